This design comes from an exercise in tuning for a short achievable clock period and few clock cycles on the open sky130 flow, not from production work.
In this exercise RTL edits were held to simulation tests only and were not proved equivalent to the original.
Runs are listed by start time; runs that overlapped did not see each other's results, and the first one shown may already differ from the original design.
The series may have gaps, and a smaller design here may also do less where the tests do not look.

$ cat run.sh
#!/bin/bash
# synth_recipe.tcl (not shown) runs the flow's synth.tcl, then flattens the netlist and writes it again
# the make line also repeats each setting of config.mk as NAME=value (left out here)
make -C /OpenROAD-flow-scripts/flow DESIGN_CONFIG=/design/flow/config.mk WORK_HOME=/design/flow/orfs CLKGATE_MAP_FILE= SYNTH_SCRIPT=/design/flow/synth_recipe.tcl finish
$ cat config.mk
export PLATFORM = sky130hd
export DESIGN_NAME = rv_core_top
export DESIGN_NICKNAME = rv_core_top
export VERILOG_FILES = /design/flow/design.v
export SDC_FILE = /design/flow/constraint.sdc
export NUM_CORES = 4
export LEC_CHECK = 0
export CAP_MARGIN = 20
export CORE_MARGIN = 2
export CORE_UTILIZATION = 40
export PLACE_DENSITY = 0.6
export SLEW_MARGIN = 20
$ cat constraint.sdc
create_clock -name core_clock -period 7.0 [get_ports {clk}]
set_input_delay 1.4000 -clock core_clock [delete_from_list [all_inputs] [get_ports {clk}]]
set_output_delay 1.4000 -clock core_clock [all_outputs]
set_load 0.01 [all_outputs]
$ cat design.v
`default_nettype none
package rv_pkg;
    localparam int XLEN   = 32;
    localparam int REG_AW = 5;
    typedef logic [XLEN-1:0]   word_t;
    typedef logic [REG_AW-1:0] reg_addr_t;
    localparam logic [6:0] OPC_OP     = 7'b0110011;
    localparam logic [6:0] OPC_IMM    = 7'b0010011;
    localparam logic [6:0] OPC_LOAD   = 7'b0000011;
    localparam logic [6:0] OPC_STORE  = 7'b0100011;
    localparam logic [6:0] OPC_BRANCH = 7'b1100011;
    localparam logic [6:0] OPC_JAL    = 7'b1101111;
    localparam word_t NOP_INSTR = 32'h0000_0013;  
    typedef struct packed {
        logic [6:0] funct7;
        reg_addr_t  rs2;
        reg_addr_t  rs1;
        logic [2:0] funct3;
        reg_addr_t  rd;
        logic [6:0] opcode;
    } r_type_t;
    typedef struct packed {
        logic [11:0] imm;
        reg_addr_t   rs1;
        logic [2:0]  funct3;
        reg_addr_t   rd;
        logic [6:0]  opcode;
    } i_type_t;
    typedef struct packed {
        logic [6:0] imm_hi;
        reg_addr_t  rs2;
        reg_addr_t  rs1;
        logic [2:0] funct3;
        logic [4:0] imm_lo;
        logic [6:0] opcode;
    } s_type_t;
    typedef struct packed {
        logic       sign;
        logic [5:0] imm_10_5;
        logic [3:0] j_imm_4_1;
        logic       j_imm_11;
        logic [7:0] j_imm_19_12;
        logic [3:0] b_imm_4_1;
        logic       b_imm_11;
        logic [6:0] opcode;
    } bj_type_t;
    typedef union packed {
        r_type_t  r;
        i_type_t  i;
        s_type_t  s;
        bj_type_t bj;
    } instr_u;
    typedef enum logic [2:0] {
        ALU_ADD,
        ALU_SUB,
        ALU_AND,
        ALU_OR,
        ALU_XOR,
        ALU_SLT
    } alu_op_e;
    typedef struct packed {
        alu_op_e alu_op;
        logic    alu_src_imm;
        logic    mem_read;
        logic    mem_write;
        logic    reg_write;
        logic    is_branch;
        logic    branch_ne;
        logic    is_jal;
    } ctrl_t;
    typedef struct packed {
        word_t     pc;
        word_t     rs1_data;
        word_t     rs2_data;
        reg_addr_t rs1;
        reg_addr_t rs2;
        reg_addr_t rd;
        word_t     imm;
        ctrl_t     ctrl;
    } id_ex_t;
    typedef struct packed {
        word_t     result;
        word_t     store_data;
        reg_addr_t rd;
        logic      mem_read;
        logic      mem_write;
        logic      reg_write;
    } ex_mem_t;
    typedef struct packed {
        word_t     data;
        reg_addr_t rd;
        logic      reg_write;
    } mem_wb_t;
    typedef struct packed {
        logic      valid;
        reg_addr_t rd;
        word_t     data;
    } retire_t;
    typedef enum logic [1:0] {
        FWD_NONE,
        FWD_FROM_MEM,
        FWD_FROM_WB
    } fwd_sel_e;
endpackage
`default_nettype wire
`timescale 1ns/1ps
`default_nettype none
module rv_fetch #(
    parameter logic [31:0] RESET_PC = '0
) (
    input  wire   clk,
    input  wire   arst_n_i,
    input  wire   stall_i,
    input  wire   flush_i,
    input  wire   redirect_i,
    input  rv_pkg::word_t target_i,
    input  rv_pkg::word_t instr_i,
    output rv_pkg::word_t pc_o,
    output rv_pkg::word_t id_pc_o,
    output rv_pkg::word_t id_instr_o
);
    rv_pkg::word_t pc_q;
    assign pc_o = pc_q;
    always_ff @(posedge clk or negedge arst_n_i) begin
        if (!arst_n_i) begin
            pc_q <= RESET_PC;
        end else if (redirect_i) begin
            pc_q <= target_i;
        end else if (!stall_i) begin
            pc_q <= pc_q + 32'd4;
        end
    end
    always_ff @(posedge clk or negedge arst_n_i) begin
        if (!arst_n_i) begin
            id_pc_o    <= '0;
            id_instr_o <= rv_pkg::NOP_INSTR;
        end else if (flush_i) begin
            id_instr_o <= rv_pkg::NOP_INSTR;  
        end else if (!stall_i) begin
            id_pc_o    <= pc_q;
            id_instr_o <= instr_i;
        end
    end
endmodule
`default_nettype wire
`timescale 1ns/1ps
`default_nettype none
module rv_decode (
    input  wire       clk,
    input  wire       arst_n_i,
    input  wire       stall_i,
    input  wire       flush_i,
    input  rv_pkg::word_t     pc_i,
    input  rv_pkg::word_t     instr_i,
    input  rv_pkg::word_t     rs1_data_i,
    input  rv_pkg::word_t     rs2_data_i,
    output rv_pkg::reg_addr_t rs1_addr_o,
    output rv_pkg::reg_addr_t rs2_addr_o,
    output logic      uses_rs2_o,
    output logic      mem_read_o,
    output rv_pkg::id_ex_t    ex_o
);
    rv_pkg::instr_u ins;
    rv_pkg::word_t  imm_i;
    rv_pkg::word_t  imm_s;
    rv_pkg::word_t  imm_b;
    rv_pkg::word_t  imm_j;
    rv_pkg::word_t  imm;
    rv_pkg::ctrl_t  ctrl;
    rv_pkg::id_ex_t nxt;
    function automatic rv_pkg::alu_op_e alu_decode(input logic [2:0] funct3, input logic sub);
        case (funct3)
            3'b000:  alu_decode = sub ? rv_pkg::ALU_SUB : rv_pkg::ALU_ADD;
            3'b010:  alu_decode = rv_pkg::ALU_SLT;
            3'b100:  alu_decode = rv_pkg::ALU_XOR;
            3'b110:  alu_decode = rv_pkg::ALU_OR;
            3'b111:  alu_decode = rv_pkg::ALU_AND;
            default: alu_decode = rv_pkg::ALU_ADD;
        endcase
    endfunction
    assign ins = instr_i;
    assign rs1_addr_o = ins.r.rs1;
    assign rs2_addr_o = ins.r.rs2;
    assign uses_rs2_o = (ins.r.opcode == rv_pkg::OPC_OP) || (ins.r.opcode == rv_pkg::OPC_STORE)
                        || (ins.r.opcode == rv_pkg::OPC_BRANCH);
    assign mem_read_o = ex_o.ctrl.mem_read;  
    assign imm_i = {{20{ins.i.imm[11]}}, ins.i.imm};
    assign imm_s = {{20{ins.s.imm_hi[6]}}, ins.s.imm_hi, ins.s.imm_lo};
    assign imm_b = {{19{ins.bj.sign}}, ins.bj.sign, ins.bj.b_imm_11, ins.bj.imm_10_5,
                    ins.bj.b_imm_4_1, 1'b0};
    assign imm_j = {{11{ins.bj.sign}}, ins.bj.sign, ins.bj.j_imm_19_12, ins.bj.j_imm_11,
                    ins.bj.imm_10_5, ins.bj.j_imm_4_1, 1'b0};
    always_comb begin
        ctrl = '0;
        imm  = '0;
        case (ins.r.opcode)
            rv_pkg::OPC_OP: begin
                ctrl.alu_op    = alu_decode(ins.r.funct3, ins.r.funct7[5]);
                ctrl.reg_write = 1'b1;
            end
            rv_pkg::OPC_IMM: begin
                ctrl.alu_op      = alu_decode(ins.i.funct3, 1'b0);
                ctrl.alu_src_imm = 1'b1;
                ctrl.reg_write   = 1'b1;
                imm              = imm_i;
            end
            rv_pkg::OPC_LOAD: begin
                ctrl.alu_src_imm = 1'b1;
                ctrl.mem_read    = 1'b1;
                ctrl.reg_write   = 1'b1;
                imm              = imm_i;
            end
            rv_pkg::OPC_STORE: begin
                ctrl.alu_src_imm = 1'b1;
                ctrl.mem_write   = 1'b1;
                imm              = imm_s;
            end
            rv_pkg::OPC_BRANCH: begin
                ctrl.is_branch = 1'b1;
                ctrl.branch_ne = ins.r.funct3[0];  
                imm            = imm_b;
            end
            rv_pkg::OPC_JAL: begin
                ctrl.is_jal    = 1'b1;
                ctrl.reg_write = 1'b1;
                imm            = imm_j;
            end
            default: ;  
        endcase
    end
    always_comb begin
        nxt.pc       = pc_i;
        nxt.rs1_data = rs1_data_i;
        nxt.rs2_data = rs2_data_i;
        nxt.rs1      = ins.r.rs1;
        nxt.rs2      = ins.r.rs2;
        nxt.rd       = ins.r.rd;
        nxt.imm      = imm;
        nxt.ctrl     = (stall_i || flush_i) ? '0 : ctrl;
    end
    always_ff @(posedge clk or negedge arst_n_i) begin
        if (!arst_n_i) begin
            ex_o <= '0;
        end else begin
            ex_o <= nxt;
        end
    end
endmodule
`default_nettype wire
`timescale 1ns/1ps
`default_nettype none
module rv_regfile (
    input  wire       clk,
    input  wire       arst_n_i,
    input  rv_pkg::reg_addr_t rs1_addr_i,
    input  rv_pkg::reg_addr_t rs2_addr_i,
    input  rv_pkg::mem_wb_t   wb_i,
    output rv_pkg::word_t     rs1_data_o,
    output rv_pkg::word_t     rs2_data_o
);
    rv_pkg::word_t regs [32];
    logic  wr_en;
    assign wr_en = wb_i.reg_write && (wb_i.rd != '0);
    always_ff @(posedge clk or negedge arst_n_i) begin
        if (!arst_n_i) begin
            for (int i = 0; i < 32; i++) begin
                regs[i] <= '0;
            end
        end else if (wr_en) begin
            regs[wb_i.rd] <= wb_i.data;
        end
    end
    assign rs1_data_o = (rs1_addr_i == '0)                      ? '0        :
                        (wr_en && (wb_i.rd == rs1_addr_i))      ? wb_i.data :
                                                                  regs[rs1_addr_i];
    assign rs2_data_o = (rs2_addr_i == '0)                      ? '0        :
                        (wr_en && (wb_i.rd == rs2_addr_i))      ? wb_i.data :
                                                                  regs[rs2_addr_i];
endmodule
`default_nettype wire
`timescale 1ns/1ps
`default_nettype none
module rv_execute (
    input  wire      clk,
    input  wire      arst_n_i,
    input  rv_pkg::id_ex_t   ex_i,
    input  rv_pkg::fwd_sel_e fwd_a_i,
    input  rv_pkg::fwd_sel_e fwd_b_i,
    input  rv_pkg::word_t    mem_result_i,
    input  rv_pkg::mem_wb_t  wb_i,
    output logic     redirect_o,
    output rv_pkg::word_t    target_o,
    output rv_pkg::ex_mem_t  mem_o
);
    rv_pkg::word_t   op_a;
    rv_pkg::word_t   op_b;
    rv_pkg::word_t   alu_b;
    rv_pkg::word_t   alu_res;
    logic    taken;
    rv_pkg::ex_mem_t nxt;
    always_comb begin
        case (fwd_a_i)
            rv_pkg::FWD_FROM_MEM: op_a = mem_result_i;
            rv_pkg::FWD_FROM_WB:  op_a = wb_i.data;
            default:      op_a = ex_i.rs1_data;
        endcase
        case (fwd_b_i)
            rv_pkg::FWD_FROM_MEM: op_b = mem_result_i;
            rv_pkg::FWD_FROM_WB:  op_b = wb_i.data;
            default:      op_b = ex_i.rs2_data;
        endcase
    end
    assign alu_b = ex_i.ctrl.alu_src_imm ? ex_i.imm : op_b;
    always_comb begin
        case (ex_i.ctrl.alu_op)
            rv_pkg::ALU_SUB: alu_res = op_a - alu_b;
            rv_pkg::ALU_AND: alu_res = op_a & alu_b;
            rv_pkg::ALU_OR:  alu_res = op_a | alu_b;
            rv_pkg::ALU_XOR: alu_res = op_a ^ alu_b;
            rv_pkg::ALU_SLT: alu_res = {31'd0, $signed(op_a) < $signed(alu_b)};
            default: alu_res = op_a + alu_b;
        endcase
    end
    assign taken      = ex_i.ctrl.is_branch && ((op_a == op_b) ^ ex_i.ctrl.branch_ne);
    assign redirect_o = taken || ex_i.ctrl.is_jal;
    assign target_o   = ex_i.pc + ex_i.imm;
    always_comb begin
        nxt.result     = ex_i.ctrl.is_jal ? ex_i.pc + 32'd4 : alu_res;  
        nxt.store_data = op_b;
        nxt.rd         = ex_i.rd;
        nxt.mem_read   = ex_i.ctrl.mem_read;
        nxt.mem_write  = ex_i.ctrl.mem_write;
        nxt.reg_write  = ex_i.ctrl.reg_write;
    end
    always_ff @(posedge clk or negedge arst_n_i) begin
        if (!arst_n_i) begin
            mem_o <= '0;
        end else begin
            mem_o <= nxt;
        end
    end
endmodule
`default_nettype wire
`timescale 1ns/1ps
`default_nettype none
module rv_memwb #(
    parameter int DMEM_WORDS = 64
) (
    input  wire     clk,
    input  wire     arst_n_i,
    input  rv_pkg::ex_mem_t mem_i,
    output rv_pkg::mem_wb_t wb_o,
    output rv_pkg::retire_t retire_o
);
    localparam int DMEM_AW = $clog2(DMEM_WORDS);
    rv_pkg::word_t              dmem [DMEM_WORDS];
    logic [DMEM_AW-1:0] word_idx;
    rv_pkg::word_t              load_data;
    rv_pkg::mem_wb_t            nxt;
    assign word_idx  = mem_i.result[DMEM_AW+1:2];  
    assign load_data = dmem[word_idx];
    always_ff @(posedge clk) begin
        if (mem_i.mem_write) begin
            dmem[word_idx] <= mem_i.store_data;
        end
    end
    always_comb begin
        nxt.data      = mem_i.mem_read ? load_data : mem_i.result;
        nxt.rd        = mem_i.rd;
        nxt.reg_write = mem_i.reg_write;
    end
    always_ff @(posedge clk or negedge arst_n_i) begin
        if (!arst_n_i) begin
            wb_o <= '0;
        end else begin
            wb_o <= nxt;
        end
    end
    assign retire_o.valid = wb_o.reg_write && (wb_o.rd != '0);
    assign retire_o.rd    = wb_o.rd;
    assign retire_o.data  = wb_o.data;
endmodule
`default_nettype wire
`timescale 1ns/1ps
`default_nettype none
module rv_hazard (
    input  rv_pkg::reg_addr_t id_rs1_i,
    input  rv_pkg::reg_addr_t id_rs2_i,
    input  wire       id_uses_rs2_i,
    input  rv_pkg::reg_addr_t ex_rd_i,
    input  wire       ex_mem_read_i,
    input  rv_pkg::reg_addr_t ex_rs1_i,
    input  rv_pkg::reg_addr_t ex_rs2_i,
    input  rv_pkg::ex_mem_t   mem_i,
    input  rv_pkg::mem_wb_t   wb_i,
    input  wire       redirect_i,
    output logic      stall_o,
    output logic      flush_o,
    output rv_pkg::fwd_sel_e  fwd_a_o,
    output rv_pkg::fwd_sel_e  fwd_b_o
);
    function automatic rv_pkg::fwd_sel_e fwd_pick(input rv_pkg::reg_addr_t src, input rv_pkg::ex_mem_t m,
                                          input rv_pkg::mem_wb_t w);
        if (src == '0) begin
            fwd_pick = rv_pkg::FWD_NONE;
        end else if (m.reg_write && (m.rd == src)) begin
            fwd_pick = rv_pkg::FWD_FROM_MEM;
        end else if (w.reg_write && (w.rd == src)) begin
            fwd_pick = rv_pkg::FWD_FROM_WB;
        end else begin
            fwd_pick = rv_pkg::FWD_NONE;
        end
    endfunction
    assign stall_o = ex_mem_read_i && (ex_rd_i != '0)
                     && ((ex_rd_i == id_rs1_i) || (id_uses_rs2_i && (ex_rd_i == id_rs2_i)));
    assign flush_o = redirect_i;
    assign fwd_a_o = fwd_pick(ex_rs1_i, mem_i, wb_i);
    assign fwd_b_o = fwd_pick(ex_rs2_i, mem_i, wb_i);
endmodule
`default_nettype wire
`timescale 1ns/1ps
`default_nettype none
module rv_core #(
    parameter logic [31:0] RESET_PC   = '0,
    parameter int    DMEM_WORDS = 64
) (
    input  wire     clk,
    input  wire     arst_n_i,
    output rv_pkg::word_t   imem_addr_o,
    input  rv_pkg::word_t   imem_rdata_i,
    output rv_pkg::retire_t retire_o
);
    rv_pkg::word_t     id_pc;
    rv_pkg::word_t     id_instr;
    rv_pkg::reg_addr_t rs1_addr;
    rv_pkg::reg_addr_t rs2_addr;
    rv_pkg::word_t     rs1_data;
    rv_pkg::word_t     rs2_data;
    logic      uses_rs2;
    logic      ex_mem_read;
    rv_pkg::id_ex_t    id_ex;
    rv_pkg::ex_mem_t   ex_mem;
    rv_pkg::mem_wb_t   mem_wb;
    logic      stall;
    logic      flush;
    logic      redirect;
    rv_pkg::word_t     target;
    rv_pkg::fwd_sel_e  fwd_a;
    rv_pkg::fwd_sel_e  fwd_b;
    rv_fetch #(
        .RESET_PC(RESET_PC)
    ) u_fetch (
        .clk(clk),
        .arst_n_i(arst_n_i),
        .stall_i(stall),
        .flush_i(flush),
        .redirect_i(redirect),
        .target_i(target),
        .instr_i(imem_rdata_i),
        .pc_o(imem_addr_o),
        .id_pc_o(id_pc),
        .id_instr_o(id_instr)
    );
    rv_decode u_decode (
        .clk(clk),
        .arst_n_i(arst_n_i),
        .stall_i(stall),
        .flush_i(flush),
        .pc_i(id_pc),
        .instr_i(id_instr),
        .rs1_data_i(rs1_data),
        .rs2_data_i(rs2_data),
        .rs1_addr_o(rs1_addr),
        .rs2_addr_o(rs2_addr),
        .uses_rs2_o(uses_rs2),
        .mem_read_o(ex_mem_read),
        .ex_o(id_ex)
    );
    rv_regfile u_regfile (
        .clk(clk),
        .arst_n_i(arst_n_i),
        .rs1_addr_i(rs1_addr),
        .rs2_addr_i(rs2_addr),
        .wb_i(mem_wb),
        .rs1_data_o(rs1_data),
        .rs2_data_o(rs2_data)
    );
    rv_hazard u_hazard (
        .id_rs1_i(rs1_addr),
        .id_rs2_i(rs2_addr),
        .id_uses_rs2_i(uses_rs2),
        .ex_rd_i(id_ex.rd),
        .ex_mem_read_i(ex_mem_read),
        .ex_rs1_i(id_ex.rs1),
        .ex_rs2_i(id_ex.rs2),
        .mem_i(ex_mem),
        .wb_i(mem_wb),
        .redirect_i(redirect),
        .stall_o(stall),
        .flush_o(flush),
        .fwd_a_o(fwd_a),
        .fwd_b_o(fwd_b)
    );
    rv_execute u_execute (
        .clk(clk),
        .arst_n_i(arst_n_i),
        .ex_i(id_ex),
        .fwd_a_i(fwd_a),
        .fwd_b_i(fwd_b),
        .mem_result_i(ex_mem.result),
        .wb_i(mem_wb),
        .redirect_o(redirect),
        .target_o(target),
        .mem_o(ex_mem)
    );
    rv_memwb #(
        .DMEM_WORDS(DMEM_WORDS)
    ) u_memwb (
        .clk(clk),
        .arst_n_i(arst_n_i),
        .mem_i(ex_mem),
        .wb_o(mem_wb),
        .retire_o(retire_o)
    );
endmodule
`default_nettype wire
`timescale 1ns/1ps
`default_nettype none
module rv_core_top (
    input  wire        clk,
    input  wire        arst_n_i,
    output wire [31:0] imem_addr_o,
    input  wire [31:0] imem_rdata_i,
    output wire        retire_valid_o,
    output wire [4:0]  retire_rd_o,
    output wire [31:0] retire_data_o
);
    rv_pkg::retire_t retire;
    rv_core u_core (
        .clk(clk),
        .arst_n_i(arst_n_i),
        .imem_addr_o(imem_addr_o),
        .imem_rdata_i(imem_rdata_i),
        .retire_o(retire)
    );
    assign retire_valid_o = retire.valid;
    assign retire_rd_o    = retire.rd;
    assign retire_data_o  = retire.data;
endmodule
`default_nettype wire
==> results of run 1 <==
==> placed cells by master, fill, tap and decap left out, types with 245 or more instances in the layout <==
cell type     n
a21oi_1     257
a221oi_1    423
a22o_1      352
a22oi_1    1197
a31oi_1     245
buf_4       407
clkbuf_16   358
dfrtp_1    1293
edfxtp_1   2048
mux2_2     1019
nor2_1      292
==> metrics by stage <==
step	cells	setup slack, ns	utilization, %	hold slack (ns)	cell area [um^2]
after floorplan	10200	1.69	-	0.331	144000
after global placement	14600	0.870	42.5	0.357	152000
after detailed placement	14600	0.845	42.5	0.358	152000
after CTS	15200	0.814	45.7	0.371	164000
after global routing	15200	0.517	45.7	0.376	164000
final	15200	0.686	45.7	0.362	164000
==> worst max-delay path: stages, from the launching register on <==
cell and delay [ns]:
dfrtp_1 0.68, and2_1 0.22, a21oi_1 0.04, or3_1 0.41, ha_1 0.56, a221o_1 0.45, o21ai_1 0.20, ha_1 0.26
inv_1 0.07, fa_1 0.48, nor2b_1 0.18, o21ai_0 0.37, nand3_1 0.24, a311oi_1 0.41, buf_4 0.23, o31ai_2 0.15
a21boi_0 0.54, o211ai_1 0.14, a21boi_0 0.25, o21ai_0 0.11, o21ba_2 0.26
==> logic make-up (layout without fill, tap and decap cells) <==
family | Yosys count | in the layout | synth area share [%]
mux | 1077 | 1077 | 8.40
other cells | 0 | 17 | 0
xor+xnor | 171 | 171 | 1.05
fa+ha+maj | 136 | 136 | 1.20
compound gates | 3031 | 3031 | 15.8
buf+inv | 1039 | 1325 | 2.92
simple gates | 1321 | 1321 | 4.55
flops | 3388 | 3388 | 66.1
==> path summary, 6_finish.rpt <==
check	start	to	cells after the start
worst max-delay path	u_core.u_memwb.wb_o[1]	u_core.u_execute.mem_o[66]	20
worst min-delay path	u_core.u_fetch.id_pc_o[25]	u_core.u_decode.ex_o[146]	0
min in group asynchronous	arst_n_i	u_core.u_fetch.id_pc_o[3]	1
worst max register to register	u_core.u_memwb.wb_o[1]	u_core.u_execute.mem_o[66]	20
worst min register to register	u_core.u_fetch.id_pc_o[25]	u_core.u_decode.ex_o[146]	0
max in group asynchronous	arst_n_i	u_core.u_execute.mem_o[25]	3
==> cell type report <==
type | count | area [um^2] | area share, %
inverter | 148 | 556 | 0.339
timing repair buffer | 548 | 4870 | 2.97
clock buffer | 450 | 9660 | 5.89
multi-input combinational | 5736 | 45800 | 28.0
tap | 4773 | 5970 | 3.64
sequential | 3388 | 95100 | 58.0
clock inverter | 179 | 1910 | 1.16
antenna | 17 | 42.5 | 0.0259
==> flip-flops by register name, indices dropped and copies added (netlist names) <==
name                       count
u_core.u_decode.ex_o         142
u_core.u_fetch.id_pc_o        32
u_core.u_regfile.regs        992
u_core.u_fetch.pc_q           32
u_core.u_memwb.wb_o           38
u_core.u_memwb.dmem         2048
u_core.u_execute.mem_o        72
u_core.u_fetch.id_instr_o     32
==> layer usage <==
layer  wire length (um)  global-route usage (%)  up-vias
met5                245                   0.132        -
met4              35900                    15.8       26
met3              77600                    10.1     1944
met2             240000                    43.5     8463
met1             223000                    41.8    53500
li1                   -                       -    40500
==> out/qor.yml, run 1 <==
synth_flop_cell: "edfxtp_1"
status: "finished clean"
crit_required_ns: 7.90
post-cts-setup-buffer-count: 0
clk_pin_slew_ns: 0.07
cts-resized-gates: 0
min_period_ns: 6.31
synth.area.top_cells: "edfxtp_1, dfrtp_1, mux2_2, a22oi_1, a221oi_1"
grt_pass1_vias: 99500
yosysMostFrequentCell: "edfxtp_1"
synth_top_area_share_pct: 42.8
synthesis.area_um2: 144000
grt_max_degree: 182
numCtsBuffers: 347
max_freq_mhz: 158
portBuffers: 103
cts_hold_buf: 0
row_count: 220
ys_seq_elements: 3388
coreArea_um2: 358000
timing.final.crit_share_pct: 90.2
insertion_delay_ns: 0.98
cp-end-kind: "register"
die_y_um: 603
antenna_found_initial: 42
drtAntennaViolNets: 0
criticalPathCategory: "register to register"
crit_fanout: 20
vias_per_cell: 6.85
cts_sinks: 3388
syn_inst: 10200
synthDistinctLibCells: 88
globalRouteOverflowTotal: 0
fin_nets: 10300
async_flop_share_pct: 39.6
yosys-top-cells-count: "edfxtp_1, dfrtp_1, a22oi_1"
worstMarginPinSlew_ns: 1.25
cp.arrival_ns: 7.21
grt_pass1_wl_um: 793000
gr-usage-all-layers_pct: 30.7
finClkSkew_ns: 0.0920
timing_hold_violations_final: 0
wire_per_inst_um: 37.9
slew_violations: 0
cts_buffer_depth: 4
min_path_type: "register to register"
cts_root_buf: "clkbuf_16"
dieArea_um2: 364000
htree_levels: 5
cts_tree: "done"
grt_setup_unrepaired: "no"
dr_total_vias: 104000
fillers: 31300
routed_wl_um: 577000
setup-violations-final: 0
relSlewSlack_pct: 15.7
ff2ff_setup_slack_ns: 0.69
syn_to_final_growth_pct: 14.1
firstDrtPassIters: 17
drc: 0
pin_count: 104
synth.avg_cell_area_um2: 14.1
yosysTopAreaCell: "edfxtp_1"
tns_ns: 0
initial_core_util_pct: 40.1
yosysSeqAreaShare_pct: 66.1
synth_warnings: 7
die_w_um: 603
drive_above_1_share_pct: 21.7
drv_cap: 0
dp_hpwl_um: 339000
gp_congestion: 0.985
drt_iter0_drc: 18900
synth_edf_count: 2048
startpoint_type: "register"
Testbench counts, summed over its fixed seeds: cycles 104,298.
Power of run 1 is not shown: the default activity estimate is doubtful for this run.
==> inputs of run 2 (changes only) <==
==> design.v (replaced) <==
`default_nettype none
package rv_pkg;
    localparam int XLEN   = 32;
    localparam int REG_AW = 5;
    typedef logic [XLEN-1:0]   word_t;
    typedef logic [REG_AW-1:0] reg_addr_t;
    typedef struct packed {
        logic      valid;
        reg_addr_t rd;
        word_t     data;
    } retire_t;
endpackage
`default_nettype wire
`timescale 1ns/1ps
`default_nettype none
module rv_ks_add #(
    parameter int W = 32
) (
    input  wire [W-1:0] a,
    input  wire [W-1:0] b,
    input  wire         cin,
    output wire [W-1:0] s,
    output wire         cout
);
    localparam int L = $clog2(W);
    logic [W-1:0] p;
    logic [W-1:0] g [L+1];
    logic [W-1:0] t [L+1];
    always_comb begin
        p    = a ^ b;
        g[0] = a & b;
        t[0] = p;
        g[0][0] = (a[0] & b[0]) | (p[0] & cin);
        for (int l = 0; l < L; l++) begin
            for (int i = 0; i < W; i++) begin
                if (i >= (1 << l)) begin
                    g[l+1][i] = g[l][i] | (t[l][i] & g[l][i-(1<<l)]);
                    t[l+1][i] = t[l][i] & t[l][i-(1<<l)];
                end else begin
                    g[l+1][i] = g[l][i];
                    t[l+1][i] = t[l][i];
                end
            end
        end
    end
    assign s    = p ^ {g[L][W-2:0], cin};
    assign cout = g[L][W-1];
endmodule
`default_nettype wire
`timescale 1ns/1ps
`default_nettype none
module rv_core #(
    parameter logic [31:0] RESET_PC   = '0,
    parameter int    DMEM_WORDS = 64
) (
    input  wire     clk,
    input  wire     arst_n_i,
    output rv_pkg::word_t   imem_addr_o,
    input  rv_pkg::word_t   imem_rdata_i,
    output rv_pkg::retire_t retire_o
);
    localparam int DMEM_AW = $clog2(DMEM_WORDS);
    localparam int BTB_AW  = 4;
    localparam int BTB_N   = 1 << BTB_AW;
    localparam int TAG_LO  = 2 + BTB_AW;
    logic [31:2] pc_q;
    logic [BTB_N-1:0]   btb_v;
    logic [31:TAG_LO]   btb_tag [BTB_N];
    logic [31:2]        btb_tgt [BTB_N];
    logic [1:0]         btb_cnt [BTB_N];
    logic        d_valid;
    logic [31:2] d_pc;
    logic [31:0] d_ins;
    logic [31:0] d_rs1_oh, d_rs2_oh;    
    logic [5:0]  d_cls;                 
    logic        d_hit;
    logic        d_ptaken;
    logic        e1_valid;
    logic        e1_wen;
    logic [4:0]  e1_rd;
    logic [31:0] e1_a, e1_b;
    logic        e1_fa1, e1_fb1;      
    logic        e1_fa2, e1_fb2;      
    logic        e1_sub, e1_arith, e1_xor, e1_or, e1_and, e1_slt;
    logic        e1_v_ee, e1_v_xe, e1_v_ex, e1_v_xx;    
    logic [DMEM_WORDS-1:0] e1_mld, e1_mst;
    logic        e1_branch, e1_bne, e1_pred;
    logic [31:2] e1_alt, e1_tgt, e1_pc;
    logic        x1_valid;
    logic        x1_wen;
    logic [4:0]  x1_rd;
    logic [15:0] x1_lo;
    logic        x1_c;
    logic [15:0] x1_ahi, x1_bhi;
    logic [15:0] x1_sdlo;             
    logic        x1_fa, x1_fb;        
    logic        x1_sub, x1_arith, x1_xor, x1_or, x1_and, x1_slt;
    logic        x1_v_ee, x1_v_we, x1_v_ew, x1_v_ww;    
    logic [DMEM_WORDS-1:0] x1_mld, x1_mst;
    logic        x1_eqlo;
    logic        x1_branch, x1_bne, x1_pred;
    logic [31:2] x1_alt, x1_tgt, x1_pc;
    logic        w_valid;
    logic [4:0]  w_rd;
    logic [31:0] w_data;
    logic        u_valid;
    logic        u_taken;
    logic        u_hit;
    logic [31:2] u_pc, u_tgt;
    logic [31:0] regs [1:31];
    logic [15:0] dmem_lo [DMEM_WORDS];
    logic [15:0] dmem_hi [DMEM_WORDS];
    assign imem_addr_o = {pc_q, 2'b00};
    logic [BTB_N-1:0] f_match;
    logic             f_hit, f_taken;
    logic [31:2]      f_tgt, f_next;
    always_comb begin
        f_tgt = '0;
        for (int i = 0; i < BTB_N; i++) begin
            f_match[i] = btb_v[i] && (pc_q[TAG_LO-1:2] == i[BTB_AW-1:0])
                         && (btb_tag[i] == pc_q[31:TAG_LO]);
            f_tgt = f_tgt | ({30{f_match[i]}} & btb_tgt[i]);
        end
    end
    assign f_hit   = |f_match;
    assign f_taken = |(f_match & {btb_cnt[15][1], btb_cnt[14][1], btb_cnt[13][1], btb_cnt[12][1],
                                  btb_cnt[11][1], btb_cnt[10][1], btb_cnt[9][1],  btb_cnt[8][1],
                                  btb_cnt[7][1],  btb_cnt[6][1],  btb_cnt[5][1],  btb_cnt[4][1],
                                  btb_cnt[3][1],  btb_cnt[2][1],  btb_cnt[1][1],  btb_cnt[0][1]});
    assign f_next  = f_taken ? f_tgt : pc_q + 30'd1;
    logic [31:0] f_rs1_oh, f_rs2_oh;
    logic [5:0]  f_cls;
    always_comb begin
        f_rs1_oh = '0;
        f_rs2_oh = '0;
        f_rs1_oh[imem_rdata_i[19:15]] = 1'b1;
        f_rs2_oh[imem_rdata_i[24:20]] = 1'b1;
        f_rs1_oh[0] = 1'b0;
        f_rs2_oh[0] = 1'b0;
    end
    assign f_cls[0] =  imem_rdata_i[6] & ~imem_rdata_i[2];                       
    assign f_cls[1] =  imem_rdata_i[6] &  imem_rdata_i[2];                       
    assign f_cls[2] = ~imem_rdata_i[6] &  imem_rdata_i[5] &  imem_rdata_i[4];    
    assign f_cls[3] = ~imem_rdata_i[6] & ~imem_rdata_i[5] &  imem_rdata_i[4];    
    assign f_cls[4] = ~imem_rdata_i[6] & ~imem_rdata_i[5] & ~imem_rdata_i[4];    
    assign f_cls[5] = ~imem_rdata_i[6] &  imem_rdata_i[5] & ~imem_rdata_i[4];    
    logic [31:0] ins;
    assign ins = d_ins;
    logic [4:0] d_rs1, d_rs2, d_rd;
    logic [2:0] d_f3;
    logic       d_is_op, d_is_imm, d_is_load, d_is_store, d_is_branch, d_is_jal;
    assign d_rs1 = ins[19:15];
    assign d_rs2 = ins[24:20];
    assign d_rd  = ins[11:7];
    assign d_f3  = ins[14:12];
    assign d_is_branch = d_cls[0];
    assign d_is_jal    = d_cls[1];
    assign d_is_op     = d_cls[2];
    assign d_is_imm    = d_cls[3];
    assign d_is_load   = d_cls[4];
    assign d_is_store  = d_cls[5];
    logic d_alu, d_uses_rs1, d_uses_rs2, d_regwrite, d_subop;
    assign d_alu      = d_is_op | d_is_imm;
    assign d_uses_rs1 = ~d_is_jal;
    assign d_uses_rs2 = d_is_op | d_is_store | d_is_branch;
    assign d_regwrite = d_is_op | d_is_imm | d_is_load | d_is_jal;
    assign d_subop    = (d_is_op & (d_f3 == 3'b000) & ins[30]) | (d_alu & (d_f3 == 3'b010));
    logic [31:0] d_imm_i;
    logic [7:0]  d_off;
    assign d_imm_i = {{20{ins[31]}}, ins[31:20]};
    assign d_off   = d_is_store ? {ins[27:25], ins[11:7]} : ins[27:20];
    logic [31:2] d_tgt_j, d_tgt_b, d_tgt, d_pc4;
    assign d_tgt_j = d_pc + {{12{ins[31]}}, ins[19:12], ins[20], ins[30:22]};
    assign d_tgt_b = d_pc + {{20{ins[31]}}, ins[7], ins[30:25], ins[11:9]};
    assign d_tgt   = d_is_jal ? d_tgt_j : d_tgt_b;
    assign d_pc4   = d_pc + 30'd1;
    logic d_pred, d_need_taken, d_redir;
    logic [31:2] d_redir_pc;
    assign d_pred       = d_hit ? d_ptaken : ins[31];
    assign d_need_taken = d_is_jal | (d_is_branch & d_pred);
    assign d_redir      = d_need_taken ^ d_ptaken;
    assign d_redir_pc   = d_need_taken ? d_tgt : d_pc4;
    logic [31:0] d_rf_a, d_rf_b;
    always_comb begin
        d_rf_a = '0;
        d_rf_b = '0;
        for (int i = 1; i < 32; i++) begin
            d_rf_a = d_rf_a | ({32{d_rs1_oh[i]}} & regs[i]);
            d_rf_b = d_rf_b | ({32{d_rs2_oh[i]}} & regs[i]);
        end
    end
    logic d_m1a, d_m2a, d_m3a, d_m1b, d_m2b, d_m3b;
    assign d_m1a = e1_wen  && (e1_rd == d_rs1);
    assign d_m2a = x1_wen  && (x1_rd == d_rs1);
    assign d_m3a = w_valid && (w_rd  == d_rs1);
    assign d_m1b = e1_wen  && (e1_rd == d_rs2);
    assign d_m2b = x1_wen  && (x1_rd == d_rs2);
    assign d_m3b = w_valid && (w_rd  == d_rs2);
    logic [31:0] d_a, d_b;
    assign d_a[15:0]  = d_m2a ? x1_lo : d_m3a ? w_data[15:0] : d_rf_a[15:0];
    assign d_a[31:16] = d_m3a ? w_data[31:16] : d_rf_a[31:16];
    assign d_b[15:0]  = d_m2b ? x1_lo : d_m3b ? w_data[15:0] : d_rf_b[15:0];
    assign d_b[31:16] = d_m3b ? w_data[31:16] : d_rf_b[31:16];
    logic d_stall;
    assign d_stall = d_valid & (((d_is_load | d_is_store) & d_m1a)
                              | (d_uses_rs1 & d_m1a & e1_slt)
                              | (d_uses_rs2 & d_m1b & e1_slt)
                              | (d_uses_rs1 & ~d_m1a & d_m2a & x1_slt)
                              | (d_uses_rs2 & ~d_m1b & d_m2b & x1_slt));
    logic [7:0] m_p, m_g, m_o;
    logic       m_c2;
    assign m_p  = d_a[7:0] ^ d_off;
    assign m_g  = d_a[7:0] & d_off;
    assign m_o  = d_a[7:0] | d_off;
    assign m_c2 = m_g[1] | (m_o[1] & m_g[0]);
    logic [DMEM_WORDS-1:0] d_match;
    always_comb begin
        for (int k = 0; k < DMEM_WORDS; k++) begin
            logic ok;
            ok = ((m_p[2] ^ k[0]) == m_c2);
            for (int i = 2; i < DMEM_AW + 1; i++) begin
                ok = ok & ((m_g[i] | (m_o[i] & ~k[i-2])) == (m_p[i+1] ^ k[i-1]));
            end
            d_match[k] = ok;
        end
    end
    logic [15:0] y_a, y_b, y_xb, y_ld, y_lo;
    logic [15:0] y_s_ee, y_s_xe, y_s_ex, y_s_xx, y_sum;
    logic        y_c_ee, y_c_xe, y_c_ex, y_c_xx, y_c;
    assign y_a  = e1_fa1 ? x1_lo : e1_a[15:0];
    assign y_b  = e1_fb1 ? x1_lo : e1_b[15:0];
    assign y_xb = x1_lo ^ {16{e1_sub}};
    rv_ks_add #(.W(16)) u_lo_ee (.a(e1_a[15:0]), .b(e1_b[15:0]), .cin(e1_sub), .s(y_s_ee), .cout(y_c_ee));
    rv_ks_add #(.W(16)) u_lo_xe (.a(x1_lo),      .b(e1_b[15:0]), .cin(e1_sub), .s(y_s_xe), .cout(y_c_xe));
    rv_ks_add #(.W(16)) u_lo_ex (.a(e1_a[15:0]), .b(y_xb),       .cin(e1_sub), .s(y_s_ex), .cout(y_c_ex));
    rv_ks_add #(.W(16)) u_lo_xx (.a(x1_lo),      .b(y_xb),       .cin(e1_sub), .s(y_s_xx), .cout(y_c_xx));
    assign y_sum = ({16{e1_v_ee}} & y_s_ee) | ({16{e1_v_xe}} & y_s_xe)
                 | ({16{e1_v_ex}} & y_s_ex) | ({16{e1_v_xx}} & y_s_xx);
    assign y_c   = (e1_v_ee & y_c_ee) | (e1_v_xe & y_c_xe) | (e1_v_ex & y_c_ex) | (e1_v_xx & y_c_xx);
    logic y_eq;
    assign y_eq = (e1_v_ee & (e1_a[15:0] == e1_b[15:0])) | (e1_v_xe & (x1_lo == e1_b[15:0]))
                | (e1_v_ex & (e1_a[15:0] == x1_lo))      |  e1_v_xx;
    logic [15:0] y_mem;
    logic        y_fwd;
    always_comb begin
        y_mem = '0;
        for (int k = 0; k < DMEM_WORDS; k++) begin
            y_mem = y_mem | ({16{e1_mld[k]}} & dmem_lo[k]);
        end
    end
    assign y_fwd = x1_valid & |(e1_mld & x1_mst);
    assign y_ld  = y_fwd ? x1_sdlo : y_mem;
    assign y_lo = ({16{e1_arith}} & y_sum)
                | ({16{e1_xor}}   & (y_a ^ y_b))
                | ({16{e1_or}}    & (y_a | y_b))
                | ({16{e1_and}}   & (y_a & y_b))
                | y_ld;
    logic [15:0] w_hi, z_a, z_b, z_wb, z_ld, z_hi, z_lo;
    logic [15:0] z_s_ee, z_s_we, z_s_ew, z_s_ww, z_sum;
    logic [3:0]  z_co_unused;
    logic        z_slt;
    assign w_hi = w_data[31:16];
    assign z_a  = x1_fa ? w_hi : x1_ahi;
    assign z_b  = x1_fb ? w_hi : x1_bhi;
    assign z_wb = w_hi ^ {16{x1_sub}};
    rv_ks_add #(.W(16)) u_hi_ee (.a(x1_ahi), .b(x1_bhi), .cin(x1_c), .s(z_s_ee), .cout(z_co_unused[0]));
    rv_ks_add #(.W(16)) u_hi_we (.a(w_hi),   .b(x1_bhi), .cin(x1_c), .s(z_s_we), .cout(z_co_unused[1]));
    rv_ks_add #(.W(16)) u_hi_ew (.a(x1_ahi), .b(z_wb),   .cin(x1_c), .s(z_s_ew), .cout(z_co_unused[2]));
    rv_ks_add #(.W(16)) u_hi_ww (.a(w_hi),   .b(z_wb),   .cin(x1_c), .s(z_s_ww), .cout(z_co_unused[3]));
    assign z_sum = ({16{x1_v_ee}} & z_s_ee) | ({16{x1_v_we}} & z_s_we)
                 | ({16{x1_v_ew}} & z_s_ew) | ({16{x1_v_ww}} & z_s_ww);
    assign z_slt = (x1_v_ee & ((x1_ahi[15] ^ ~x1_bhi[15]) ? x1_ahi[15] : z_s_ee[15]))
                 | (x1_v_we & ((w_hi[15]   ^ ~x1_bhi[15]) ? w_hi[15]   : z_s_we[15]))
                 | (x1_v_ew & ((x1_ahi[15] ^  w_hi[15])   ? x1_ahi[15] : z_s_ew[15]));
    always_comb begin
        z_ld = '0;
        for (int k = 0; k < DMEM_WORDS; k++) begin
            z_ld = z_ld | ({16{x1_mld[k]}} & dmem_hi[k]);
        end
    end
    assign z_hi = ({16{x1_arith}} & z_sum)
                | ({16{x1_xor}}   & (z_a ^ z_b))
                | ({16{x1_or}}    & (z_a | z_b))
                | ({16{x1_and}}   & (z_a & z_b))
                | z_ld;
    assign z_lo = x1_slt ? {15'd0, z_slt} : x1_lo;
    logic z_taken, z_mispred;
    logic z_eq;
    assign z_eq = (x1_v_ee & (x1_ahi == x1_bhi)) | (x1_v_we & (w_hi == x1_bhi))
                | (x1_v_ew & (x1_ahi == w_hi))   |  x1_v_ww;
    assign z_taken   = (x1_eqlo & z_eq) ^ x1_bne;
    assign z_mispred = x1_valid & x1_branch & (z_taken ^ x1_pred);
    logic d_go;       
    assign d_go = d_valid & ~d_stall & ~z_mispred;
    logic [31:2] pc_n;
    assign pc_n = d_stall ? pc_q : (d_valid & d_redir) ? d_redir_pc : f_next;
    always_ff @(posedge clk or negedge arst_n_i) begin
        if (!arst_n_i) begin
            pc_q <= RESET_PC[31:2];
        end else begin
            pc_q <= z_mispred ? x1_alt : pc_n;
        end
    end
    always_ff @(posedge clk or negedge arst_n_i) begin
        if (!arst_n_i) begin
            d_valid <= 1'b0;
        end else if (z_mispred) begin
            d_valid <= 1'b0;
        end else if (d_stall) begin
            d_valid <= d_valid;
        end else begin
            d_valid <= ~(d_valid & d_redir);
        end
    end
    always_ff @(posedge clk) begin
        if (!d_stall) begin
            d_pc     <= pc_q;
            d_ins    <= imem_rdata_i;
            d_rs1_oh <= f_rs1_oh;
            d_rs2_oh <= f_rs2_oh;
            d_cls    <= f_cls;
            d_hit    <= f_hit;
            d_ptaken <= f_taken;
        end
    end
    always_ff @(posedge clk or negedge arst_n_i) begin
        if (!arst_n_i) begin
            e1_valid  <= 1'b0;
            e1_wen    <= 1'b0;
            e1_branch <= 1'b0;
            e1_slt    <= 1'b0;
        end else begin
            e1_valid  <= d_go;
            e1_wen    <= d_go & d_regwrite & (d_rd != 5'd0);
            e1_branch <= d_go & d_is_branch;
            e1_slt    <= d_go & d_alu & (d_f3 == 3'b010);
        end
    end
    always_ff @(posedge clk) begin
        e1_rd    <= d_rd;
        e1_mld   <= d_match & {DMEM_WORDS{d_is_load}};
        e1_mst   <= d_match & {DMEM_WORDS{d_is_store}};
        e1_a     <= d_is_jal ? 32'd0 : d_a;
        e1_b     <= (d_is_jal ? {d_pc4, 2'b00} : (d_is_imm | d_is_load) ? d_imm_i : d_b) ^ {32{d_subop}};
        e1_fa1   <= d_uses_rs1 & d_m1a;
        e1_fa2   <= d_uses_rs1 & ~d_m1a & d_m2a;
        e1_fb1   <= d_uses_rs2 & d_m1b;
        e1_fb2   <= d_uses_rs2 & ~d_m1b & d_m2b;
        e1_sub   <= d_subop;
        e1_v_ee  <= ~(d_uses_rs1 & d_m1a) & ~(d_uses_rs2 & d_m1b);
        e1_v_xe  <=  (d_uses_rs1 & d_m1a) & ~(d_uses_rs2 & d_m1b);
        e1_v_ex  <= ~(d_uses_rs1 & d_m1a) &  (d_uses_rs2 & d_m1b);
        e1_v_xx  <=  (d_uses_rs1 & d_m1a) &  (d_uses_rs2 & d_m1b);
        e1_arith <= d_is_jal | (d_alu & (d_f3 == 3'b000));
        e1_xor   <= d_alu & (d_f3 == 3'b100);
        e1_or    <= d_alu & (d_f3 == 3'b110);
        e1_and   <= d_alu & (d_f3 == 3'b111);
        e1_bne   <= d_f3[0];
        e1_pred  <= d_pred;
        e1_alt   <= d_pred ? d_pc4 : d_tgt;
        e1_tgt   <= d_tgt;
        e1_pc    <= d_pc;
    end
    always_ff @(posedge clk or negedge arst_n_i) begin
        if (!arst_n_i) begin
            x1_valid  <= 1'b0;
            x1_wen    <= 1'b0;
            x1_branch <= 1'b0;
            x1_slt    <= 1'b0;
        end else begin
            x1_valid  <= e1_valid & ~z_mispred;
            x1_wen    <= e1_wen & ~z_mispred;
            x1_branch <= e1_branch & ~z_mispred;
            x1_slt    <= e1_slt & ~z_mispred;
        end
    end
    always_ff @(posedge clk) begin
        x1_rd    <= e1_rd;
        x1_mld   <= e1_mld;
        x1_mst   <= e1_mst;
        x1_sdlo  <= y_b;
        x1_lo    <= y_lo;
        x1_c     <= y_c;
        x1_ahi   <= e1_fa2 ? w_data[31:16] : e1_a[31:16];
        x1_bhi   <= e1_fb2 ? (w_data[31:16] ^ {16{e1_sub}}) : e1_b[31:16];
        x1_v_ee  <= ~e1_fa1 & ~e1_fb1;
        x1_v_we  <=  e1_fa1 & ~e1_fb1;
        x1_v_ew  <= ~e1_fa1 &  e1_fb1;
        x1_v_ww  <=  e1_fa1 &  e1_fb1;
        x1_fa    <= e1_fa1;
        x1_fb    <= e1_fb1;
        x1_sub   <= e1_sub;
        x1_arith <= e1_arith;
        x1_xor   <= e1_xor;
        x1_or    <= e1_or;
        x1_and   <= e1_and;
        x1_eqlo  <= y_eq;
        x1_bne   <= e1_bne;
        x1_pred  <= e1_pred;
        x1_alt   <= e1_alt;
        x1_tgt   <= e1_tgt;
        x1_pc    <= e1_pc;
    end
    always_ff @(posedge clk or negedge arst_n_i) begin
        if (!arst_n_i) begin
            w_valid <= 1'b0;
            u_valid <= 1'b0;
        end else begin
            w_valid <= x1_wen;
            u_valid <= x1_valid & x1_branch;
        end
    end
    always_ff @(posedge clk) begin
        w_rd    <= x1_rd;
        w_data  <= {z_hi, z_lo};
        u_taken <= z_taken;
        u_hit   <= x1_hit;
        u_pc    <= x1_pc;
        u_tgt   <= x1_tgt;
    end
    always_ff @(posedge clk) begin
        for (int k = 0; k < DMEM_WORDS; k++) begin
            if (x1_valid && x1_mst[k]) begin
                dmem_lo[k] <= x1_sdlo;
                dmem_hi[k] <= z_b;
            end
        end
    end
    always_ff @(posedge clk or negedge arst_n_i) begin
        if (!arst_n_i) begin
            for (int i = 1; i < 32; i++) begin
                regs[i] <= '0;
            end
        end else if (w_valid) begin
            regs[w_rd] <= w_data;
        end
    end
    logic [BTB_AW-1:0] u_ix, d_ix, x1_ix;
    logic              x1_hit, d_ins_btb, d_drop_btb;
    assign x1_ix      = x1_pc[TAG_LO-1:2];
    assign x1_hit     = btb_v[x1_ix] && (btb_tag[x1_ix] == x1_pc[31:TAG_LO]);
    assign u_ix       = u_pc[TAG_LO-1:2];
    assign d_ix       = d_pc[TAG_LO-1:2];
    assign d_ins_btb  = d_valid & d_redir & d_need_taken;
    assign d_drop_btb = d_valid & d_redir & ~d_need_taken;
    always_ff @(posedge clk or negedge arst_n_i) begin
        if (!arst_n_i) begin
            btb_v <= '0;
        end else begin
            if (u_valid && (u_hit || u_taken)) begin
                btb_v[u_ix] <= 1'b1;
            end
            if (d_ins_btb) begin
                btb_v[d_ix] <= 1'b1;
            end else if (d_drop_btb) begin
                btb_v[d_ix] <= 1'b0;
            end
        end
    end
    always_ff @(posedge clk) begin
        if (u_valid) begin
            if (u_hit) begin
                if (u_taken && btb_cnt[u_ix] != 2'b11) begin
                    btb_cnt[u_ix] <= btb_cnt[u_ix] + 2'd1;
                end else if (!u_taken && btb_cnt[u_ix] != 2'b00) begin
                    btb_cnt[u_ix] <= btb_cnt[u_ix] - 2'd1;
                end
            end else if (u_taken) begin
                btb_tag[u_ix] <= u_pc[31:TAG_LO];
                btb_tgt[u_ix] <= u_tgt;
                btb_cnt[u_ix] <= 2'b10;
            end
        end
        if (d_ins_btb) begin
            btb_tag[d_ix] <= d_pc[31:TAG_LO];
            btb_tgt[d_ix] <= d_tgt;
            btb_cnt[d_ix] <= d_is_jal ? 2'b11 : 2'b10;
        end
    end
    assign retire_o.valid = w_valid;
    assign retire_o.rd    = w_rd;
    assign retire_o.data  = w_data;
endmodule
`default_nettype wire
`timescale 1ns/1ps
`default_nettype none
module rv_core_top (
    input  wire        clk,
    input  wire        arst_n_i,
    output wire [31:0] imem_addr_o,
    input  wire [31:0] imem_rdata_i,
    output wire        retire_valid_o,
    output wire [4:0]  retire_rd_o,
    output wire [31:0] retire_data_o
);
    rv_pkg::retire_t retire;
    rv_core u_core (
        .clk(clk),
        .arst_n_i(arst_n_i),
        .imem_addr_o(imem_addr_o),
        .imem_rdata_i(imem_rdata_i),
        .retire_o(retire)
    );
    assign retire_valid_o = retire.valid;
    assign retire_rd_o    = retire.rd;
    assign retire_data_o  = retire.data;
endmodule
`default_nettype wire
--- a/config.mk
+++ b/config.mk
@@ -11,2 +11,3 @@
 export PLACE_DENSITY = 0.6
+export SETUP_SLACK_MARGIN = 4.3
 export SLEW_MARGIN = 20
==> run 2 against run 1 <==
Compared with the run above: the run now fails in detailed routing (5_2_route); global-route usage up 11 points; synthesized cell count up 55%; synthesized area up 47%.
==> out/qor.yml, run 2 <==
worstEpCategory: "register input"
synth_warnings: 7  # unchanged
row_count: 266  # was 220
synth_edf_count: 3085  # was 2048
grt_pass1_vias: 166000  # was 99500
initial_core_util_pct: 40.2  # was 40.1%
haltStage: "detailed routing (5_2_route)"
cts_sinks: 4853  # was 3388
htree_levels: 6  # was 5
synthDistinctLibCells: 104  # was 88
cts_hold_buf: 0  # unchanged
gp_congestion: 1.01  # was 0.985
cts_buffer_depth: 4  # unchanged
async_flop_share_pct: 21.6  # was 39.6%
antenna_found_initial: 106  # was 42
globalRouteOverflowTotal: 0  # unchanged
numCtsBuffers: 522  # was 347
synth.avg_cell_area_um2: 13.4  # was 14.1 um^2
grt_max_degree: 178  # was 182
pin_count: 104  # unchanged
grt_pass1_wl_um: 1510000  # was 793000 um
die_y_um: 730  # was 603 um
die_w_um: 730  # was 603 um
dpl_cell_area_um2: 223000  # was 152000 um^2
gr-usage-all-layers_pct: 42.0  # was 30.7%
syn_inst: 15800  # was 10200
yosysMostFrequentCell: "edfxtp_1"  # unchanged
status: "stopped before the end"  # was finished clean
portBuffers: 98  # was 103
worst_endpoint: "u_core.pc_q[3]$_DFFE_PN0P_/D"
synthesis.area_um2: 211000  # was 144000 um^2
yosys-top-cells-count: "edfxtp_1, mux2_2, nand2_1"  # was edfxtp_1, dfrtp_1, a22oi_1
error: "[ERROR DRT-0218] Guide is not connected to design for net _05358_"
synth_flop_cell: "edfxtp_1"  # unchanged
yosysTopAreaCell: "edfxtp_1"  # unchanged
dp_hpwl_um: 572000  # was 339000 um
cts_root_buf: "clkbuf_16"  # unchanged
synth.area.top_cells: "edfxtp_1, dfrtp_1, dfxtp_1, mux2_2, a221oi_1"  # was edfxtp_1, dfrtp_1, mux2_2, a22oi_1, a221oi_1
yosysSeqAreaShare_pct: 63.2  # was 66.1%
synth_top_area_share_pct: 43.9  # was 42.8%
ys_seq_elements: 4853  # was 3388
==> run 2: kinds of logic after synthesis <==
kind of cell,share of synthesized area [%]
AOI/OAI and AO/OA,13.0
xor gates and xnor gates,3.33
adders and majority gates,1.57
buffers and inverters,3.00
DFF,63.2
muxes,8.84
other,0.00178
and+or+nand+nor,7.07
==> run 2: stage by stage <==
step / instances / util [%] / setup slack, ns / hold slack [ns]
floorplan: 15800 / - / 3.62 / 0.310
global placement: 22200 / 42.4 / 1.87 / 0.310
detailed placement: 22200 / 42.4 / 1.85 / 0.312
CTS: 24600 / 52.0 / 3.18 / 0.211
global route: 25200 / 54.6 / 1.80 / 0.258
==> run 2: worst max path at each step <==
stage / cells after the start / start / endpoint / slack (ns)
global route: 16 / u_core.pc_q[19] / u_core.pc_q[28] / 1.80
floorplan: 17 / u_core.d_cls[1] / u_core.btb_tgt[7][29] / 3.62
global placement: 12 / u_core.pc_q[8] / u_core.pc_q[10] / 1.87
detailed placement: 12 / u_core.pc_q[8] / u_core.pc_q[10] / 1.85
CTS: 19 / u_core.d_cls[1] / u_core.btb_tgt[13][29] / 3.18
==> run 2: what timing repair did <==
action                                   CTS  global route
pin swaps                                584           646
setup buffers                           1182           470
endpoints found under the setup margin  3948          2718
cloned                                   361            72
resized for setup                       3479          1716
==> run 2: per-layer routing <==
| metal | GRT usage (%) |
|---|---|
| met1 | 47.8 |
| met2 | 56.4 |
| met3 | 23.4 |
| met4 | 35.4 |
| met5 | 6.07 |
Testbench counts for the RTL of run 2, summed over its fixed seeds: cycles 83,036.
==> inputs of run 3 (changes only) <==
--- a/design.v
+++ b/design.v
@@ -73,3 +73,4 @@
     logic [31:0] d_ins;
-    logic [31:0] d_rs1_oh, d_rs2_oh;    
+    logic [31:0] d_rf_a, d_rf_b;        
+    logic [31:2] d_tgt, d_pc4;          
     logic [5:0]  d_cls;                 
@@ -105,2 +106,5 @@
     logic [31:0] w_data;
+    logic        z_valid;
+    logic [4:0]  z_rd;
+    logic [31:0] z_data;
     logic        u_valid;
@@ -115,5 +119,5 @@
     logic             f_hit, f_taken;
-    logic [31:2]      f_tgt, f_next;
+    logic [31:2]      f_btgt, f_next;
     always_comb begin
-        f_tgt = '0;
+        f_btgt = '0;
         for (int i = 0; i < BTB_N; i++) begin
@@ -121,3 +125,3 @@
                          && (btb_tag[i] == pc_q[31:TAG_LO]);
-            f_tgt = f_tgt | ({30{f_match[i]}} & btb_tgt[i]);
+            f_btgt = f_btgt | ({30{f_match[i]}} & btb_tgt[i]);
         end
@@ -129,3 +133,3 @@
                                   btb_cnt[3][1],  btb_cnt[2][1],  btb_cnt[1][1],  btb_cnt[0][1]});
-    assign f_next  = f_taken ? f_tgt : pc_q + 30'd1;
+    assign f_next  = f_taken ? f_btgt : pc_q + 30'd1;
     logic [31:0] f_rs1_oh, f_rs2_oh;
@@ -140,2 +144,16 @@
     end
+    logic [31:0] f_rf_a, f_rf_b;
+    always_comb begin
+        f_rf_a = '0;
+        f_rf_b = '0;
+        for (int i = 1; i < 32; i++) begin
+            f_rf_a = f_rf_a | ({32{f_rs1_oh[i]}} & regs[i]);
+            f_rf_b = f_rf_b | ({32{f_rs2_oh[i]}} & regs[i]);
+        end
+    end
+    logic [31:2] f_tgt;
+    assign f_tgt = f_cls[1] ? pc_q + {{12{imem_rdata_i[31]}}, imem_rdata_i[19:12], imem_rdata_i[20],
+                                      imem_rdata_i[30:22]}
+                            : pc_q + {{20{imem_rdata_i[31]}}, imem_rdata_i[7], imem_rdata_i[30:25],
+                                      imem_rdata_i[11:9]};
     assign f_cls[0] =  imem_rdata_i[6] & ~imem_rdata_i[2];                       
@@ -171,7 +189,2 @@
     assign d_off   = d_is_store ? {ins[27:25], ins[11:7]} : ins[27:20];
-    logic [31:2] d_tgt_j, d_tgt_b, d_tgt, d_pc4;
-    assign d_tgt_j = d_pc + {{12{ins[31]}}, ins[19:12], ins[20], ins[30:22]};
-    assign d_tgt_b = d_pc + {{20{ins[31]}}, ins[7], ins[30:25], ins[11:9]};
-    assign d_tgt   = d_is_jal ? d_tgt_j : d_tgt_b;
-    assign d_pc4   = d_pc + 30'd1;
     logic d_pred, d_need_taken, d_redir;
@@ -182,12 +195,5 @@
     assign d_redir_pc   = d_need_taken ? d_tgt : d_pc4;
-    logic [31:0] d_rf_a, d_rf_b;
-    always_comb begin
-        d_rf_a = '0;
-        d_rf_b = '0;
-        for (int i = 1; i < 32; i++) begin
-            d_rf_a = d_rf_a | ({32{d_rs1_oh[i]}} & regs[i]);
-            d_rf_b = d_rf_b | ({32{d_rs2_oh[i]}} & regs[i]);
-        end
-    end
-    logic d_m1a, d_m2a, d_m3a, d_m1b, d_m2b, d_m3b;
+    logic d_m1a, d_m2a, d_m3a, d_m4a, d_m1b, d_m2b, d_m3b, d_m4b;
+    assign d_m4a = z_valid && (z_rd  == d_rs1);
+    assign d_m4b = z_valid && (z_rd  == d_rs2);
     assign d_m1a = e1_wen  && (e1_rd == d_rs1);
@@ -199,6 +205,6 @@
     logic [31:0] d_a, d_b;
-    assign d_a[15:0]  = d_m2a ? x1_lo : d_m3a ? w_data[15:0] : d_rf_a[15:0];
-    assign d_a[31:16] = d_m3a ? w_data[31:16] : d_rf_a[31:16];
-    assign d_b[15:0]  = d_m2b ? x1_lo : d_m3b ? w_data[15:0] : d_rf_b[15:0];
-    assign d_b[31:16] = d_m3b ? w_data[31:16] : d_rf_b[31:16];
+    assign d_a[15:0]  = d_m2a ? x1_lo : d_m3a ? w_data[15:0] : d_m4a ? z_data[15:0] : d_rf_a[15:0];
+    assign d_a[31:16] = d_m3a ? w_data[31:16] : d_m4a ? z_data[31:16] : d_rf_a[31:16];
+    assign d_b[15:0]  = d_m2b ? x1_lo : d_m3b ? w_data[15:0] : d_m4b ? z_data[15:0] : d_rf_b[15:0];
+    assign d_b[31:16] = d_m3b ? w_data[31:16] : d_m4b ? z_data[31:16] : d_rf_b[31:16];
     logic d_stall;
@@ -318,5 +324,5 @@
             d_ins    <= imem_rdata_i;
-            d_rs1_oh <= f_rs1_oh;
-            d_rs2_oh <= f_rs2_oh;
             d_cls    <= f_cls;
+            d_tgt    <= f_tgt;
+            d_pc4    <= pc_q + 30'd1;
             d_hit    <= f_hit;
@@ -325,2 +331,11 @@
     end
+    always_ff @(posedge clk) begin
+        if (!d_stall) begin
+            d_rf_a <= f_rf_a;
+            d_rf_b <= f_rf_b;
+        end else begin
+            if (d_m4a) d_rf_a <= z_data;
+            if (d_m4b) d_rf_b <= z_data;
+        end
+    end
     always_ff @(posedge clk or negedge arst_n_i) begin
@@ -406,2 +421,3 @@
             w_valid <= 1'b0;
+            z_valid <= 1'b0;
             u_valid <= 1'b0;
@@ -409,2 +425,3 @@
             w_valid <= x1_wen;
+            z_valid <= w_valid;
             u_valid <= x1_valid & x1_branch;
@@ -414,2 +431,4 @@
         w_rd    <= x1_rd;
+        z_rd    <= w_rd;
+        z_data  <= w_data;
         w_data  <= {z_hi, z_lo};
--- a/config.mk
+++ b/config.mk
@@ -11,3 +11,3 @@
 export PLACE_DENSITY = 0.6
-export SETUP_SLACK_MARGIN = 4.3
+export SETUP_SLACK_MARGIN = 4.0
 export SLEW_MARGIN = 20
==> run 3 against run 2 <==
Compared with the run above: the run now finishes clean; synthesized cell count fell by 4.1%; global-route usage fell by 7.2 points; synthesized area rose by 1.7%.
==> out/qor.yml, run 3 <==
status: "finished clean"  # was stopped before the end
numCtsBuffers: 538  # was 522
vias_per_cell: 6.90
synthXorXnorAreaFrac_pct: 3.16  # was 3.33%
insertion_delay_ns: 1.15
synth_compound_area_share_pct: 11.6  # was 13.0%
dp_hpwl_um: 517000  # was 572000 um
min_path_type: "register to register"
antenna_found_initial: 58  # was 106
criticalPathCategory: "register to register"
synth_fa_ha_area_share_pct: 1.55  # was 1.57%
gr-usage-all-layers_pct: 34.8  # was 42.0%
worst-r2r-cell-count: 15
startpoint_type: "register"
utilization_pct: 50.8
syn_to_final_growth_pct: 26.3
synthDistinctLibCells: 97  # was 104
worstMarginPinSlew_ns: 1.25
cts_buffer_depth: 4  # unchanged
tns_ns: 0
syn_inst: 15100  # was 15800
cts_tree: "done"
grt_setup_unrepaired: "yes"
grt_pass1_vias: 152000  # was 166000
largest_registers: "u_core.dmem_hi (1024), u_core.dmem_lo (1024), u_core.regs (992)"
relSlewSlack_pct: 16.7
grt_pass1_wl_um: 1310000  # was 1510000 um
ys_seq_elements: 4953  # was 4853
htree_levels: 6  # unchanged
synth.area.top_cells: "edfxtp_1, dfrtp_1, mux2_2, dfxtp_1, a22oi_1"  # was edfxtp_1, dfrtp_1, dfxtp_1, mux2_2, a221oi_1
synth.area.mux_share_pct: 12.3  # was 8.84%
cp-end-kind: "register"
yosysTopAreaCell: "edfxtp_1"  # unchanged
synth_edf_count: 3147  # was 3085
synth_comb_area_leader: "multiplexers"  # was compound AO/OA/AOI/OAI gates
ff2ff_setup_slack_ns: 3.30
yosysMostFrequentCell: "edfxtp_1"  # unchanged
holdPathEnd: "u_core.x1_pc[26]"
drive_above_1_share_pct: 37.0
crit_required_ns: 7.92
clk_pin_slew_ns: 0.06
final_cell_mix: "edfxtp_1, mux2_2, buf_4, dfrtp_1, a22oi_1"
cp.arrival_ns: 4.62
setup-violations-final: 0
cts_sinks: 4953  # was 4853
yosys.area_share.simple_pct: 5.29  # was 7.07%
row_count: 268  # was 266
routed_wl_um: 1000000
hold_depth: 0
holdCritStartpoint: "u_core.e1_pc[26]"
portBuffers: 98  # unchanged
initial_core_util_pct: 40.2  # about the same
slew_violations: 0
yosysSeqAreaShare_pct: 63.4  # was 63.2%
drv_cap: 0
dr_total_vias: 165000
drt_iter0_drc: 33000
gp_congestion: 0.957  # was 1.01
coreArea_um2: 533000
async_flop_share_pct: 21.2  # was 21.6%
pin_count: 104  # unchanged
synth_warnings: 7  # unchanged
wire_per_inst_um: 41.7
timing.final.crit_share_pct: 52.8
r2r-start: "u_core.d_ins[17]"
crit_fanout: 16
dieArea_um2: 542000
synth.avg_cell_area_um2: 14.2  # was 13.4 um^2
min_period_ns: 3.70
globalRouteOverflowTotal: 0  # unchanged
timing_hold_violations_final: 0
max_freq_mhz: 270
fin_nets: 16600
yosys-top-cells-count: "edfxtp_1, mux2_2, dfrtp_1"  # was edfxtp_1, mux2_2, nand2_1
mostFrequentLayoutCell: "edfxtp_1"
synth_flop_cell: "edfxtp_1"  # unchanged
finClkSkew_ns: 0.0941
die_w_um: 736  # was 730 um
drtAntennaViolNets: 0
drc: 0
cts_hold_buf: 0  # unchanged
die_y_um: 736  # was 730 um
firstDrtPassIters: 12
r2r-end: "u_core.e1_mst[37]"
cts_root_buf: "clkbuf_16"  # unchanged
synth_top_area_share_pct: 44.1  # was 43.9%
synthesis.area_um2: 214000  # was 211000 um^2
grt_max_degree: 165  # was 178
[run 3: cell count changes after synthesis, moves of 65 or more]
| cell | previous run | this run |
|---|---|---|
| nor2_1 | 408 | 336 |
| xnor2_1 | 582 | 282 |
| a221oi_1 | 704 | 628 |
| o21ai_0 | 700 | 217 |
| a22oi_1 | 811 | 973 |
| clkbuf_1 | 1047 | 968 |
| nand2_1 | 1207 | 583 |
| nand4_1 | 450 | 314 |
| nor4_1 | 119 | 209 |
| mux2_2 | 1270 | 1861 |
| buf_2 | 82 | 147 |
| mux2i_1 | 104 | 214 |
| a22o_1 | 693 | 552 |
| xor2_1 | 209 | 489 |
[run 3: worst max-delay path by stage]
stage	depth (start not counted)	from	to	slack (ns)
3_3_place_gp	11	imem_rdata_i[23]	u_core.d_rf_b[21]	0.95
2_1_floorplan	14	imem_rdata_i[6]	u_core.d_tgt[30]	3.00
5_1_grt	15	u_core.d_ins[17]	u_core.e1_mst[37]	3.33
6_report	15	u_core.d_ins[17]	u_core.e1_mst[37]	3.30
4_1_cts	13	u_core.pc_q[3]	u_core.pc_q[28]	3.50
3_5_place_dp	11	imem_rdata_i[23]	u_core.d_rf_b[21]	0.94
[run 3: area by class of cell]
cell class / instances / area [um^2]
Antenna cell: 40 / 100
Clock buffer: 757 / 15400
Clock inverter: 230 / 2290
Fill cell: 43800 / 263000
Inverter: 180 / 807
Multi-Input combinational cell: 8752 / 84200
Sequential cell: 4953 / 136000
Tap cell: 7155 / 8950
Timing Repair Buffer: 1876 / 22600
Timing Repair inverter: 19 / 253
[run 3: kinds of logic after synthesis]
family,after synthesis
AOI/OAI and AO/OA,3225
other,1
xor gates and xnor gates,772
adders and majority gates,257
buffers and inverters,1463
muxes,2220
and+or+nand+nor,2241
DFF,4953
[run 3: per-stage QoR]
step / hold slack (ns) / instances / worst slack, ns / cell area (um^2)
2_1_floorplan: 0.310 / 15100 / 3.00 / 217000
3_3_place_gp: 0.310 / 21700 / 0.955 / 227000
3_5_place_dp: 0.312 / 21700 / 0.944 / 227000
4_1_cts: 0.297 / 23600 / 3.50 / 263000
5_1_grt: 0.308 / 23900 / 3.33 / 271000
6_report: 0.308 / 24000 / 3.30 / 271000
[run 3: timing repair]
item                                   4_1_cts  5_1_grt
resized for setup                         2139      777
pin swaps                                  359      336
cloned                                     134       46
setup buffers                              748      320
endpoints found under the hold margin        0        0
setup endpoints to repair                 2542     1492
[run 3: critical path, stage by stage, from the launching register on]
cell and delay, ns:
edfxtp_1 0.43, buf_6 0.17, xnor2_4 0.13, nand4_1 0.20, nor2_4 0.18, buf_6 0.12, buf_12 0.11, buf_4 0.14
mux2i_4 0.10, a211oi_4 0.35, a21oi_4 0.06, buf_12 0.15, ha_4 0.38, xnor2_4 0.19, buf_8 0.24, nor4_4 0.48
[run 3: layer usage]
metal | GRT usage [%] | vias to the layer above | routed length, um
met1 | 45.6 | 83900 | 348000
met5 | 0 | - | 416
li1 | - | 61900 | -
met4 | 22.7 | 56 | 87700
met3 | 11.9 | 3863 | 157000
met2 | 49.0 | 15600 | 407000
Testbench counts for the RTL of run 3, summed over its fixed seeds: cycles 83,036.
Power of run 3 is not shown: the default activity estimate is doubtful for this run.
==> inputs of run 4 (changes only) <==
--- a/config.mk
+++ b/config.mk
@@ -9,3 +9,3 @@
 export CORE_MARGIN = 2
-export CORE_UTILIZATION = 40
+export CORE_UTILIZATION = 36
 export PLACE_DENSITY = 0.6
==> run 4 against run 3 <==
Compared with the run above: fmax decreased by 0.51%; sequential share of layout area increased by 0.19 points; global-route usage decreased by 3.7 points; utilization decreased by 5.3 points; first-iteration DRC count increased by 2.3%; synthesized area unchanged; synthesized cell count unchanged; clock-buffer cell count decreased by 26; clock skew increased by 0.036 ns; cell area decreased by 0.37%; die area increased by 11%.
==> out/qor.yml, run 4 <==
die_y_um: 776  # was 736 um
synth.area.top_cells: "edfxtp_1, dfrtp_1, mux2_2, dfxtp_1, a22oi_1"  # unchanged
drtAntennaViolNets: 0  # unchanged
synthDistinctLibCells: 97  # unchanged
pin_count: 104  # unchanged
max_freq_mhz: 269  # was 270 MHz
min_period_ns: 3.72  # was 3.70 ns
gr-usage-all-layers_pct: 31.1  # was 34.8%
yosysSeqAreaShare_pct: 63.4  # unchanged
tns_ns: 0  # unchanged
min_path_type: "register to register"  # unchanged
htree_levels: 6  # unchanged
globalRouteOverflowTotal: 0  # unchanged
drc: 0  # unchanged
startpoint_type: "register"  # unchanged
die_w_um: 776  # was 736 um
final_cell_mix: "edfxtp_1, mux2_2, buf_4, dfrtp_1, a22oi_1"  # unchanged
fin_nets: 16600  # about the same
row_count: 283  # was 268
drive_above_1_share_pct: 36.4  # was 37.0%
syn_to_final_growth_pct: 25.9  # was 26.3%
grt_setup_unrepaired: "yes"  # unchanged
crit_fanout: 7  # was 16
ys_seq_elements: 4953  # unchanged
initial_core_util_pct: 36.1  # was 40.2%
yosysMostFrequentCell: "edfxtp_1"  # unchanged
cts_sinks: 4953  # unchanged
vias_per_cell: 6.70  # was 6.90
dpl_cell_area_um2: 228000  # was 227000 um^2
wire_per_inst_um: 40.4  # was 41.7 um
hold_depth: 0  # unchanged
synth.avg_cell_area_um2: 14.2  # unchanged
final_cells: 24600  # was 24000
crit_required_ns: 7.95  # was 7.92 ns
clk_pin_slew_ns: 0.06  # about the same
insertion_delay_ns: 1.15  # about the same
criticalPathCategory: "register to register"  # unchanged
mostFrequentLayoutCell: "edfxtp_1"  # unchanged
drv_cap: 0  # unchanged
dp_hpwl_um: 523000  # was 517000 um
relSlewSlack_pct: 12.3  # was 16.7%
cp.arrival_ns: 4.67  # was 4.62 ns
async_flop_share_pct: 21.2  # unchanged
worst-r2r-cell-count: 18  # was 15
finClkSkew_ns: 0.130  # was 0.0941 ns
yosysTopAreaCell: "edfxtp_1"  # unchanged
grt_max_degree: 162  # was 165
cts_root_buf: "clkbuf_16"  # unchanged
slowest_stage: "edfxtp_1"  # was nor4_4
status: "finished clean"  # unchanged
firstDrtPassIters: 13  # was 12
crit_chain: "xnor2_2 > nand4_1 > buf_6 > nor2_4 > buf_4 > buf_6 > mux2i_4 > a211oi_2 > a21oi_2 > buf_12 > ha_4 > xor2_4 > buf_6 > buf_8 > nand4_1 > buf_4 > buf_6 > nor3_4"  # was buf_6 > xnor2_4 > nand4_1 > nor2_4 > buf_6 > buf_12 > buf_4 > mux2i_4 > a211oi_4 > a21oi_4 > buf_12 > ha_4 > xnor2_4 > buf_8 > nor4_4
synth_top_area_share_pct: 44.1  # unchanged
synthesis.area_um2: 214000  # unchanged
synth_flop_cell: "edfxtp_1"  # unchanged
grt_pass1_vias: 153000  # was 152000
crit_top_cell: "buf_6"
numCtsBuffers: 531  # was 538
setup-violations-final: 0  # unchanged
timing.final.crit_share_pct: 53.1  # was 52.8%
drt_iter0_drc: 33700  # was 33000
design_area_um2: 270000  # was 271000 um^2
worstMarginPinSlew_ns: 1.32  # was 1.25 ns
gp_congestion: 0.967  # was 0.957
antenna_found_initial: 49  # was 58
slew_violations: 0  # unchanged
synth_warnings: 7  # unchanged
routed_wl_um: 994000  # was 1000000 um
cts_buffer_depth: 4  # unchanged
portBuffers: 98  # unchanged
largest_registers: "u_core.dmem_hi (1024), u_core.dmem_lo (1024), u_core.regs (992)"  # unchanged
coreArea_um2: 594000  # was 533000 um^2
cts_tree: "done"  # unchanged
grt_pass1_wl_um: 1310000  # about the same
place_inst: 22400  # was 21700
synth_edf_count: 3147  # unchanged
dr_total_vias: 165000  # about the same
cp-end-kind: "register"  # unchanged
timing_hold_violations_final: 0  # unchanged
dieArea_um2: 602000  # was 542000 um^2
slowest_delay_ns: 0.52  # was 0.48 ns
syn_inst: 15100  # unchanged
yosys-top-cells-count: "edfxtp_1, mux2_2, dfrtp_1"  # unchanged
[run 4: cell families (layout without fill, tap and decap cells)]
| family | after synthesis | after routing | synth area share, % |
|---|---|---|---|
| AND/OR/NAND/NOR | 2241 | 2273 | 5.29 |
| flip-flops | 4953 | 4953 | 63.4 |
| AO/OA/AOI/OAI | 3225 | 3225 | 11.6 |
| buffers and inverters | 1463 | 3032 | 2.71 |
| multiplexers | 2220 | 2220 | 12.3 |
| other | 1 | 39 | 0.00175 |
| XOR/XNOR | 772 | 772 | 3.16 |
| adder cells (fa/ha/maj) | 257 | 257 | 1.55 |
[run 4: critical path, delay by kind of cell (launching register included)]
family	cells	cell delay, ns
compound gates	2	0.27
xor+xnor	2	0.56
fa+ha+maj	1	0.22
buf+inv	8	1.18
flops	1	0.52
mux	1	0.22
simple gates	4	0.58
[run 4: layer usage]
metal  vias to the layer above  GRT usage (%)  wire, um
li1                      61900              -         -
met1                     83700           40.4    345000
met2                     15500           44.5    411000
met3                      3787           9.56    149000
met4                        30           21.3     88400
met5                         -         0.0158       240
[run 4: worst paths after layout]
kind	from	endpoint	slack (ns)
min in group asynchronous	arst_n_i	u_core.regs[13][22]	0.35
max in group asynchronous	arst_n_i	u_core.pc_q[31]	4.83
setup reg to reg	u_core.d_ins[16]	u_core.e1_mst[10]	3.28
setup / recovery	u_core.d_ins[16]	u_core.e1_mst[10]	3.28
hold reg to reg	u_core.e1_mst[22]	u_core.x1_mst[22]	0.21
hold / removal	u_core.e1_mst[22]	u_core.x1_mst[22]	0.21
[run 4: layout make-up]
class                           instances  area, um^2
Fill cell                           51100      324000
Sequential cell                      4953      136000
Multi-Input combinational cell       8749       82900
Timing Repair Buffer                 1867       22200
Clock buffer                          731       14900
Tap cell                             7837        9810
Clock inverter                        246        2760
Inverter                              180         808
Antenna cell                           37        92.6
Timing Repair inverter                  8        91.3
[run 4: timing repair]
item                       in CTS  in global routing
setup buffers                 834                213
setup endpoints to repair    2525               1533
gates resized for setup      2141                631
gates cloned                  116                 30
pin swaps                     474                341
hold buffers                    0                  0
[run 4: per-stage QoR]
| step | setup slack (ns) | hold WS, ns | util [%] |
|---|---|---|---|
| 2_1_floorplan | 3.00 | 0.310 | - |
| 3_3_place_gp | 0.915 | 0.310 | 38.4 |
| 3_5_place_dp | 0.897 | 0.312 | 38.4 |
| 4_1_cts | 3.51 | 0.207 | 44.5 |
| 5_1_grt | 3.27 | 0.239 | 45.4 |
| 6_report | 3.28 | 0.212 | 45.4 |
Power of run 4 is not shown: the default activity estimate is doubtful for this run.
==> inputs of run 5 (changes only) <==
--- a/config.mk
+++ b/config.mk
@@ -9,5 +9,5 @@
 export CORE_MARGIN = 2
-export CORE_UTILIZATION = 36
-export PLACE_DENSITY = 0.6
-export SETUP_SLACK_MARGIN = 4.0
+export CORE_UTILIZATION = 40
+export PLACE_DENSITY = 0.55
+export SETUP_SLACK_MARGIN = 4.2
 export SLEW_MARGIN = 20
==> run 5 against run 4 <==
Compared with the run above: cell count down 0.25%; die area fell by 9.9%; synthesized area unchanged; clock skew shrank 0.065 ns; synthesized cell count unchanged; routed wire length grew 10%; highest routed layer unchanged; critical path type unchanged; utilization up 7.7 points.
==> out/qor.yml, run 5 <==
status: "finished clean"  # unchanged
synthesis.area_um2: 214000  # unchanged
dieArea_um2: 542000  # was 602000 um^2
seqCellArea_um2: 136000  # about the same
firstDrtPassIters: 13  # unchanged
grt_pass1_wl_um: 1380000  # was 1310000 um
synth.area.top_cells: "edfxtp_1, dfrtp_1, mux2_2, dfxtp_1, a22oi_1"  # unchanged
portBuffers: 98  # unchanged
globalRouteOverflowTotal: 0  # unchanged
grt_setup_unrepaired: "yes"  # unchanged
grt_max_degree: 164  # was 162
wire_per_inst_um: 44.6  # was 40.4 um
synth_edf_count: 3147  # unchanged
path_buf_inv: 3  # was 8
clk_pin_slew_ns: 0.07  # was 0.06 ns
antenna_found_initial: 65  # was 49
yosysSeqAreaShare_pct: 63.4  # unchanged
cts_tree: "done"  # unchanged
synth_flop_cell: "edfxtp_1"  # unchanged
timing_hold_violations_final: 0  # unchanged
cts_sinks: 4953  # unchanged
tns_ns: 0  # unchanged
final_cells: 24500  # was 24600
finClkSkew_ns: 0.0645  # was 0.130 ns
fillers: 42800  # was 51100
synth_warnings: 7  # unchanged
vias_per_cell: 6.94  # was 6.70
coreArea_um2: 533000  # was 594000 um^2
dpl_cell_area_um2: 228000  # about the same
die_w_um: 736  # was 776 um
slowest_stage: "nor4_4"  # was edfxtp_1
row_count: 268  # was 283
relSlewSlack_pct: 13.8  # was 12.3%
slowest_delay_ns: 0.53  # was 0.52 ns
initial_core_util_pct: 40.2  # was 36.1%
fin_nets: 17200  # was 16600
cts_root_buf: "clkbuf_16"  # unchanged
synth_top_area_share_pct: 44.1  # unchanged
crit_fanout: 6  # was 7
timing.final.crit_share_pct: 58.1  # was 53.1%
synth.avg_cell_area_um2: 14.2  # unchanged
largest_registers: "u_core.dmem_hi (1024), u_core.dmem_lo (1024), u_core.regs (992)"  # unchanged
max_freq_mhz: 246  # was 269 MHz
slew_violations: 0  # unchanged
crit_required_ns: 8.06  # was 7.95 ns
place_inst: 21700  # was 22400
cp.arrival_ns: 5.13  # was 4.67 ns
drtAntennaViolNets: 0  # unchanged
utilization_pct: 53.2  # was 45.4%
pin_count: 104  # unchanged
setup-violations-final: 0  # unchanged
routed_wl_um: 1090000  # was 994000 um
yosysTopAreaCell: "edfxtp_1"  # unchanged
ys_seq_elements: 4953  # unchanged
async_flop_share_pct: 21.2  # unchanged
yosys-top-cells-count: "edfxtp_1, mux2_2, dfrtp_1"  # unchanged
min_path_type: "register to register"  # unchanged
syn_inst: 15100  # unchanged
cts_hold_buf: 0  # unchanged
dr_total_vias: 170000  # was 165000
cp-end-kind: "register"  # unchanged
crit_chain: "buf_4 > ha_4 > nand4b_1 > nor4_4 > nand2_2 > nor4_4 > buf_12 > buf_4 > a22o_1 > a221oi_2 > nand4_1 > mux2i_1 > o221ai_1"  # was xnor2_2 > nand4_1 > buf_6 > nor2_4 > buf_4 > buf_6 > mux2i_4 > a211oi_2 > a21oi_2 > buf_12 > ha_4 > xor2_4 > buf_6 > buf_8 > nand4_1 > buf_4 > buf_6 > nor3_4
path_delay_family: "simple AND/OR/NAND/NOR gates"  # was buffers and inverters
design_area_um2: 284000  # was 270000 um^2
syn_to_final_growth_pct: 32.3  # was 25.9%
gr-usage-all-layers_pct: 37.3  # was 31.1%
htree_levels: 6  # unchanged
drt_iter0_drc: 33500  # was 33700
startpoint_type: "register"  # unchanged
yosysMostFrequentCell: "edfxtp_1"  # unchanged
drv_cap: 0  # unchanged
cts_buffer_depth: 4  # unchanged
grt_pass1_vias: 154000  # was 153000
drive_above_1_share_pct: 39.8  # was 36.4%
mostFrequentLayoutCell: "edfxtp_1"  # unchanged
drc: 0  # unchanged
final_cell_mix: "edfxtp_1, mux2_2, buf_4, dfrtp_1, a22oi_1"  # unchanged
insertion_delay_ns: 1.17  # was 1.15 ns
synthDistinctLibCells: 97  # unchanged
worstMarginPinSlew_ns: 1.29  # was 1.32 ns
multi_input_area_um2: 86200  # was 82900 um^2
numCtsBuffers: 541  # was 531
gp_congestion: 0.947  # was 0.967
dp_hpwl_um: 541000  # was 523000 um
criticalPathCategory: "register to register"  # unchanged
die_y_um: 736  # was 776 um
min_period_ns: 4.07  # was 3.72 ns
==> run 5: cell counts after synthesis <==
Identical to the previous run, type by type.
==> run 5: cell type report <==
cell class                 instances  area share [%]
clock buffer                     781            5.49
timing repair inverter            20          0.0732
multi-input combinational       8755            30.4
clock inverter                   205           0.772
inverter                         180           0.290
tap                             7155            3.15
sequential                      4953            48.0
antenna                           47          0.0414
timing repair buffer            2451            11.8
==> run 5: path summary, 6_finish.rpt <==
| kind | startpoint | endpoint | slack (ns) | cells after the start |
|---|---|---|---|---|
| worst min register to register | u_core.e1_tgt[3] | u_core.x1_tgt[3] | 0.31 | 0 |
| max in group asynchronous | arst_n_i | u_core.pc_q[12] | 5.08 | 2 |
| worst min-delay path | u_core.e1_tgt[3] | u_core.x1_tgt[3] | 0.31 | 0 |
| min in group asynchronous | arst_n_i | u_core.regs[29][25] | 0.39 | 1 |
| worst max register to register | u_core.pc_q[3] | u_core.pc_q[9] | 2.93 | 13 |
| worst max-delay path | u_core.pc_q[3] | u_core.pc_q[9] | 2.93 | 13 |
==> run 5: stage by stage <==
step,hold WS (ns),setup WS [ns]
after floorplan,0.310,3.03
after global placement,0.310,1.10
after detailed placement,0.312,1.09
after CTS,0.308,3.40
after global routing,0.316,3.09
final,0.310,2.93
==> run 5: timing repair <==
| item | in CTS | in global routing |
|---|---|---|
| gates cloned | 230 | 134 |
| endpoints found under the setup margin | 2948 | 2518 |
| pin swaps | 599 | 372 |
| setup buffers | 1079 | 359 |
| gates resized for setup | 2756 | 1146 |
| endpoints found under the hold margin | 0 | 0 |
==> run 5: logic make-up (layout without fill, tap and decap cells) <==
| logic type | count (synthesis) | count (layout) | share of synthesized area [%] |
|---|---|---|---|
| flip-flops | 4953 | 4953 | 63.4 |
| AO/OA/AOI/OAI | 3225 | 3227 | 11.6 |
| AND/OR/NAND/NOR | 2241 | 2277 | 5.29 |
| multiplexers | 2220 | 2220 | 12.3 |
| buffers and inverters | 1463 | 3637 | 2.71 |
| XOR/XNOR | 772 | 772 | 3.16 |
| adder cells (fa/ha/maj) | 257 | 257 | 1.55 |
| other | 1 | 49 | 0.00175 |
==> run 5: layer usage <==
| layer | vias up | routed length [um] | track usage, % |
|---|---|---|---|
| met3 | 4248 | 164000 | 11.9 |
| met1 | 86900 | 381000 | 48.3 |
| met4 | 56 | 106000 | 26.1 |
| li1 | 63300 | - | - |
| met2 | 15900 | 443000 | 53.1 |
| met5 | - | 995 | 0.0176 |
Power of run 5 is not shown: the default activity estimate is doubtful for this run.
==> inputs of run 6 (changes only) <==
--- a/design.v
+++ b/design.v
@@ -196,10 +196,7 @@
     logic d_m1a, d_m2a, d_m3a, d_m4a, d_m1b, d_m2b, d_m3b, d_m4b;
-    assign d_m4a = z_valid && (z_rd  == d_rs1);
-    assign d_m4b = z_valid && (z_rd  == d_rs2);
-    assign d_m1a = e1_wen  && (e1_rd == d_rs1);
-    assign d_m2a = x1_wen  && (x1_rd == d_rs1);
-    assign d_m3a = w_valid && (w_rd  == d_rs1);
-    assign d_m1b = e1_wen  && (e1_rd == d_rs2);
-    assign d_m2b = x1_wen  && (x1_rd == d_rs2);
-    assign d_m3b = w_valid && (w_rd  == d_rs2);
+    logic [4:0] f_rs1, f_rs2;
+    logic       d_wen_next;
+    assign f_rs1      = imem_rdata_i[19:15];
+    assign f_rs2      = imem_rdata_i[24:20];
+    assign d_wen_next = d_valid & d_regwrite & (d_rd != 5'd0);
     logic [31:0] d_a, d_b;
@@ -330,2 +327,23 @@
         end
+    end
+    always_ff @(posedge clk) begin
+        if (!d_stall) begin
+            d_m1a <= d_wen_next && (d_rd  == f_rs1);
+            d_m2a <= e1_wen     && (e1_rd == f_rs1);
+            d_m3a <= x1_wen     && (x1_rd == f_rs1);
+            d_m4a <= w_valid    && (w_rd  == f_rs1);
+            d_m1b <= d_wen_next && (d_rd  == f_rs2);
+            d_m2b <= e1_wen     && (e1_rd == f_rs2);
+            d_m3b <= x1_wen     && (x1_rd == f_rs2);
+            d_m4b <= w_valid    && (w_rd  == f_rs2);
+        end else begin
+            d_m1a <= 1'b0;
+            d_m2a <= d_m1a;
+            d_m3a <= d_m2a;
+            d_m4a <= d_m3a;
+            d_m1b <= 1'b0;
+            d_m2b <= d_m1b;
+            d_m3b <= d_m2b;
+            d_m4b <= d_m3b;
+        end
     end
--- a/config.mk
+++ b/config.mk
@@ -10,4 +10,4 @@
 export CORE_UTILIZATION = 40
-export PLACE_DENSITY = 0.55
-export SETUP_SLACK_MARGIN = 4.2
+export PLACE_DENSITY = 0.6
+export SETUP_SLACK_MARGIN = 4.0
 export SLEW_MARGIN = 20
==> run 6 against run 5 <==
Compared with the run above: still clean; synthesized cell count rose by 0.19%; cell count fell by 3.6%; global-route usage fell by 2.2 points; synthesized area fell by 0.23%; clock skew rose by 0.0087 ns; fmax rose by 6.8%; setup slack improved by 0.26 ns; sequential share of layout area rose by 3.6 points; first-iteration DRC count fell by 5.8%; clock-buffer cell count fell by 47; largest cell class unchanged; highest routed layer unchanged.
==> out/qor.yml, run 6 <==
largest_registers: "u_core.dmem_hi (1024), u_core.dmem_lo (1024), u_core.regs (992)"  # unchanged
yosysSeqAreaShare_pct: 63.5  # was 63.4%
crit_required_ns: 7.93  # was 8.06 ns
min_path_type: "input port to async pin"  # was register to register
cts_root_buf: "clkbuf_16"  # unchanged
htree_levels: 6  # unchanged
worstMarginPinSlew_ns: 1.28  # was 1.29 ns
die_y_um: 735  # was 736 um
synth_top_area_share_pct: 44.1  # about the same
criticalPathCategory: "register to register"  # unchanged
die_w_um: 735  # was 736 um
portBuffers: 98  # unchanged
crit_fanout: 8  # was 6
clk_pin_slew_ns: 0.06  # was 0.07 ns
numCtsBuffers: 525  # was 541
routed_wl_um: 996000  # was 1090000 um
synth_edf_count: 3142  # was 3147
drt_iter0_drc: 31600  # was 33500
timing_hold_violations_final: 0  # unchanged
yosysTopAreaCell: "edfxtp_1"  # unchanged
pin_count: 104  # unchanged
slew_violations: 0  # unchanged
startpoint_type: "register"  # unchanged
ys_seq_elements: 4950  # was 4953
cts_tree: "done"  # unchanged
async_flop_share_pct: 21.2  # about the same
setup-violations-final: 0  # unchanged
initial_core_util_pct: 40.2  # about the same
fin_nets: 16500  # was 17200
synth.area.top_cells: "edfxtp_1, dfrtp_1, mux2_2, dfxtp_1, a22oi_1"  # unchanged
globalRouteOverflowTotal: 0  # unchanged
grt_max_degree: 168  # was 164
finClkSkew_ns: 0.0732  # was 0.0645 ns
dp_hpwl_um: 522000  # was 541000 um
synth_warnings: 7  # unchanged
min_period_ns: 3.81  # was 4.07 ns
gp_congestion: 0.954  # was 0.947
synthesis.area_um2: 214000  # about the same
status: "finished clean"  # unchanged
cp-end-kind: "register"  # unchanged
grt_pass1_vias: 151000  # was 154000
mostFrequentLayoutCell: "edfxtp_1"  # unchanged
grt_setup_unrepaired: "yes"  # unchanged
yosys-top-cells-count: "edfxtp_1, mux2_2, dfrtp_1"  # unchanged
dr_total_vias: 163000  # was 170000
synthDistinctLibCells: 98  # was 97
antenna_found_initial: 47  # was 65
timing.final.crit_share_pct: 54.4  # was 58.1%
insertion_delay_ns: 1.12  # was 1.17 ns
ff2ff_setup_slack_ns: 3.19  # was 2.93 ns
syn_inst: 15200  # was 15100
grt_pass1_wl_um: 1310000  # was 1380000 um
cts_buffer_depth: 4  # unchanged
max_freq_mhz: 263  # was 246 MHz
cts_sinks: 4950  # was 4953
drive_above_1_share_pct: 34.3  # was 39.8%
firstDrtPassIters: 12  # was 13
drc: 0  # unchanged
syn_to_final_growth_pct: 23.3  # was 32.3%
gr-usage-all-layers_pct: 35.2  # was 37.3%
synth_flop_cell: "edfxtp_1"  # unchanged
yosysMostFrequentCell: "edfxtp_1"  # unchanged
tns_ns: 0  # unchanged
relSlewSlack_pct: 14.6  # was 13.8%
coreArea_um2: 533000  # about the same
final_cell_mix: "edfxtp_1, mux2_2, dfrtp_1, buf_4, a22oi_1"  # was edfxtp_1, mux2_2, buf_4, dfrtp_1, a22oi_1
cts_hold_buf: 0  # unchanged
drtAntennaViolNets: 0  # unchanged
vias_per_cell: 6.88  # was 6.94
row_count: 268  # unchanged
cp.arrival_ns: 4.74  # was 5.13 ns
wire_per_inst_um: 42.1  # was 44.6 um
dieArea_um2: 541000  # was 542000 um^2
synth.avg_cell_area_um2: 14.1  # was 14.2 um^2
drv_cap: 0  # unchanged
==> run 6: cell types whose count changed in the layout (fill, tap and decap cells not counted), sizes merged, moves of 22 or more <==
cell	change
o21ai	+55
o32a	+33
nor2	+199
buf	-659
nand3	-26
nand2	+34
nor4	-63
a22oi	-22
nor3	-102
clkbuf	-133
a211oi	-30
==> run 6: final timing paths <==
path	start	to	cells past startpoint
worst max register to register	u_core.pc_q[2]	u_core.pc_q[19]	13
worst min register to register	u_core.e1_alt[2]	u_core.x1_alt[2]	0
worst max-delay path	u_core.pc_q[2]	u_core.pc_q[19]	13
worst min-delay path	arst_n_i	u_core.regs[5][27]	1
max in group asynchronous	arst_n_i	u_core.pc_q[29]	3
min in group core_clock	u_core.e1_alt[2]	u_core.x1_alt[2]	0
==> run 6: final cells by class <==
| cell class | instances | area, um^2 |
|---|---|---|
| timing repair buffer | 1699 | 20800 |
| antenna | 29 | 72.6 |
| clock inverter | 230 | 2230 |
| multi-input combinational | 8807 | 80200 |
| inverter | 186 | 808 |
| fill | 44800 | 269000 |
| sequential | 4950 | 136000 |
| tap | 7020 | 8780 |
| timing repair inverter | 10 | 58.8 |
| clock buffer | 734 | 14800 |
==> run 6: repair_timing <==
item	4_1_cts	5_1_grt
setup buffers	761	183
resized for setup	1892	433
pin swaps	427	361
gates cloned	121	21
endpoints found under the setup margin	2443	1119
==> run 6: critical path: stages (launching register included) <==
cell and delay, ns:
dfrtp_1 0.37, buf_12 0.13, ha_4 0.19, nand4b_1 0.36, nor4_4 0.91, nand2_1 0.15, nor4_2 0.20, buf_6 0.23
a22o_1 0.21, a221oi_4 0.09, nand4_4 0.16, buf_12 0.19, mux2i_2 0.28, o221ai_1 0.14
==> run 6: layer usage <==
layer | GRT usage (%) | part of all wire (%) | vias up
met3 | 12.1 | 15 | 3585
met1 | 45.0 | 35 | 82700
met4 | 26.4 | 9.4 | 36
met5 | 0.00882 | 0.027 | -
li1 | - | - | 61500
met2 | 49.0 | 41 | 14900
==> run 6: logic make-up after synthesis <==
group / synth area share (%)
buf+inv: 2.66
flops: 63.5
fa+ha+maj: 1.55
mux: 12.2
simple gates: 5.35
compound gates: 11.6
xor+xnor: 3.15
other cells: 0.00175
==> run 6: stage by stage <==
stage | worst slack (ns) | instance area (um^2) | instances | hold slack (ns) | utilization (%)
after floorplan | 2.65 | 216000 | 15200 | 0.310 | -
after global placement | 1.07 | 226000 | 21600 | 0.310 | 42.4
after detailed placement | 1.06 | 226000 | 21600 | 0.312 | 42.4
after CTS | 3.38 | 260000 | 23400 | 0.120 | 48.7
after global routing | 3.16 | 264000 | 23600 | 0.149 | 49.5
final | 3.19 | 264000 | 23700 | 0.154 | 49.5
Testbench counts for the RTL of run 6, summed over its fixed seeds: cycles 83,036.
Power of run 6 is not shown: the default activity estimate is doubtful for this run.
==> inputs of run 7 (changes only) <==
--- a/design.v
+++ b/design.v
@@ -196,7 +196,10 @@
     logic d_m1a, d_m2a, d_m3a, d_m4a, d_m1b, d_m2b, d_m3b, d_m4b;
-    logic [4:0] f_rs1, f_rs2;
-    logic       d_wen_next;
-    assign f_rs1      = imem_rdata_i[19:15];
-    assign f_rs2      = imem_rdata_i[24:20];
-    assign d_wen_next = d_valid & d_regwrite & (d_rd != 5'd0);
+    assign d_m4a = z_valid && (z_rd  == d_rs1);
+    assign d_m4b = z_valid && (z_rd  == d_rs2);
+    assign d_m1a = e1_wen  && (e1_rd == d_rs1);
+    assign d_m2a = x1_wen  && (x1_rd == d_rs1);
+    assign d_m3a = w_valid && (w_rd  == d_rs1);
+    assign d_m1b = e1_wen  && (e1_rd == d_rs2);
+    assign d_m2b = x1_wen  && (x1_rd == d_rs2);
+    assign d_m3b = w_valid && (w_rd  == d_rs2);
     logic [31:0] d_a, d_b;
@@ -327,23 +330,2 @@
         end
-    end
-    always_ff @(posedge clk) begin
-        if (!d_stall) begin
-            d_m1a <= d_wen_next && (d_rd  == f_rs1);
-            d_m2a <= e1_wen     && (e1_rd == f_rs1);
-            d_m3a <= x1_wen     && (x1_rd == f_rs1);
-            d_m4a <= w_valid    && (w_rd  == f_rs1);
-            d_m1b <= d_wen_next && (d_rd  == f_rs2);
-            d_m2b <= e1_wen     && (e1_rd == f_rs2);
-            d_m3b <= x1_wen     && (x1_rd == f_rs2);
-            d_m4b <= w_valid    && (w_rd  == f_rs2);
-        end else begin
-            d_m1a <= 1'b0;
-            d_m2a <= d_m1a;
-            d_m3a <= d_m2a;
-            d_m4a <= d_m3a;
-            d_m1b <= 1'b0;
-            d_m2b <= d_m1b;
-            d_m3b <= d_m2b;
-            d_m4b <= d_m3b;
-        end
     end
--- a/config.mk
+++ b/config.mk
@@ -10,3 +10,3 @@
 export CORE_UTILIZATION = 40
-export PLACE_DENSITY = 0.6
+export PLACE_DENSITY = 0.65
 export SETUP_SLACK_MARGIN = 4.0
==> run 7 against run 6 <==
Compared with the run above: non-clock buffer count rose by 228; register-to-register slack improved by 0.09 ns; first-iteration DRC count grew 17%; utilization increased by 1.2 points.
==> out/qor.yml, run 7 <==
cts_root_buf: "clkbuf_16"  # unchanged
synthDistinctLibCells: 97  # was 98
setup-violations-final: 0  # unchanged
drtAntennaViolNets: 0  # unchanged
slowest_delay_ns: 0.66  # was 0.91 ns
grt_setup_unrepaired: "yes"  # unchanged
gp_congestion: 0.982  # was 0.954
slew_violations: 0  # unchanged
startpoint_type: "register"  # unchanged
min_period_ns: 3.72  # was 3.81 ns
wire_per_inst_um: 41.8  # was 42.1 um
crit_chain: "buf_4 > xnor2_1 > nand2_2 > o21ai_4 > o32ai_4 > a211oi_4 > nor2b_4 > buf_6 > buf_12 > buf_16 > nor4_4 > nand4b_1 > o22a_1"  # was buf_12 > ha_4 > nand4b_1 > nor4_4 > nand2_1 > nor4_2 > buf_6 > a22o_1 > a221oi_4 > nand4_4 > buf_12 > mux2i_2 > o221ai_1
timing.final.crit_share_pct: 53.1  # was 54.4%
insertion_delay_ns: 1.13  # was 1.12 ns
crit_required_ns: 7.82  # was 7.93 ns
yosys-top-cells-count: "edfxtp_1, mux2_2, dfrtp_1"  # unchanged
timing_hold_violations_final: 0  # unchanged
fin_nets: 16600  # was 16500
die_w_um: 736  # was 735 um
largest_registers: "u_core.dmem_hi (1024), u_core.dmem_lo (1024), u_core.regs (992)"  # unchanged
synth_flop_cell: "edfxtp_1"  # unchanged
dr_total_vias: 169000  # was 163000
cts_sinks: 4953  # was 4950
drv_cap: 0  # unchanged
synth.area.top_cells: "edfxtp_1, dfrtp_1, mux2_2, dfxtp_1, a22oi_1"  # unchanged
gr-usage-all-layers_pct: 34.6  # was 35.2%
grt_pass1_vias: 154000  # was 151000
yosysTopAreaCell: "edfxtp_1"  # unchanged
min_path_type: "register to register"  # was input port to async pin
synth_warnings: 7  # unchanged
die_y_um: 736  # was 735 um
coreArea_um2: 533000  # about the same
drt_iter0_drc: 37100  # was 31600
syn_to_final_growth_pct: 26.1  # was 23.3%
status: "finished clean"  # unchanged
drive_above_1_share_pct: 36.7  # was 34.3%
relSlewSlack_pct: 15.0  # was 14.6%
yosysSeqAreaShare_pct: 63.4  # was 63.5%
cts_buffer_depth: 4  # unchanged
synth.avg_cell_area_um2: 14.2  # was 14.1 um^2
crit_fanout: 4  # was 8
slowest_stage: "nor4_4"  # unchanged
criticalPathCategory: "register to register"  # unchanged
grt_pass1_wl_um: 1310000  # about the same
drc: 0  # unchanged
portBuffers: 98  # unchanged
htree_levels: 6  # unchanged
clk_pin_slew_ns: 0.08  # was 0.06 ns
syn_inst: 15100  # was 15200
ys_seq_elements: 4953  # was 4950
final_cell_mix: "edfxtp_1, mux2_2, buf_4, dfrtp_1, a22oi_1"  # was edfxtp_1, mux2_2, dfrtp_1, buf_4, a22oi_1
cp.arrival_ns: 4.53  # was 4.74 ns
mostFrequentLayoutCell: "edfxtp_1"  # unchanged
globalRouteOverflowTotal: 0  # unchanged
synth_top_area_share_pct: 44.1  # about the same
finClkSkew_ns: 0.110  # was 0.0732 ns
vias_per_cell: 7.04  # was 6.88
initial_core_util_pct: 40.2  # about the same
tns_ns: 0  # unchanged
antenna_found_initial: 53  # was 47
cts_tree: "done"  # unchanged
utilization_pct: 50.7  # was 49.5%
yosysMostFrequentCell: "edfxtp_1"  # unchanged
firstDrtPassIters: 12  # unchanged
synthesis.area_um2: 214000  # about the same
max_freq_mhz: 269  # was 263 MHz
grt_max_degree: 161  # was 168
synth_edf_count: 3147  # was 3142
cp-end-kind: "register"  # unchanged
worstMarginPinSlew_ns: 1.28  # about the same
routed_wl_um: 1000000  # was 996000 um
pin_count: 104  # unchanged
dieArea_um2: 542000  # was 541000 um^2
async_flop_share_pct: 21.2  # about the same
numCtsBuffers: 525  # unchanged
dp_hpwl_um: 512000  # was 522000 um
row_count: 268  # unchanged
run 7: cell types whose count changed after synthesis, sizes merged, moves of 20 or more:
cell and delta:
nor2 -183, o32a -33, nand2 -50, nor3 +102, clkbuf +20, o21ai -55
nand3 +22, a22oi +22, nor4 +63, a211oi +30
run 7: layout make-up:
class | instances | area [um^2]
diodes | 58 | 145
clock buffers | 766 | 15100
clock inverters | 190 | 2020
fillers | 43200 | 263000
inverters | 180 | 807
multi-input cells | 8748 | 83400
flip-flops and latches | 4953 | 136000
well taps | 7155 | 8950
repair buffers | 1927 | 23600
repair inverters | 15 | 138
run 7: logic make-up (layout without fill, tap and decap cells):
family,Yosys count,count (layout),share of synthesized area (%)
AOI/OAI and AO/OA,3225,3225,11.6
xor gates and xnor gates,772,773,3.16
adders and majority gates,257,257,1.55
buffers and inverters,1463,3078,2.71
DFF,4953,4953,63.4
muxes,2220,2220,12.3
other,1,60,0.00175
and+or+nand+nor,2241,2271,5.29
run 7: what timing repair did:
action | 4_1_cts | 5_1_grt
pin swaps | 482 | 336
cloned | 141 | 55
gates resized for setup | 2191 | 641
setup buffers | 826 | 281
hold buffers | 0 | 0
endpoints found under the setup margin | 2536 | 1708
run 7: metrics by stage:
| step | worst slack [ns] | hold WS, ns | instance area [um^2] | instances |
|---|---|---|---|---|
| finish | 3.28 | 0.245 | 270000 | 24000 |
| global route | 3.30 | 0.262 | 270000 | 23900 |
| CTS | 3.43 | 0.255 | 263000 | 23600 |
| detailed placement | 1.16 | 0.312 | 227000 | 21700 |
| global placement | 1.23 | 0.310 | 227000 | 21700 |
| floorplan | 3.00 | 0.310 | 217000 | 15100 |
run 7: final timing paths:
path                       cells after the start        startpoint            endpoint  slack (ns)
min                                            0  u_core.e1_mst[4]    u_core.x1_mst[4]        0.24
min in group asynchronous                      1          arst_n_i  u_core.regs[13][3]        0.41
max reg2reg                                   13  u_core.d_ins[16]   u_core.d_rf_b[12]        3.28
min reg2reg                                    0  u_core.e1_mst[4]    u_core.x1_mst[4]        0.24
max                                           13  u_core.d_ins[16]   u_core.d_rf_b[12]        3.28
max in group asynchronous                      3          arst_n_i     u_core.pc_q[20]        4.84
run 7: per-layer routing:
layer  GRT usage [%]  up-vias  share of wire (%)
met3            13.2     4600                 18
li1                -    62100                  -
met5           0.847        -              0.092
met4            23.8       46                9.3
met2            47.9    18100                 40
met1            44.5    84000                 33
run 7: worst max-delay path: cells and delay by family (launching register included):
| kind | cells | cell delay [ns] |
|---|---|---|
| XOR/XNOR | 1 | 0.19 |
| buffers and inverters | 4 | 0.63 |
| AND/OR/NAND/NOR | 4 | 1.13 |
| flip-flops | 1 | 0.52 |
| AO/OA/AOI/OAI | 4 | 0.99 |
Testbench counts for the RTL of run 7, summed over its fixed seeds: cycles 83,036.
Power of run 7 is not shown: the default activity estimate is doubtful for this run.
==> inputs of run 8 (changes only) <==
--- a/config.mk
+++ b/config.mk
@@ -9,5 +9,5 @@
 export CORE_MARGIN = 2
-export CORE_UTILIZATION = 40
-export PLACE_DENSITY = 0.65
-export SETUP_SLACK_MARGIN = 4.0
+export CORE_UTILIZATION = 38
+export PLACE_DENSITY = 0.6
+export SETUP_SLACK_MARGIN = 3.8
 export SLEW_MARGIN = 20
==> run 8 against run 7 <==
Compared with the run above: still clean on timing, DRC and antenna; via count shrank 3.8%; fmax grew 0.24%; cell area shrank 2.0%; synthesized area is the same; sequential share of layout area grew 1.0 points; synthesized cell count is the same; routed wire length shrank 3.1%; flip-flop and latch count is the same; hold slack gained 0.060 ns; utilization shrank 3.5 points; highest routed layer unchanged.
==> out/qor.yml, run 8 <==
mostFrequentLayoutCell: "edfxtp_1"  # unchanged
numCtsBuffers: 543  # was 525
slowest_stage: "dfrtp_4"  # was nor4_4
pin_count: 104  # unchanged
finClkSkew_ns: 0.0872  # was 0.110 ns
fillers: 48000  # was 43200
hold_depth: 0  # unchanged
cts_tree: "done"  # unchanged
worstMarginPinSlew_ns: 1.28  # about the same
drv_cap: 0  # unchanged
cp-end-kind: "register"  # unchanged
grt_setup_unrepaired: "yes"  # unchanged
dieArea_um2: 570000  # was 542000 um^2
clk_pin_slew_ns: 0.07  # was 0.08 ns
yosysMostFrequentCell: "edfxtp_1"  # unchanged
crit_chain: "buf_4 > xor2_1 > nor4_1 > nand2_2 > nor4_4 > buf_4 > buf_16 > a22o_1 > a221oi_1 > nand4_1 > mux2i_1 > o221ai_1"  # was buf_4 > xnor2_1 > nand2_2 > o21ai_4 > o32ai_4 > a211oi_4 > nor2b_4 > buf_6 > buf_12 > buf_16 > nor4_4 > nand4b_1 > o22a_1
worst-r2r-cell-count: 12  # was 13
tns_ns: 0  # unchanged
synth_flop_cell: "edfxtp_1"  # unchanged
row_count: 275  # was 268
yosysTopAreaCell: "edfxtp_1"  # unchanged
synth.avg_cell_area_um2: 14.2  # unchanged
crit_top_cell: "buf_4"
firstDrtPassIters: 13  # was 12
synth_top_area_share_pct: 44.1  # unchanged
coreArea_um2: 562000  # was 533000 um^2
die_y_um: 755  # was 736 um
cts_root_buf: "clkbuf_16"  # unchanged
syn_to_final_growth_pct: 23.5  # was 26.1%
yosys-top-cells-count: "edfxtp_1, mux2_2, dfrtp_1"  # unchanged
slew_violations: 0  # unchanged
htree_levels: 6  # unchanged
syn_inst: 15100  # unchanged
timing_hold_violations_final: 0  # unchanged
crit_required_ns: 7.98  # was 7.82 ns
fin_nets: 16400  # was 16600
cts_buffer_depth: 4  # unchanged
wire_per_inst_um: 40.4  # was 41.8 um
status: "finished clean"  # unchanged
gr-usage-all-layers_pct: 32.2  # was 34.6%
dr_total_vias: 162000  # was 169000
gp_congestion: 0.989  # was 0.982
relSlewSlack_pct: 14.8  # was 15.0%
criticalPathCategory: "register to register"  # unchanged
drive_above_1_share_pct: 34.7  # was 36.7%
grt_pass1_wl_um: 1280000  # was 1310000 um
drt_iter0_drc: 33100  # was 37100
slowest_delay_ns: 0.57  # was 0.66 ns
max_freq_mhz: 270  # was 269 MHz
globalRouteOverflowTotal: 0  # unchanged
ys_seq_elements: 4953  # unchanged
setup-violations-final: 0  # unchanged
synth_edf_count: 3147  # unchanged
yosysSeqAreaShare_pct: 63.4  # unchanged
min_period_ns: 3.71  # was 3.72 ns
crit_fanout: 16  # was 4
insertion_delay_ns: 1.13  # about the same
initial_core_util_pct: 38.2  # was 40.2%
drtAntennaViolNets: 0  # unchanged
grt_pass1_vias: 149000  # was 154000
largest_registers: "u_core.dmem_hi (1024), u_core.dmem_lo (1024), u_core.regs (992)"  # unchanged
startpoint_type: "register"  # unchanged
cp.arrival_ns: 4.69  # was 4.53 ns
cts_sinks: 4953  # unchanged
path_delay_family: "simple AND/OR/NAND/NOR gates"  # unchanged
timing.final.crit_share_pct: 53.0  # was 53.1%
grt_max_degree: 143  # was 161
dp_hpwl_um: 520000  # was 512000 um
synthesis.area_um2: 214000  # unchanged
portBuffers: 98  # unchanged
crit_cells: 12  # was 13
die_w_um: 755  # was 736 um
routed_wl_um: 971000  # was 1000000 um
async_flop_share_pct: 21.2  # unchanged
min_path_type: "register to register"  # unchanged
vias_per_cell: 6.76  # was 7.04
synth_warnings: 7  # unchanged
synth.area.top_cells: "edfxtp_1, dfrtp_1, mux2_2, dfxtp_1, a22oi_1"  # unchanged
drc: 0  # unchanged
antenna_found_initial: 60  # was 53
final_cell_mix: "edfxtp_1, mux2_2, buf_4, dfrtp_1, a22oi_1"  # unchanged
path_buf_inv: 3  # was 4
synthDistinctLibCells: 97  # unchanged
[run 8: logic make-up (layout without fill, tap and decap cells)]
| group | count (synthesis) | in the layout | share of synthesized area, % |
|---|---|---|---|
| other cells | 1 | 37 | 0.00175 |
| xor+xnor | 772 | 773 | 3.16 |
| simple gates | 2241 | 2269 | 5.29 |
| flops | 4953 | 4953 | 63.4 |
| mux | 2220 | 2220 | 12.3 |
| compound gates | 3225 | 3225 | 11.6 |
| buf+inv | 1463 | 2821 | 2.71 |
| fa+ha+maj | 257 | 257 | 1.55 |
[run 8: final timing paths]
path | from | end | slack (ns)
setup / recovery | u_core.pc_q[7] | u_core.pc_q[7] | 3.29
hold / removal | u_core.e1_mst[46] | u_core.x1_mst[46] | 0.31
setup reg to reg | u_core.pc_q[7] | u_core.pc_q[7] | 3.29
hold reg to reg | u_core.e1_mst[46] | u_core.x1_mst[46] | 0.31
max in group asynchronous | arst_n_i | u_core.pc_q[30] | 4.91
min in group asynchronous | arst_n_i | u_core.regs[26][27] | 0.41
[run 8: routing by layer]
metal	routed length, um	up-vias	global-route usage (%)
met2	403000	14800	46.4
met3	144000	3411	9.80
met1	344000	82700	42.2
met4	80200	38	20.6
li1	-	61500	-
met5	307	-	0
[run 8: per-stage QoR]
step           area, um^2  util, %  hold WS [ns]  setup WS (ns)  cells
2_1_floorplan      217000        -         0.310           2.94  15100
3_3_place_gp       227000     40.4         0.310          0.994  22000
3_5_place_dp       227000     40.4         0.312          0.985  22000
4_1_cts            259000     46.2         0.317           3.45  23700
5_1_grt            265000     47.2         0.316           3.34  24000
6_report           265000     47.2         0.305           3.29  24000
[run 8: cell type report]
cell class	instances	area [um^2]	share of cell area (%)
sequential	4953	136000	51.4
multi-input combinational	8746	81800	30.9
timing repair buffer	1641	18700	7.04
clock buffer	748	15300	5.78
tap	7479	9360	3.53
clock inverter	244	2580	0.974
inverter	180	803	0.303
antenna	35	87.6	0.0331
timing repair inverter	8	51.3	0.0194
[run 8: timing repair]
item,CTS,global route
hold buffers,0,0
resized for setup,1735,554
setup endpoints to repair,2459,573
pin swaps,283,308
setup buffers,619,256
cloned,103,25
Power of run 8 is not shown: the default activity estimate is doubtful for this run.

what the ideal ports hide:
Ports are ideal in the flow. The routed layouts listed here were re-timed in OpenROAD.
Step 1 (the two cells are an assumption about what drives the block):
set clk [get_ports {clk}]
set_driving_cell -lib_cell sky130_fd_sc_hd__clkbuf_16 $clk
set_driving_cell -lib_cell sky130_fd_sc_hd__buf_2 [delete_from_list [all_inputs] $clk]
Step 2 also shifts input and output timing later by t, the mid clock arrival at the registers, as if the neighbouring blocks saw the same clock.
Three values: ideal ports, drivers, drivers and shift; two values: the first two.
| run | t, ns | slack for setup (ns) | hold slack, ns | worst slew at a driven data input, ns | cell pins on the clock port's net |
|---|---|---|---|---|---|
| run 1 | 1.041 | 0.686 / 0.686 / 0.686 | 0.362 / 0.362 / 0.362 | 0.09 | 1 |
| run 3 | 1.229 | 3.303 / 3.303 / 2.305 | 0.308 / 0.264 / 0.308 | 0.28 | 1 |
| run 4 | 1.215 | 3.284 / 3.284 / 2.308 | 0.212 / 0.212 / 0.212 | 0.34 | 1 |
| run 5 | 1.264 | 2.931 / 2.931 / 2.364 | 0.310 / 0.310 / 0.310 | 0.21 | 1 |
| run 6 | 1.216 | 3.191 / 3.191 / 2.101 | 0.154 / 0.064 / 0.298 | 0.09 | 1 |
| run 7 | 1.204 | 3.284 / 3.284 / 2.081 | 0.245 / 0.245 / 0.245 | 0.34 | 1 |
| run 8 | 1.214 | 3.292 / 3.261 / 2.048 | 0.305 / 0.305 / 0.305 | 0.38 | 1 |
After both steps setup and hold are still met in every run listed. The setup slack of run 8, which loses most, moves by -0.031 ns with the drivers and by -1.244 ns with both steps.
